This design comes from an exercise in tuning for small area and a short achievable clock period on the open sky130 flow, not from production work.
The RTL was checked by simulation tests, not by an equivalence proof against the original design.
Runs are listed by start time; runs that overlapped did not see each other's results, and the first one shown may already differ from the original design.
The series may have gaps, and a smaller design here may also do less where the tests do not look.
Power figures rest on the tool's default switching activity, not on a simulated workload.

==> flow/design.v <==
module dgt_raddr_scheduler #(
    parameter int unsigned NUM_REQ     = 256,
    parameter int unsigned PARALLELISM = 4,
    parameter int unsigned NUM_CH      = 2
) (
    input  logic                    clk_i,
    input  logic                    rst_ni,
    input  logic                    en_i,
    input  logic                    flush_i,
    input  logic [NUM_CH-1:0]       req_valid_i,
    output logic [NUM_CH-1:0]       req_ready_o,
    input  logic [NUM_CH*NUM_REQ-1:0] req_i,
    input  logic [NUM_CH-1:0]       msb_first_i,
    input  logic [NUM_CH-1:0]       dense_mode_i,
    input  logic [$clog2(NUM_REQ/PARALLELISM)-1:0]     addr_lower_bound_i,
    input  logic [$clog2(NUM_REQ/PARALLELISM)-1:0]     addr_upper_bound_i,
    output logic                    idx_valid_o,
    input  logic                    idx_ready_i,
    output logic [$clog2(NUM_REQ/PARALLELISM)-1:0]     idx_o,
    output logic [((NUM_CH>1)?$clog2(NUM_CH):1)-1:0]     ch_o,
    output logic [PARALLELISM-1:0]  lane_mask_o,
    output logic [NUM_REQ/PARALLELISM-1:0]    grant_block_one_hot_o,
    output logic                    last_o,
    output logic                    empty_o
);
    localparam int unsigned NUM_BLK    = NUM_REQ / PARALLELISM;
    localparam int unsigned ADDR_WIDTH = $clog2(NUM_BLK);
    localparam int unsigned CH_WIDTH   = (NUM_CH > 1) ? $clog2(NUM_CH) : 1;
    logic [NUM_CH-1:0][NUM_BLK-1:0] pend_q;
    logic [NUM_CH-1:0][NUM_BLK-1:0] pend_d;
    logic [NUM_CH-1:0][NUM_REQ-1:0] lane_q;
    logic [NUM_CH-1:0][NUM_REQ-1:0] lane_d;
    logic [NUM_CH-1:0]     order_q, order_d;
    logic [NUM_CH-1:0]     loaded_q, loaded_d;
    logic [CH_WIDTH-1:0]   rr_q, rr_d;
    logic [CH_WIDTH-1:0]   lock_ch_q, lock_ch_d;
    logic                  lock_q, lock_d;
    logic                  sel_any;
    logic                  sel_last;
    logic                  found;
    logic                  hs;
    logic [CH_WIDTH-1:0]   sel_ch;
    logic [CH_WIDTH-1:0]   cand;
    logic [ADDR_WIDTH-1:0] sel_idx;
    logic [ADDR_WIDTH-1:0] blk;
    logic [NUM_BLK-1:0]    sel_pend;
    logic [NUM_REQ-1:0]    sel_lanes;
    logic [PARALLELISM-1:0] lane_sel;
    always_comb begin : select
        sel_any   = 1'b0;
        sel_ch    = '0;
        cand      = '0;
        found     = 1'b0;
        sel_idx   = '0;
        blk       = '0;
        lane_sel  = '0;
        if (lock_q) begin
            sel_any = 1'b1;
            sel_ch  = lock_ch_q;
        end else begin
            for (int unsigned i = 0; i < NUM_CH; i++) begin
                cand = CH_WIDTH'((32'(rr_q) + i) % NUM_CH);
                if (!sel_any && loaded_q[cand]) begin
                    sel_any = 1'b1;
                    sel_ch  = cand;
                end
            end
        end
        sel_pend  = pend_q[sel_ch];
        sel_lanes = lane_q[sel_ch];
        for (int unsigned b = 0; b < NUM_BLK; b++) begin
            blk = order_q[sel_ch] ? ADDR_WIDTH'(NUM_BLK - 1 - b) : ADDR_WIDTH'(b);
            if (!found && sel_pend[blk]) begin
                found   = 1'b1;
                sel_idx = blk;
            end
        end
        for (int unsigned b = 0; b < NUM_BLK; b++) begin
            if (ADDR_WIDTH'(b) == sel_idx) lane_sel = sel_lanes[b*PARALLELISM +: PARALLELISM];
        end
        sel_last = sel_any && ((sel_pend & (sel_pend - NUM_BLK'(1))) == '0);
    end
    assign hs = en_i & sel_any & idx_ready_i;
    always_comb begin : next_state
        pend_d    = pend_q;
        lane_d    = lane_q;
        order_d   = order_q;
        loaded_d  = loaded_q;
        rr_d      = rr_q;
        lock_ch_d = lock_ch_q;
        lock_d    = lock_q;
        if (flush_i) begin
            for (int unsigned c = 0; c < NUM_CH; c++) begin
                pend_d[c] = '0;
                lane_d[c] = '0;
            end
            order_d   = '0;
            loaded_d  = '0;
            rr_d      = '0;
            lock_ch_d = '0;
            lock_d    = 1'b0;
        end else if (en_i) begin
            if (hs) begin
                pend_d[sel_ch][sel_idx] = 1'b0;
                if (sel_last) loaded_d[sel_ch] = 1'b0;
                rr_d   = CH_WIDTH'((32'(sel_ch) + 32'd1) % NUM_CH);
                lock_d = 1'b0;
            end else if (sel_any) begin
                lock_d    = 1'b1;
                lock_ch_d = sel_ch;
            end
            for (int unsigned c = 0; c < NUM_CH; c++) begin
                if (req_valid_i[c] && !loaded_q[c]) begin
                    for (int unsigned b = 0; b < NUM_BLK; b++) begin
                        pend_d[c][b] = (ADDR_WIDTH'(b) >= addr_lower_bound_i)
                                    && (ADDR_WIDTH'(b) <= addr_upper_bound_i)
                                    && (dense_mode_i[c]
                                        || (|req_i[c*NUM_REQ + b*PARALLELISM +: PARALLELISM]));
                    end
                    lane_d[c]   = req_i[c*NUM_REQ +: NUM_REQ];
                    order_d[c]  = msb_first_i[c];
                    loaded_d[c] = |pend_d[c];
                end
            end
        end
    end
    always_ff @(posedge clk_i or negedge rst_ni) begin : state_reg
        if (!rst_ni) begin
            for (int unsigned c = 0; c < NUM_CH; c++) begin
                pend_q[c] <= '0;
                lane_q[c] <= '0;
            end
            order_q   <= '0;
            loaded_q  <= '0;
            rr_q      <= '0;
            lock_ch_q <= '0;
            lock_q    <= 1'b0;
        end else begin
            pend_q    <= pend_d;
            lane_q    <= lane_d;
            order_q   <= order_d;
            loaded_q  <= loaded_d;
            rr_q      <= rr_d;
            lock_ch_q <= lock_ch_d;
            lock_q    <= lock_d;
        end
    end
    assign req_ready_o           = ~loaded_q;
    assign empty_o               = ~|loaded_q;
    assign idx_valid_o           = en_i & sel_any;
    assign idx_o                 = sel_any ? sel_idx : '0;
    assign ch_o                  = sel_any ? sel_ch : '0;
    assign lane_mask_o           = sel_any ? lane_sel : '0;
    assign last_o                = sel_last;
    assign grant_block_one_hot_o = sel_any ? (NUM_BLK'(1) << sel_idx) : '0;
endmodule
==> flow/run.sh <==
#!/bin/bash
# synth_recipe.tcl (not shown) runs the flow's synth.tcl, then flattens the netlist and writes it again
# the make line also repeats each setting of config.mk as NAME=value (left out here)
make -C /OpenROAD-flow-scripts/flow DESIGN_CONFIG=/design/flow/config.mk WORK_HOME=/design/flow/orfs CLKGATE_MAP_FILE= SYNTH_SCRIPT=/design/flow/synth_recipe.tcl finish
==> flow/config.mk <==
export PLATFORM = sky130hd
export DESIGN_NAME = dgt_raddr_scheduler
export DESIGN_NICKNAME = dgt_raddr_scheduler
export VERILOG_FILES = /design/flow/design.v
export SDC_FILE = /design/flow/constraint.sdc
export NUM_CORES = 4
export LEC_CHECK = 0
export CAP_MARGIN = 20
export CORE_MARGIN = 2
export CORE_UTILIZATION = 40
export SETUP_SLACK_MARGIN = 0.3
export SLEW_MARGIN = 20
==> flow/constraint.sdc <==
create_clock -name core_clock -period 10.0 [get_ports {clk_i}]
set_input_delay 2.0000 -clock core_clock [delete_from_list [all_inputs] [get_ports {clk_i}]]
set_output_delay 2.0000 -clock core_clock [all_outputs]
set_load 0.01 [all_outputs]
==> results of run 1 <==
## power groups by stage
stage	registers [mW]	clock network (mW)	logic (mW)
5_1_grt	2.85	2.92	6.16
3_5_place_dp	2.88	0	5.49
2_1_floorplan	2.85	0	2.57
4_1_cts	2.83	2.81	5.69
6_report	2.84	2.82	6.07
3_3_place_gp	2.88	0	5.51
## timing repair
item / CTS / global route
endpoints found under the setup margin: 4 / 4
hold buffers: 0 / 0
gates resized for setup: 108 / 72
setup buffers: 26 / 22
pin swaps: 28 / 42
cloned: 3 / 0
## cell usage in the layout, fill, tap and decap left out, types with 192 or more instances in the layout
master and count:
nor3_1 198, nand2_1 1138, mux2i_1 207, dfrtp_1 642, o21ai_0 202, a21oi_1 595
clkdlybuf4s50_1 606, nor2_1 360, nand3_1 192, buf_4 408, a22o_1 261
## metrics by stage
| step | power, mW | utilization [%] |
|---|---|---|
| 2_1_floorplan | 5.42 | - |
| 3_3_place_gp | 8.39 | 48.7 |
| 3_5_place_dp | 8.37 | 48.7 |
| 4_1_cts | 11.3 | 51.7 |
| 5_1_grt | 11.9 | 52.2 |
| 6_report | 11.7 | 52.2 |
## worst max-delay path: cells and delay by family (launching register included)
| kind | cells | cell delay (ns) |
|---|---|---|
| compound gates | 10 | 2.64 |
| fa+ha+maj | 1 | 0.29 |
| mux | 1 | 0.38 |
| buf+inv | 6 | 1.14 |
| simple gates | 6 | 2.16 |
| flops | 1 | 0.42 |
## registers in the layout, indices dropped and copies added, names as in the netlist
signal and count:
order_q 2, rr_q 1, lock_q 1, lock_ch_q 1, loaded_q 2, lane_q 512
pend_q 128
## metal layers
| layer | GRT usage, % | share of wire, % |
|---|---|---|
| met1 | 52.0 | 36 |
| met2 | 67.0 | 44 |
| met3 | 12.5 | 11 |
| met4 | 31.8 | 8.8 |
| met5 | 0.174 | 0.068 |
## path summary, 6_finish.rpt
kind | start | to | slack [ns] | cells after the start
max | lock_q$_DFFE_PN0P_ | lane_mask_o[2] | 0.26 | 24
min | lane_q[129]$_DFFE_PN0P_ | lane_q[129]$_DFFE_PN0P_ | 0.50 | 1
max reg2reg | lock_q$_DFFE_PN0P_ | pend_q[71]$_DFFE_PN0P_ | 1.32 | 43
min reg2reg | lane_q[129]$_DFFE_PN0P_ | lane_q[129]$_DFFE_PN0P_ | 0.50 | 1
max in group asynchronous | rst_ni | lane_q[174]$_DFFE_PN0P_ | 6.29 | 3
min in group asynchronous | rst_ni | lane_q[97]$_DFFE_PN0P_ | 1.41 | 1
## cell type report
type                            count  area [um2]  area share [%]
Inverter                           53         209           0.369
Tap cell                         1414        1770            3.12
Timing Repair Buffer             1065        9960            17.6
Clock buffer                       95        2010            3.55
Clock inverter                     33         414           0.731
Multi-Input combinational cell   4387       26000            46.0
Sequential cell                   647       16200            28.6
Antenna cell                       14        35.0          0.0619
## kinds of logic (layout without fill, tap and decap cells)
kind of cell    Yosys count  in the layout  share of synthesized area (%)
simple gates           2459           2459                           26.2
flops                   647            647                           37.1
fa+ha+maj                26             26                          0.699
compound gates         1631           1631                           24.6
xor+xnor                  8              8                          0.178
other cells               0             14                              0
mux                     263            263                           6.22
buf+inv                 507           1246                           5.01
==> summary.md, run 1 <==
| Metric | Value |
|---|---|
| Core Region | 109000 um2 |
| Clock sinks | 647 |
| RSZ-0062 raised after global routing | yes |
| Place WS | -0.173 ns |
| RePlAce Congestion | 1.05 |
| P&R area growth vs syn | 29.7% |
| Startpoint types | flip-flop |
| Chip height | 334 um |
| Total GRT Usage | 43.6% |
| Hold Slack | 0.504 ns |
| Final routed DRC violation total | 0 |
| Ys async rst share | 100% |
| Cell taking the most area after synthesis | dfrtp_1 |
| Synth Register Bits | 647 |
| Vias in the first global route | 48523 |
| Clk buf depth | 3 |
| Wire per inst | 32.7 um |
| HPWL after detailed placement | 192000 um |
| P_int | 6.29 mW |
| FMAX | 103 MHz |
| # IOs | 615 |
| Net Sw Frac | 46.4% |
| Setup TNS | 0 ns |
| Routed Antenna Nets | 0 |
| Power share of the combinational group | 51.8% |
| I/O Buffers | 614 |
| Slew headroom | 15.3% |
| Fin. Hold Viols | 0 |
| Leakage power | 23.2 nW |
| Worst skew pair latency | 0.67 ns |
| Clock power frac | 24.0% |
| Die outline width | 334 um |
| Slew Viols, Final | 0 |
| Top post-synthesis cells by area | dfrtp_1, nand2_1, a21oi_1, a22o_1, mux2i_1 |
| Crit path arrival time | 7.74 ns |
| EDFF count, synth | 0 |
| Synth top area share | 37.1% |
| Peak supply drop | 253 uV |
| Pre-Repair DR Iteration Count | 6 |
| Top FF cell, synth | dfrtp_1 |
| CTS tree | done |
| Synth Cell Area | 43700 um2 |
| WL final | 252000 um |
| H-tree depth | 3 |
| Fin crit share | 97.4% |
| Power per cell area | 207 nW/um2 |
| Mapped Cells | 5541 |
| Initial Utilization | 40.2% |
| CP cell instances | nand2b_4, o21ai_4, buf_12, buf_12, buf_4, mux2_2, a211oi_1, a21oi_1, nor4_1, a211oi_1, a311oi_4, inv_1, ha_2, and3_4, or3_4, o21bai_4, or4_4, or4_4, a31oi_4, o41ai_2, buf_4, a41o_1, o2bb2ai_4, buf_6 |
| Yosys cell types | 99 |
| First-pass GRT wire length | 354000 um |
| Post-DP Area | 52900 um2 |
| CP max stage cell | a311oi_4 |
| YS warnings | 1 |
| Seq/Total Area, Yosys | 37.1% |
| Max Cap Viol | 0 |
| Status | timing/DRC/antenna clean |
| Initial antenna violation count | 29 |
| Worst hold path class | reg -> reg |
| Net Count, Synth | 6094 |
| Initial DRC count | 6610 |
| Gr ovfl total | 0 |
| Worst setup margin | 0.263 ns |
| Crit-path max cell delay | 0.61 ns |
| # rows | 121 |
| Die footprint | 112000 um2 |
| # setup viols final | 0 |
| Non-Filler Instances | 7708 |
| Syn avg cell area | 7.88 um2 |
| Largest net degree at the start of global routing | 178 |
| Required @ worst endpoint | 8.00 ns |
| Placed Cells | 7514 |
| Count leader, synth | nand2_1 |
| Share of power burned in registers | 24.2% |
| CTS root buffer | clkbuf_16 |
| Via count | 50981 |
| Net count, final | 6778 |
| Max Clock Skew | 0.0258 ns |
| Fillers | 10511 |
| Net switching power | 5.44 mW |
| Min cycle time layout | 9.74 ns |
| Clk pin slew, worst setup/hold paths | 0.06 ns |
| CP endpoint kind | output pin |
| Layout cell share with drive strength beyond 1 | 12.6% |
| Worst-margin pin slew | 1.27 ns |
| Crit path kind | reg -> out |
| Commonest cells post-synth | nand2_1, dfrtp_1, a21oi_1, nor2_1, clkbuf_1 |
| TritonCTS Buffers | 71 |
| Avg Vias per Cell | 6.61 |
| Fin area | 56600 um2 |
| Critical Path Fanout Max | 14 |
==> inputs of run 2 (changes only) <==
==> flow/design.v (replaced) <==
module dgt_raddr_scheduler #(
    parameter int unsigned NUM_REQ     = 256,
    parameter int unsigned PARALLELISM = 4,
    parameter int unsigned NUM_CH      = 2
) (
    input  logic                    clk_i,
    input  logic                    rst_ni,
    input  logic                    en_i,
    input  logic                    flush_i,
    input  logic [NUM_CH-1:0]       req_valid_i,
    output logic [NUM_CH-1:0]       req_ready_o,
    input  logic [NUM_CH*NUM_REQ-1:0] req_i,
    input  logic [NUM_CH-1:0]       msb_first_i,
    input  logic [NUM_CH-1:0]       dense_mode_i,
    input  logic [$clog2(NUM_REQ/PARALLELISM)-1:0]     addr_lower_bound_i,
    input  logic [$clog2(NUM_REQ/PARALLELISM)-1:0]     addr_upper_bound_i,
    output logic                    idx_valid_o,
    input  logic                    idx_ready_i,
    output logic [$clog2(NUM_REQ/PARALLELISM)-1:0]     idx_o,
    output logic [((NUM_CH>1)?$clog2(NUM_CH):1)-1:0]     ch_o,
    output logic [PARALLELISM-1:0]  lane_mask_o,
    output logic [NUM_REQ/PARALLELISM-1:0]    grant_block_one_hot_o,
    output logic                    last_o,
    output logic                    empty_o
);
    localparam int unsigned NUM_BLK    = NUM_REQ / PARALLELISM;
    localparam int unsigned ADDR_WIDTH = $clog2(NUM_BLK);
    localparam int unsigned CH_WIDTH   = (NUM_CH > 1) ? $clog2(NUM_CH) : 1;
    logic [NUM_CH-1:0][NUM_REQ-1:0]    lane_q;
    logic [NUM_CH-1:0][ADDR_WIDTH-1:0] lo_q, hi_q;
    logic [NUM_CH-1:0]                 order_q, dense_q;
    logic [NUM_CH-1:0]                 armed_q;
    logic [CH_WIDTH-1:0]               rr_q;
    logic [NUM_CH-1:0][NUM_BLK-1:0]    pv;
    logic [NUM_CH-1:0]                 c_any, c_multi;
    logic [NUM_CH-1:0][ADDR_WIDTH-1:0] c_idx;
    logic [NUM_CH-1:0][NUM_BLK-1:0]    c_oh;
    logic [NUM_CH-1:0][PARALLELISM-1:0] c_lanes;
    logic [ADDR_WIDTH:0][NUM_BLK-1:0]                 t_any, t_multi;
    logic [ADDR_WIDTH:0][NUM_BLK-1:0][ADDR_WIDTH-1:0] t_idx;
    logic al, ar, take_r;
    always_comb begin : per_channel
        for (int unsigned c = 0; c < NUM_CH; c++) begin
            for (int unsigned b = 0; b < NUM_BLK; b++)
                pv[c][b] = (dense_q[c] | (|lane_q[c][b*PARALLELISM +: PARALLELISM]))
                         && (ADDR_WIDTH'(b) >= lo_q[c]) && (ADDR_WIDTH'(b) <= hi_q[c]);
            t_any   = '0;
            t_multi = '0;
            t_idx   = '0;
            t_any[0] = pv[c];
            for (int unsigned l = 1; l <= ADDR_WIDTH; l++) begin
                for (int unsigned j = 0; j < (NUM_BLK >> l); j++) begin
                    al = t_any[l-1][2*j];
                    ar = t_any[l-1][2*j+1];
                    take_r = order_q[c] ? ar : ~al;
                    t_any[l][j]   = al | ar;
                    t_multi[l][j] = t_multi[l-1][2*j] | t_multi[l-1][2*j+1] | (al & ar);
                    t_idx[l][j]   = take_r ? t_idx[l-1][2*j+1] : t_idx[l-1][2*j];
                    t_idx[l][j][l-1] = take_r;
                end
            end
            c_any[c]   = t_any[ADDR_WIDTH][0];
            c_multi[c] = t_multi[ADDR_WIDTH][0];
            c_idx[c]   = t_idx[ADDR_WIDTH][0];
            c_oh[c]    = NUM_BLK'(1) << c_idx[c];
            c_lanes[c] = '0;
            for (int unsigned b = 0; b < NUM_BLK; b++)
                c_lanes[c] = c_lanes[c]
                           | ({PARALLELISM{c_oh[c][b]}} & lane_q[c][b*PARALLELISM +: PARALLELISM]);
        end
    end
    logic [NUM_CH-1:0] loaded;
    assign loaded = armed_q & c_any;
    logic                  sel_any;
    logic [CH_WIDTH-1:0]   sel_ch;
    always_comb begin : pick
        logic [CH_WIDTH-1:0] cand;
        sel_any = 1'b0;
        sel_ch  = '0;
        for (int unsigned i = 0; i < NUM_CH; i++) begin
            cand = CH_WIDTH'((32'(rr_q) + i) % NUM_CH);
            if (!sel_any && loaded[cand]) begin
                sel_any = 1'b1;
                sel_ch  = cand;
            end
        end
    end
    logic [ADDR_WIDTH-1:0] sel_idx;
    logic                  sel_last;
    logic                  hs;
    assign sel_idx  = c_idx[sel_ch];
    assign sel_last = sel_any & ~c_multi[sel_ch];
    assign hs       = en_i & sel_any & idx_ready_i;
    always_ff @(posedge clk_i or negedge rst_ni) begin : ctrl_reg
        if (!rst_ni) begin
            armed_q <= '0;
            rr_q    <= '0;
        end else if (flush_i) begin
            armed_q <= '0;
            rr_q    <= '0;
        end else begin
            for (int unsigned c = 0; c < NUM_CH; c++) begin
                if (!loaded[c])
                    armed_q[c] <= en_i & req_valid_i[c];
                else if (hs && sel_ch == CH_WIDTH'(c) && sel_last)
                    armed_q[c] <= 1'b0;
            end
            if (en_i && sel_any)
                rr_q <= idx_ready_i ? CH_WIDTH'((32'(sel_ch) + 32'd1) % NUM_CH) : sel_ch;
        end
    end
    always_ff @(posedge clk_i) begin : data_reg
        for (int unsigned c = 0; c < NUM_CH; c++) begin
            if (!loaded[c]) begin
                lane_q[c]  <= req_i[c*NUM_REQ +: NUM_REQ];
                lo_q[c]    <= addr_lower_bound_i;
                hi_q[c]    <= addr_upper_bound_i;
                order_q[c] <= msb_first_i[c];
                dense_q[c] <= dense_mode_i[c];
            end else if (hs && sel_ch == CH_WIDTH'(c)) begin
                if (order_q[c]) hi_q[c] <= sel_idx - ADDR_WIDTH'(1);
                else            lo_q[c] <= sel_idx + ADDR_WIDTH'(1);
            end
        end
    end
    assign req_ready_o           = ~loaded;
    assign empty_o               = ~|loaded;
    assign idx_valid_o           = en_i & sel_any;
    assign idx_o                 = sel_any ? sel_idx : '0;
    assign ch_o                  = sel_any ? sel_ch : '0;
    assign lane_mask_o           = sel_any ? c_lanes[sel_ch] : '0;
    assign last_o                = sel_last;
    assign grant_block_one_hot_o = sel_any ? (NUM_BLK'(1) << sel_idx) : '0;
endmodule
==> summary.md, run 2 <==
| Metric | Value |
|---|---|
| Simple-gate share of the synthesized area | 18.1% (-8.2 points) |
| Net Count, Synth | 3427 (-44%) |
| Power per cell area | 220 nW/um2 (+6.1%) |
| Initial antenna violation count | 15 (-48%) |
| Cell taking the most area after synthesis | edfxtp_1 |
| Worst skew pair latency | 0.65 ns (-0.02 ns) |
| RePlAce Congestion | 1.16 (+10%) |
| Count leader, synth | edfxtp_1 |
| Die outline width | 281 um (-16%) |
| FMAX | 103 MHz (+0.38%) |
| First-pass GRT wire length | 234000 um (-34%) |
| Clock sinks | 543 (-16%) |
| Top flop regs | lane_q (512), hi_q (12), lo_q (12) |
| Max Clock Skew | 0.0272 ns (+0.00136 ns) |
| Synth Cell Area | 30700 um2 (-30%) |
| Synth top area share | 52.8% (+16 points) |
| HPWL after detailed placement | 139000 um (-28%) |
| Largest net degree at the start of global routing | 209 (+17%) |
| Fin. Hold Viols | 0 (unchanged) |
| Top post-synthesis cells by area | edfxtp_1, nor2_1, nand2_1, or4_1, a21oi_1 |
| Chip height | 281 um (-16%) |
| Leakage power | 14.0 nW (-40%) |
| Yosys cell types | 103 (+4.0%) |
| Mapped Cells | 2885 (-48%) |
| I/O Buffers | 614 (unchanged) |
| Total GRT Usage | 42.3% (-1.2 points) |
| # setup viols final | 0 (unchanged) |
| Commonest cells post-synth | edfxtp_1, nor2_1, nand2_1, a21oi_1, o21ai_0 |
| Initial Utilization | 40.4% (+0.19 points) |
| Slew headroom | 16.9% (+1.6 points) |
| Reg2reg start | dense_q[1]$_DFFE_PN_ |
| Clk pin slew, worst setup/hold paths | 0.06 ns (about the same) |
| Crit-path max cell delay | 0.81 ns (+0.20 ns) |
| Register-to-Register Path Depth | 16 (-63%) |
| CP endpoint kind | output pin |
| Max Cap Viol | 0 (unchanged) |
| Required @ worst endpoint | 8.00 ns (about the same) |
| Slew Viols, Final | 0 (unchanged) |
| Pre-Repair DR Iteration Count | 8 (+2) |
| H-tree depth | 2 (-1) |
| XOR/XNOR Fraction of Synth Area | 0.228% (+0.051 points) |
| CP Capture Point | lane_mask_o[3] |
| Net count, final | 4091 (-40%) |
| Adder and majority gate portion of the synthesized area | 0.383% (-0.32 points) |
| Largest family of logic cells by synthesized area | compound AO/OA/AOI/OAI gates |
| Vias in the first global route | 30449 (-37%) |
| CP max stage cell | nor3_1 |
| Wire per inst | 37.3 um (+14%) |
| Crit path arrival time | 7.70 ns (-0.04 ns) |
| Clk buf depth | 3 (unchanged) |
| Mux share of post-synthesis cell area | 1.48% (-4.7 points) |
| Crit path kind | reg -> out |
| Layout cell share with drive strength beyond 1 | 10.7% (-1.9 points) |
| CTS root buffer | clkbuf_16 |
| Max reg flops | 512 (unchanged) |
| Final routed DRC violation total | 0 (unchanged) |
| Peak supply drop | 172 uV (-32%) |
| Top FF cell, synth | edfxtp_1 |
| # IOs | 615 (unchanged) |
| EDFF count, synth | 540 (+540) |
| YS warnings | 1 (unchanged) |
| Critical Path Fanout Max | 34 (+20) |
| Startpoint types | flip-flop |
| Status | timing/DRC/antenna clean |
| Via count | 32749 (-36%) |
| P&R area growth vs syn | 33.0% |
| Initial DRC count | 6422 (-2.8%) |
| Die footprint | 79000 um2 (-29%) |
| Gr ovfl total | 0 (unchanged) |
| Avg Vias per Cell | 7.07 (+6.9%) |
| CP cell instances | buf_4, nor2_1, o21ai_0, nor3_1, nor4_1, and4_1, o211ai_1, o2bb2a_1, a31oi_1, a21o_2, buf_12, mux2i_1, o2111ai_1, a2111o_1, nor4_1, a21oi_1, buf_4, clkdlybuf4s50_1 |
| CTS tree | done |
| Worst-margin pin slew | 1.24 ns (-0.0350 ns) |
| Reg2reg end | hi_q[8]$_DFFE_PP_ |
| Final core utilization | 53.8% (+1.6 points) |
| Commonest non-fill, non-tap cell in the layout | clkdlybuf4s50_1 |
| Min cycle time layout | 9.70 ns (-0.0370 ns) |
| Setup TNS | 0 ns (unchanged) |
| Total power | 8.97 mW (-23%) |
| Syn avg cell area | 10.6 um2 (+35%) |
| Ys async rst share | 0.552% (-99 points) |
| Most frequent cells in the layout | clkdlybuf4s50_1, edfxtp_1, nor2_1 |
| WL final | 173000 um (-31%) |
| Compound-Gate Fraction of Synth Area | 23.7% (-0.93 points) |
| RSZ-0062 raised after global routing | no |
| Core Region | 75900 um2 (-30%) |
| Largest Register | lane_q |
| CTS Hold Buffers Added | 0 (unchanged) |
| Flop2flop setup slack | 3.30 ns (+1.98 ns) |
| Seq/Total Area, Yosys | 53.1% (+16 points) |
| Critical path origin | lo_q[5]$_DFFE_PP_ |
| Synth Register Bits | 543 (-16%) |
| Fin crit share | 97.0% (-0.37 points) |
| Worst hold path class | reg -> reg |
| Fillers | 6486 (-38%) |
| TritonCTS Buffers | 55 (-23%) |
| # rows | 101 (-17%) |
| Routed Antenna Nets | 0 (unchanged) |
## run 2: changes by cell type in the layout (fill, tap and decap cells not counted), sizes merged, moves of 218 or more
cell,previous run,this run
a21oi,604,137
dfrtp,647,3
nand2,1141,229
edfxtp,0,540
a22o,261,43
buf,452,172
## run 2: cells by family (layout without fill, tap and decap cells)
family | after synthesis | after routing
mux | 44 | 44
compound gates | 987 | 987
other cells | 0 | 8
simple gates | 1077 | 1077
buf+inv | 216 | 927
xor+xnor | 8 | 8
fa+ha+maj | 10 | 10
flops | 543 | 543
## run 2: worst max-delay path: cells and delay by family (launching register included)
family                 cells  cell delay, ns
AOI/OAI and AO/OA          8            2.66
muxes                      1            0.38
buffers and inverters      4            1.20
and+or+nand+nor            5            2.06
DFF                        1            0.71
## run 2: area by class of cell
cell class | count | area, um2 | share of cell area [%]
multi-input combinational | 2126 | 13700 | 33.5
sequential | 543 | 16300 | 39.9
antenna | 8 | 20.0 | 0.0490
clock inverter | 45 | 509 | 1.25
tap | 1030 | 1290 | 3.16
inverter | 37 | 146 | 0.358
clock buffer | 59 | 1390 | 3.41
timing repair buffer | 786 | 7520 | 18.4
## run 2: how the worst min path moves through the flow
stage	cells after the start	to	slack (ns)	from
2_1_floorplan	2	rr_q$_DFFE_PN0P_	0.54	rr_q$_DFFE_PN0P_
3_3_place_gp	2	rr_q$_DFFE_PN0P_	0.58	rr_q$_DFFE_PN0P_
3_5_place_dp	2	rr_q$_DFFE_PN0P_	0.60	rr_q$_DFFE_PN0P_
4_1_cts	2	rr_q$_DFFE_PN0P_	0.61	rr_q$_DFFE_PN0P_
5_1_grt	2	rr_q$_DFFE_PN0P_	0.63	rr_q$_DFFE_PN0P_
6_report	2	rr_q$_DFFE_PN0P_	0.61	rr_q$_DFFE_PN0P_
## run 2: layer usage
| layer | global-route usage (%) | share of wire [%] |
|---|---|---|
| met1 | 54.9 | 37 |
| met2 | 60.5 | 41 |
| met3 | 17.6 | 16 |
| met4 | 21.3 | 6.4 |
| met5 | 0 | 0.051 |
## run 2: repair_timing
item / in CTS / in global routing
setup endpoints to repair: 2 / 68
pin swaps: 1 / 1
gates resized for setup: 3 / 13
setup buffers: 3 / 4
## run 2: power breakdown
part / switching, mW / leakage (nW) / internal [mW] / total [mW]
registers: 0.262 / 5.59 / 2.73 / 2.99
clock network: 0.953 / 0.929 / 1.23 / 2.18
logic: 2.53 / 7.47 / 1.26 / 3.80
total: 3.75 / 14.0 / 5.23 / 8.97
## run 2: metrics by stage
stage,cell area (um2),worst slack (ns),hold slack [ns],cells
floorplan,30700,1.55,0.537,2885
global placement,38700,0.560,0.579,4514
detailed placement,38700,0.876,0.598,4514
CTS,40700,0.373,0.611,4621
global route,40800,0.301,0.633,4626
finish,40800,0.300,0.606,4634
==> inputs of run 3 (changes only) <==
--- a/flow/config.mk
+++ b/flow/config.mk
@@ -7,2 +7,3 @@
 export LEC_CHECK = 0
+export ABC_CLOCK_PERIOD_IN_PS = 5000
 export CAP_MARGIN = 20
@@ -10,3 +11,3 @@
 export CORE_UTILIZATION = 40
-export SETUP_SLACK_MARGIN = 0.3
+export SETUP_SLACK_MARGIN = 4.5
 export SLEW_MARGIN = 20
==> summary.md, run 3 <==
| Metric | Value |
|---|---|
| Max Cap Viol | 0 (unchanged) |
| P&R area growth vs syn | 54.8% |
| Die footprint | 79000 um2 (unchanged) |
| Clock sinks | 543 (unchanged) |
| Core Region | 75900 um2 (unchanged) |
| Total GRT Usage | 45.1% (+2.7 points) |
| FMAX | 123 MHz (+19%) |
| Avg Vias per Cell | 7.15 (+1.2%) |
| CP endpoint kind | output pin |
| Wire per inst | 37.7 um (+0.93%) |
| Register-to-Register Path Depth | 22 (+6) |
| Via count | 35798 (+9.3%) |
| Max Clock Skew | 0.0261 ns (-0.00107 ns) |
| Routed wl met3 | 30600 um (+13%) |
| Peak supply drop | 171 uV (-0.23%) |
| Slew Viols, Final | 0 (unchanged) |
| Flop2flop setup slack | 4.43 ns (+1.13 ns) |
| Commonest non-fill, non-tap cell in the layout | edfxtp_1 |
| Synth Register Bits | 543 (unchanged) |
| # rows | 101 (unchanged) |
| Clk pin slew, worst setup/hold paths | 0.06 ns (about the same) |
| # IOs | 615 (unchanged) |
| HPWL after detailed placement | 140000 um (+0.96%) |
| Ys async rst share | 0.552% (unchanged) |
| EDFF count, synth | 540 (unchanged) |
| Clk buf depth | 3 (unchanged) |
| Crit-path max cell delay | 0.83 ns (+0.02 ns) |
| Area of the multi-input gates | 17000 um2 (+24%) |
| Pre-Repair DR Iteration Count | 20 (+12) |
| Top flop regs | lane_q (512), hi_q (12), lo_q (12) |
| Register area | 16300 um2 (unchanged) |
| Layout cell share with drive strength beyond 1 | 32.2% (+22 points) |
| Required @ worst endpoint | 8.00 ns (about the same) |
| Seq/Total Area, Yosys | 53.1% (unchanged) |
| Final routed DRC violation total | 0 (unchanged) |
| Min cycle time layout | 8.16 ns (-1.54 ns) |
| TritonCTS Buffers | 56 (+1.8%) |
| Cell taking the most area after synthesis | edfxtp_1 |
| RSZ-0062 raised after global routing | yes |
| CP cell instances | nor4_1, a211o_1, o21a_1, and4_4, nand3_4, buf_4, o41ai_1, o21a_2, buf_4, a22oi_1, and3_1, a31oi_1, a2111o_1, o31a_1, o31a_1, buf_2 |
| Worst skew pair latency | 0.65 ns (about the same) |
| Worst Min Path Start | rr_q$_DFFE_PN0P_ |
| Yosys cell types | 103 (unchanged) |
| Count leader, synth | edfxtp_1 |
| Net count, final | 4468 (+9.2%) |
| Worst hold path class | reg -> reg |
| Syn avg cell area | 10.6 um2 (unchanged) |
| Hold endpoint | rr_q$_DFFE_PN0P_ |
| First-pass GRT wire length | 249000 um (+6.8%) |
| Startpoint types | flip-flop |
| Hold Path Stages | 2 (unchanged) |
| YS warnings | 1 (unchanged) |
| Reg2reg start | lane_q[500]$_DFFE_PN_ |
| Synth top area share | 52.8% (unchanged) |
| Fin. Hold Viols | 0 (unchanged) |
| WL final | 189000 um (+9.0%) |
| Initial antenna violation count | 19 (+4) |
| CP max stage cell | nor4_1 |
| Gr ovfl total | 0 (unchanged) |
| Routed Antenna Nets | 0 (unchanged) |
| Met1 WL | 66400 um (+4.8%) |
| RePlAce Congestion | 1.15 (-1.3%) |
| Die outline width | 281 um (unchanged) |
| Crit path kind | reg -> out |
| Leakage power | 16.9 nW (+21%) |
| Mapped Cells | 2885 (unchanged) |
| Fillers | 5812 (-10%) |
| Synth Cell Area | 30700 um2 (unchanged) |
| Initial DRC count | 7331 (+14%) |
| Commonest cells post-synth | edfxtp_1, nor2_1, nand2_1, a21oi_1, o21ai_0 |
| Power per cell area | 221 nW/um2 (+0.67%) |
| Critical Path Fanout Max | 8 (-76%) |
| Net Count, Synth | 3427 (unchanged) |
| Top FF cell, synth | edfxtp_1 |
| Crit path arrival time | 6.16 ns (-1.54 ns) |
| CTS tree | done |
| Largest net degree at the start of global routing | 85 (-59%) |
| Met2 routed WL | 78100 um (+9.5%) |
| Status | timing/DRC/antenna clean |
| Chip height | 281 um (unchanged) |
| Final core utilization | 62.6% (+8.8 points) |
| Initial Utilization | 40.4% (unchanged) |
| Largest Register | lane_q |
| Reg2reg end | lo_q[11]$_DFFE_PP_ |
| Most frequent cells in the layout | edfxtp_1, clkdlybuf4s50_1, buf_4 |
| Setup TNS | 0 ns (unchanged) |
| # setup viols final | 0 (unchanged) |
| DR top layer | met5 |
| I/O Buffers | 614 (unchanged) |
| Slew headroom | 25.0% (+8.1 points) |
| H-tree depth | 2 (unchanged) |
| Fin crit share | 81.6% (-15 points) |
| Vias in the first global route | 32859 (+7.9%) |
| Worst-margin pin slew | 1.10 ns (-0.139 ns) |
| Max reg flops | 512 (unchanged) |
| CTS root buffer | clkbuf_16 |
| Top post-synthesis cells by area | edfxtp_1, nor2_1, nand2_1, or4_1, a21oi_1 |
-- run 3: cell count changes in the layout (fill, tap and decap cells not counted), sizes merged --
cell           delta
clkbuf           +14
diode             -1
clkdlybuf4s15     +1
and2              +1
clkdlybuf4s50    -79
buf             +428
dlymetal6s2s      +3
bufbuf            +5
bufinv            -4
clkinvlp          +5
inv               -2
clkinv            -2
dlygate4sd2       +1
-- run 3: where the power goes --
group,leakage (nW),switching (mW),total [mW],internal [mW]
Sequential,5.59,0.225,2.96,2.73
Clock,0.879,0.954,2.10,1.14
Combinational,10.4,3.28,5.46,2.18
-- run 3: metal layers --
layer,vias to the layer above,GRT usage (%)
met5,-,0
met4,22,22.1
met3,960,18.0
met2,3715,66.0
met1,17160,57.7
li1,13941,-
-- run 3: repair_timing --
| action | 4_1_cts | 5_1_grt |
|---|---|---|
| setup buffers | 264 | 126 |
| gates resized for setup | 500 | 462 |
| endpoints found under the setup margin | 280 | 160 |
| pin swaps | 100 | 100 |
| gates cloned | 8 | 5 |
| endpoints found under the hold margin | 0 | 0 |
| hold buffers | 0 | 0 |
-- run 3: how the worst max path moves through the flow --
| stage | from | to | cells past startpoint |
|---|---|---|---|
| global route | hi_q[2]$_DFFE_PP_ | lane_mask_o[0] | 22 |
| floorplan | dense_q[1]$_DFFE_PN_ | lane_mask_o[0] | 17 |
| global placement | hi_q[7]$_DFFE_PP_ | lane_mask_o[1] | 16 |
| CTS | dense_q[1]$_DFFE_PN_ | lane_mask_o[1] | 20 |
| detailed placement | hi_q[7]$_DFFE_PP_ | lane_mask_o[1] | 16 |
| finish | lane_q[397]$_DFFE_PN_ | lane_mask_o[0] | 16 |
-- run 3: cell type report --
| class | instances | area share (%) |
|---|---|---|
| clock inverters | 39 | 0.827 |
| repair buffers | 1158 | 22.9 |
| inverters | 37 | 0.490 |
| repair inverters | 3 | 0.0579 |
| diodes | 7 | 0.0369 |
| flip-flops and latches | 543 | 34.3 |
| clock buffers | 60 | 2.98 |
| well taps | 1030 | 2.71 |
| multi-input cells | 2127 | 35.7 |
-- run 3: kinds of logic after synthesis --
| logic type | share of synthesized area (%) |
|---|---|
| fa+ha+maj | 0.383 |
| xor+xnor | 0.228 |
| compound gates | 23.7 |
| flops | 53.1 |
| mux | 1.48 |
| buf+inv | 3.10 |
| simple gates | 18.1 |
-- run 3: critical path, delay by kind of cell, from the launching register on --
kind | cells | cell delay (ns)
buffers and inverters | 3 | 0.70
AND/OR/NAND/NOR | 4 | 1.54
AO/OA/AOI/OAI | 9 | 2.82
flip-flops | 1 | 0.48
-- run 3: metrics by stage --
step / instance area [um2] / setup slack [ns] / cells / hold WS [ns] / power, mW
6_report: 47500 / 1.84 / 5004 / 0.680 / 10.5
5_1_grt: 47500 / 1.91 / 4998 / 0.728 / 10.6
4_1_cts: 45300 / 2.01 / 4866 / 0.649 / 9.64
3_5_place_dp: 39100 / 0.833 / 4495 / 0.634 / 6.66
3_3_place_gp: 39100 / 0.963 / 4495 / 0.605 / 6.67
2_1_floorplan: 31400 / 3.59 / 2885 / 0.554 / 4.95
==> inputs of run 4 (changes only) <==
==> flow/flow/run.sh (new file) <==
#!/bin/bash
# Standard ORFS layout, with the port buffers made as the smallest plain buffer
# (sky130_fd_sc_hd__buf_1) instead of the default delay-buffer cell.
set -euo pipefail
bash standard.sh "BUFFER_PORTS_ARGS=-buffer_cell sky130_fd_sc_hd__buf_1" finish > orfs_make.log 2>&1
==> flow/standard.sh (new file) <==
#!/bin/bash
# synth_recipe.tcl (not shown) runs the flow's synth.tcl, then flattens the netlist and writes it again
# the make line also repeats each setting of config.mk as NAME=value (left out here)
make -C /OpenROAD-flow-scripts/flow DESIGN_CONFIG=/design/flow/config.mk WORK_HOME=/design/flow/orfs CLKGATE_MAP_FILE= SYNTH_SCRIPT=/design/flow/synth_recipe.tcl "${@:-finish}"
--- a/flow/config.mk
+++ b/flow/config.mk
@@ -7,3 +7,2 @@
 export LEC_CHECK = 0
-export ABC_CLOCK_PERIOD_IN_PS = 5000
 export CAP_MARGIN = 20
removed: flow/run.sh
==> summary.md, run 4 <==
| Metric | Value |
|---|---|
| Flop2flop setup slack | 4.54 ns (+0.11 ns) |
| Via count | 34068 (-4.8%) |
| Initial antenna violation count | 9 (-10) |
| Net Count, Synth | 3427 (unchanged) |
| Non-Filler Instances | 4902 (-2.0%) |
| # IOs | 615 (unchanged) |
| EDFF count, synth | 540 (unchanged) |
| Ys async rst share | 0.552% (unchanged) |
| Avg Vias per Cell | 6.95 (-2.9%) |
| CP endpoint kind | output pin |
| WL final | 182000 um (-3.3%) |
| Die footprint | 79000 um2 (unchanged) |
| Synth top area share | 52.8% (unchanged) |
| Wire per inst | 37.2 um (-1.3%) |
| Fin area | 42900 um2 (-9.7%) |
| Core Region | 75900 um2 (unchanged) |
| Most frequent cells in the layout | buf_1, edfxtp_1, buf_4 |
| Post-DP Area | 35200 um2 (-10%) |
| Yosys cell types | 103 (unchanged) |
| Fin. Hold Viols | 0 (unchanged) |
| Min cycle time layout | 8.00 ns (-0.162 ns) |
| Reg2reg end | lane_q[353]$_DFFE_PN_ |
| Top FF cell, synth | edfxtp_1 |
| Hold Path Stages | 2 (unchanged) |
| Max Clock Skew | 0.0565 ns (+0.0304 ns) |
| Crit path kind | reg -> out |
| Vias in the first global route | 31396 (-4.5%) |
| Register-to-Register Path Depth | 18 (-18%) |
| Top flop regs | lane_q (512), hi_q (12), lo_q (12) |
| Synth Cell Area | 30700 um2 (unchanged) |
| Largest Register | lane_q |
| Clk buf depth | 3 (unchanged) |
| Reg2reg start | lane_q[489]$_DFFE_PN_ |
| TritonCTS Buffers | 57 (+1.8%) |
| Net count, final | 4360 (-2.4%) |
| Slew headroom | 26.7% (+1.7 points) |
| Commonest non-fill, non-tap cell in the layout | buf_1 |
| Hold Slack | 0.623 ns (-0.0568 ns) |
| First-pass GRT wire length | 245000 um (-1.7%) |
| Syn avg cell area | 10.6 um2 (unchanged) |
| Max Cap Viol | 0 (unchanged) |
| Worst-margin pin slew | 1.10 ns (+0.00286 ns) |
| # rows | 101 (unchanged) |
| Gr ovfl total | 0 (unchanged) |
| P&R area growth vs syn | 39.8% |
| Die outline width | 281 um (unchanged) |
| I/O Buffers | 614 (unchanged) |
| Commonest cells post-synth | edfxtp_1, nor2_1, nand2_1, a21oi_1, o21ai_0 |
| Fin crit share | 80.0% (-1.6 points) |
| FMAX | 125 MHz (+2.0%) |
| Startpoint types | flip-flop |
| Mapped Cells | 2885 (unchanged) |
| CTS Hold Buffers Added | 0 (unchanged) |
| Final routed DRC violation total | 0 (unchanged) |
| Count leader, synth | edfxtp_1 |
| RePlAce Congestion | 1.06 (-8.0%) |
| Seq/Total Area, Yosys | 53.1% (unchanged) |
| Routed Antenna Nets | 0 (unchanged) |
| Initial DRC count | 5977 (-18%) |
| CTS root buffer | clkbuf_16 |
| Required @ worst endpoint | 8.00 ns (about the same) |
| Power per cell area | 235 nW/um2 (+6.2%) |
| Setup TNS | 0 ns (unchanged) |
| Max reg flops | 512 (unchanged) |
| Total GRT Usage | 44.6% (-0.51 points) |
| Largest net degree at the start of global routing | 172 (+100%) |
| Worst Min Path Start | rr_q$_DFFE_PN0P_ |
| Placed Cells | 4479 (-0.36%) |
| Pre-Repair DR Iteration Count | 8 (-60%) |
| Top post-synthesis cells by area | edfxtp_1, nor2_1, nand2_1, or4_1, a21oi_1 |
| Worst hold path class | reg -> reg |
| CTS tree | done |
| Chip height | 281 um (unchanged) |
| # setup viols final | 0 (unchanged) |
| Layout cell share with drive strength beyond 1 | 28.8% (-3.4 points) |
| Peak supply drop | 159 uV (-7.5%) |
| Crit path arrival time | 6.00 ns (-0.16 ns) |
| Synth Register Bits | 543 (unchanged) |
| Slew Viols, Final | 0 (unchanged) |
| YS warnings | 1 (unchanged) |
| Critical Path Fanout Max | 7 (-1) |
| RSZ-0062 raised after global routing | yes |
| HPWL after detailed placement | 140000 um (about the same) |
| Clock sinks | 543 (unchanged) |
| Worst skew pair latency | 0.67 ns (+0.02 ns) |
| Clk pin slew, worst setup/hold paths | 0.06 ns (about the same) |
| H-tree depth | 2 (unchanged) |
| Initial Utilization | 40.4% (unchanged) |
| Leakage power | 14.7 nW (-13%) |
| Cell taking the most area after synthesis | edfxtp_1 |
| Hold endpoint | rr_q$_DFFE_PN0P_ |
| Status | timing/DRC/antenna clean |
run 4: critical path, stage by stage (launching register included):
cell,delay [ns]
edfxtp_1,0.50
or4_1,0.60
nor2_2,0.29
a2111oi_2,0.13
buf_4,0.19
nor3_4,0.37
nand2_2,0.23
or3_4,0.45
a221oi_4,0.29
buf_6,0.18
nor4_4,0.06
buf_6,0.13
and2_4,0.20
buf_12,0.15
a221oi_1,0.33
a31oi_1,0.13
nor3_1,0.40
a31oi_2,0.20
o31a_1,0.23
buf_6,0.16
buf_6,0.11
run 4: stage by stage:
stage	utilization, %	worst slack (ns)	power (mW)
floorplan	-	3.59	4.95
finish	56.5	2.00	10.1
global route	56.5	1.96	10.3
global placement	46.3	0.716	6.52
CTS	54.5	2.10	9.55
detailed placement	46.3	0.811	6.47
run 4: what timing repair did:
action,CTS,global route
endpoints found under the setup margin,371,142
pin swaps,106,97
setup buffers,228,71
cloned,8,3
gates resized for setup,501,200
run 4: worst max path at each step:
stage | from | to | slack, ns | cells after the start
3_5_place_dp | hi_q[7]$_DFFE_PP_ | lane_mask_o[2] | 0.81 | 15
4_1_cts | dense_q[1]$_DFFE_PN_ | lane_mask_o[0] | 2.10 | 19
2_1_floorplan | dense_q[1]$_DFFE_PN_ | lane_mask_o[0] | 3.59 | 17
5_1_grt | dense_q[0]$_DFFE_PN_ | lane_mask_o[1] | 1.96 | 21
3_3_place_gp | lane_q[361]$_DFFE_PN_ | lane_mask_o[2] | 0.72 | 14
6_report | lane_q[299]$_DFFE_PN_ | lane_mask_o[1] | 2.00 | 20
run 4: cell type report:
| class | count | area (um2) |
|---|---|---|
| antenna | 5 | 12.5 |
| clock buffer | 68 | 1470 |
| clock inverter | 40 | 460 |
| fill | 6721 | 33000 |
| inverter | 37 | 206 |
| multi-input combinational | 2127 | 16600 |
| sequential | 543 | 16300 |
| tap | 1030 | 1290 |
| timing repair buffer | 1050 | 6540 |
| timing repair inverter | 2 | 16.3 |
run 4: logic make-up after synthesis:
kind of cell	share of synthesized area, %
xor+xnor	0.228
compound gates	23.7
flops	53.1
buf+inv	3.10
fa+ha+maj	0.383
simple gates	18.1
mux	1.48
run 4: routing by layer:
layer  global-route usage (%)  wire [um]
met4                     21.4      12200
met5                        0         30
met1                     58.8      67800
met3                     15.7      27000
met2                     65.1      75300
run 4: where the power goes:
group / switching [mW] / leakage (nW) / internal, mW
sequential: 0.220 / 5.59 / 2.73
clock: 0.960 / 0.929 / 1.24
combinational: 3.11 / 8.22 / 1.82
==> inputs of run 5 (changes only) <==
==> flow/design.v (replaced) <==
module dgt_raddr_scheduler #(
    parameter int unsigned NUM_REQ     = 256,
    parameter int unsigned PARALLELISM = 4,
    parameter int unsigned NUM_CH      = 2
) (
    input  logic                    clk_i,
    input  logic                    rst_ni,
    input  logic                    en_i,
    input  logic                    flush_i,
    input  logic [NUM_CH-1:0]       req_valid_i,
    output logic [NUM_CH-1:0]       req_ready_o,
    input  logic [NUM_CH*NUM_REQ-1:0] req_i,
    input  logic [NUM_CH-1:0]       msb_first_i,
    input  logic [NUM_CH-1:0]       dense_mode_i,
    input  logic [$clog2(NUM_REQ/PARALLELISM)-1:0]     addr_lower_bound_i,
    input  logic [$clog2(NUM_REQ/PARALLELISM)-1:0]     addr_upper_bound_i,
    output logic                    idx_valid_o,
    input  logic                    idx_ready_i,
    output logic [$clog2(NUM_REQ/PARALLELISM)-1:0]     idx_o,
    output logic [((NUM_CH>1)?$clog2(NUM_CH):1)-1:0]     ch_o,
    output logic [PARALLELISM-1:0]  lane_mask_o,
    output logic [NUM_REQ/PARALLELISM-1:0]    grant_block_one_hot_o,
    output logic                    last_o,
    output logic                    empty_o
);
    localparam int unsigned NUM_BLK    = NUM_REQ / PARALLELISM;
    localparam int unsigned ADDR_WIDTH = $clog2(NUM_BLK);
    localparam int unsigned CH_WIDTH   = (NUM_CH > 1) ? $clog2(NUM_CH) : 1;
    logic [NUM_CH-1:0][NUM_REQ-1:0]    lane_q;
    logic [NUM_CH-1:0][ADDR_WIDTH-1:0] cur_q, far_q;
    logic [NUM_CH-1:0]                 order_q, dense_q, last_q;
    logic [NUM_CH-1:0]                 loaded_q;
    logic [CH_WIDTH-1:0]               rr_q;
    logic                  sel_any;
    logic [CH_WIDTH-1:0]   sel_ch;
    always_comb begin : pick
        logic [CH_WIDTH-1:0] cand;
        sel_any = 1'b0;
        sel_ch  = '0;
        for (int unsigned i = 0; i < NUM_CH; i++) begin
            cand = CH_WIDTH'((32'(rr_q) + i) % NUM_CH);
            if (!sel_any && loaded_q[cand]) begin
                sel_any = 1'b1;
                sel_ch  = cand;
            end
        end
    end
    logic hs;
    assign hs = en_i & sel_any & idx_ready_i;
    logic [NUM_CH-1:0][NUM_BLK-1:0]    pv;
    logic [NUM_CH-1:0]                 t_ord;
    logic [NUM_CH-1:0]                 c_any, c_multi;
    logic [NUM_CH-1:0][ADDR_WIDTH-1:0] c_idx;
    logic [NUM_CH-1:0][ADDR_WIDTH-1:0] w_lo, w_hi;
    logic [NUM_CH-1:0]                 w_dense;
    logic [NUM_CH-1:0][NUM_BLK-1:0]    w_nz;
    logic [ADDR_WIDTH:0][NUM_BLK-1:0]                 t_any, t_multi;
    logic [ADDR_WIDTH:0][NUM_BLK-1:0][ADDR_WIDTH-1:0] t_idx;
    logic al, ar, take_r;
    always_comb begin : per_channel
        for (int unsigned c = 0; c < NUM_CH; c++) begin
            if (loaded_q[c]) begin
                w_lo[c]    = order_q[c] ? far_q[c] : cur_q[c] + ADDR_WIDTH'(1);
                w_hi[c]    = order_q[c] ? cur_q[c] - ADDR_WIDTH'(1) : far_q[c];
                w_dense[c] = dense_q[c];
                for (int unsigned b = 0; b < NUM_BLK; b++)
                    w_nz[c][b] = |lane_q[c][b*PARALLELISM +: PARALLELISM];
            end else begin
                w_lo[c]    = addr_lower_bound_i;
                w_hi[c]    = addr_upper_bound_i;
                w_dense[c] = dense_mode_i[c];
                for (int unsigned b = 0; b < NUM_BLK; b++)
                    w_nz[c][b] = |req_i[c*NUM_REQ + b*PARALLELISM +: PARALLELISM];
            end
            for (int unsigned b = 0; b < NUM_BLK; b++)
                pv[c][b] = (w_dense[c] | w_nz[c][b])
                         && (ADDR_WIDTH'(b) >= w_lo[c]) && (ADDR_WIDTH'(b) <= w_hi[c]);
            t_ord[c] = loaded_q[c] ? order_q[c] : msb_first_i[c];
            t_any   = '0;
            t_multi = '0;
            t_idx   = '0;
            t_any[0] = pv[c];
            for (int unsigned l = 1; l <= ADDR_WIDTH; l++) begin
                for (int unsigned j = 0; j < (NUM_BLK >> l); j++) begin
                    al = t_any[l-1][2*j];
                    ar = t_any[l-1][2*j+1];
                    take_r = t_ord[c] ? ar : ~al;
                    t_any[l][j]   = al | ar;
                    t_multi[l][j] = t_multi[l-1][2*j] | t_multi[l-1][2*j+1] | (al & ar);
                    t_idx[l][j]   = take_r ? t_idx[l-1][2*j+1] : t_idx[l-1][2*j];
                    t_idx[l][j][l-1] = take_r;
                end
            end
            c_any[c]   = t_any[ADDR_WIDTH][0];
            c_multi[c] = t_multi[ADDR_WIDTH][0];
            c_idx[c]   = t_idx[ADDR_WIDTH][0];
        end
    end
    always_ff @(posedge clk_i or negedge rst_ni) begin : ctrl_reg
        if (!rst_ni) begin
            loaded_q <= '0;
            rr_q     <= '0;
        end else if (flush_i) begin
            loaded_q <= '0;
            rr_q     <= '0;
        end else if (en_i) begin
            for (int unsigned c = 0; c < NUM_CH; c++) begin
                if (!loaded_q[c])
                    loaded_q[c] <= req_valid_i[c] & c_any[c];
                else if (hs && sel_ch == CH_WIDTH'(c) && last_q[c])
                    loaded_q[c] <= 1'b0;
            end
            if (sel_any)
                rr_q <= idx_ready_i ? CH_WIDTH'((32'(sel_ch) + 32'd1) % NUM_CH) : sel_ch;
        end
    end
    always_ff @(posedge clk_i) begin : data_reg
        for (int unsigned c = 0; c < NUM_CH; c++) begin
            if (!loaded_q[c]) begin
                lane_q[c]  <= req_i[c*NUM_REQ +: NUM_REQ];
                order_q[c] <= msb_first_i[c];
                dense_q[c] <= dense_mode_i[c];
                far_q[c]   <= msb_first_i[c] ? addr_lower_bound_i : addr_upper_bound_i;
            end
            if (!loaded_q[c] || (hs && sel_ch == CH_WIDTH'(c))) begin
                cur_q[c]  <= c_idx[c];
                last_q[c] <= ~c_multi[c];
            end
        end
    end
    logic [NUM_CH-1:0][PARALLELISM-1:0] c_lanes;
    always_comb begin
        for (int unsigned c = 0; c < NUM_CH; c++) begin
            c_lanes[c] = '0;
            for (int unsigned b = 0; b < NUM_BLK; b++)
                c_lanes[c] = c_lanes[c] | ({PARALLELISM{cur_q[c] == ADDR_WIDTH'(b)}}
                                           & lane_q[c][b*PARALLELISM +: PARALLELISM]);
        end
    end
    assign req_ready_o           = ~loaded_q;
    assign empty_o               = ~|loaded_q;
    assign idx_valid_o           = en_i & sel_any;
    assign idx_o                 = sel_any ? cur_q[sel_ch] : '0;
    assign ch_o                  = sel_any ? sel_ch : '0;
    assign lane_mask_o           = sel_any ? c_lanes[sel_ch] : '0;
    assign last_o                = sel_any & last_q[sel_ch];
    assign grant_block_one_hot_o = sel_any ? (NUM_BLK'(1) << cur_q[sel_ch]) : '0;
endmodule
--- a/flow/config.mk
+++ b/flow/config.mk
@@ -10,3 +10,3 @@
 export CORE_UTILIZATION = 40
-export SETUP_SLACK_MARGIN = 4.5
+export SETUP_SLACK_MARGIN = 5
 export SLEW_MARGIN = 20
==> summary.md, run 5 <==
| Metric | Value |
|---|---|
| Syn avg cell area | 10.1 um2 (-5.1%) |
| Power per cell area | 212 nW/um2 (-9.7%) |
| Net Sw Frac | 40.4% (-2.1 points) |
| Routed Antenna Nets | 0 (unchanged) |
| Peak supply drop | 132 uV (-17%) |
| Top post-synthesis cells by area | edfxtp_1, nand2_1, nor4_1, a21oi_1, a22oi_1 |
| Synth Register Bits | 545 (+0.37%) |
| Top flop regs | lane_q (512), cur_q (12), far_q (12) |
| CP endpoint kind | output pin |
| Placed Cells | 4739 (+5.8%) |
| Slew Viols, Final | 0 (unchanged) |
| # IOs | 615 (unchanged) |
| Crit path kind | reg -> out |
| Yosys cell types | 113 (+9.7%) |
| Core Region | 80300 um2 (+5.7%) |
| P_int | 5.08 mW (-12%) |
| Via count | 34765 (+2.0%) |
| Synth Cell Area | 32400 um2 (+5.4%) |
| WP buf/inv | 6 (unchanged) |
| YS warnings | 1 (unchanged) |
| Vias in the first global route | 31243 (-0.49%) |
| Fin crit share | 56.2% (-24 points) |
| Wire per inst | 34.8 um (-6.5%) |
| FMAX | 178 MHz (+42%) |
| H-tree depth | 2 (unchanged) |
| Commonest cells post-synth | edfxtp_1, nand2_1, a21oi_1, nor2_1, nor4_1 |
| Final routed DRC violation total | 0 (unchanged) |
| # setup viols final | 0 (unchanged) |
| Commonest non-fill, non-tap cell in the layout | buf_1 |
| I/O Buffers | 614 (unchanged) |
| TritonCTS Buffers | 57 (unchanged) |
| # rows | 104 (+3.0%) |
| Layout cell share with drive strength beyond 1 | 16.5% (-12 points) |
| Most frequent cells in the layout | buf_1, edfxtp_1, nand2_1 |
| Slew headroom | 23.8% (-2.9 points) |
| Crit path arrival time | 3.62 ns (-2.38 ns) |
| Clk buf depth | 3 (unchanged) |
| Min cycle time layout | 5.62 ns (-2.38 ns) |
| Count leader, synth | edfxtp_1 |
| First-pass GRT wire length | 234000 um (-4.6%) |
| HPWL after detailed placement | 131000 um (-6.2%) |
| Die footprint | 83200 um2 (+5.4%) |
| Critical Path Fanout Max | 7 (unchanged) |
| Initial DRC count | 6283 (+5.1%) |
| Leakage power | 13.1 nW (-11%) |
| CP cell instances | buf_12, clkinvlp_4, ha_4, buf_4, and2_4, buf_8, buf_4, a222oi_1, a21oi_1, a21oi_1, a21oi_1, nor4_2, nor3_1, buf_4 |
| Clock sinks | 545 (+0.37%) |
| Total GRT Usage | 39.3% (-5.2 points) |
| Setup TNS | 0 ns (unchanged) |
| Synth top area share | 49.9% (-2.9 points) |
| Cell taking the most area after synthesis | edfxtp_1 |
| Mapped Cells | 3204 (+11%) |
| Clk pin slew, worst setup/hold paths | 0.06 ns (about the same) |
| Clock power frac | 25.5% (+3.7 points) |
| Max Cap Viol | 0 (unchanged) |
| Net count, final | 4409 (+1.1%) |
| Die outline width | 288 um (+2.6%) |
| Share of power burned in registers | 34.5% (+5.2 points) |
| Status | timing/DRC/antenna clean |
| Ys async rst share | 0.550% (-0.0020 points) |
| Net switching power | 3.45 mW (-20%) |
| Largest net degree at the start of global routing | 134 (-22%) |
| Place WS | 3.63 ns (+2.82 ns) |
| WL final | 173000 um (-5.1%) |
| Gr ovfl total | 0 (unchanged) |
| RSZ-0062 raised after global routing | yes |
| Initial antenna violation count | 13 (+4) |
| Worst skew pair latency | 0.68 ns (about the same) |
| P&R area growth vs syn | 24.2% |
| EDFF count, synth | 538 (-0.37%) |
| Fin. Hold Viols | 0 (unchanged) |
| Startpoint types | flip-flop |
| Max reg flops | 512 (unchanged) |
| Non-Filler Instances | 4975 (+1.5%) |
| Seq/Total Area, Yosys | 50.4% (-2.7 points) |
| Worst-margin pin slew | 1.14 ns (+0.0429 ns) |
| Flop2flop setup slack | 5.03 ns (+0.49 ns) |
| Power share of the combinational group | 40.0% (-8.9 points) |
| Net Count, Synth | 3749 (+9.4%) |
| CTS tree | done |
| Required @ worst endpoint | 8.00 ns (about the same) |
| Crit-path max cell delay | 0.44 ns (-0.16 ns) |
| Initial Utilization | 40.3% (-0.11 points) |
| CTS Hold Buffers Added | 0 (unchanged) |
| Worst setup margin | 4.38 ns (+2.38 ns) |
| CP max stage cell | a222oi_1 |
| CP delay by family, top | compound AO/OA/AOI/OAI gates |
| Avg Vias per Cell | 6.99 (+0.55%) |
| Max Clock Skew | 0.0676 ns (+0.0111 ns) |
| Chip height | 288 um (+2.6%) |
| Largest Register | lane_q |
| Pre-Repair DR Iteration Count | 7 (-1) |
| Top FF cell, synth | edfxtp_1 |
| RePlAce Congestion | 1.08 (+1.9%) |
| CTS root buffer | clkbuf_16 |
| Worst hold path class | reg -> reg |
run 5: cell count changes after synthesis, sizes merged, moves of 57 or more:
cell | previous run | this run
a21oi | 137 | 232
or4 | 103 | 44
nand2 | 229 | 393
a22oi | 49 | 150
nor4 | 88 | 204
nor2 | 272 | 215
run 5: kinds of logic after synthesis:
kind of cell    after synthesis  synth area share (%)
compound gates             1047                  22.9
xor+xnor                      6                 0.162
fa+ha+maj                    13                 0.479
buf+inv                     233                  3.22
flops                       545                  50.4
mux                          86                  2.86
simple gates               1274                  19.9
run 5: worst paths after layout:
path | to | start | cells past startpoint
setup / recovery | lane_mask_o[0] | cur_q[7]$_DFFE_PP_ | 14
hold / removal | loaded_q[1]$_DFFE_PN0P_ | last_q[1]$_DFFE_PP_ | 1
setup reg to reg | loaded_q[1]$_DFFE_PN0P_ | cur_q[11]$_DFFE_PP_ | 14
hold reg to reg | loaded_q[1]$_DFFE_PN0P_ | last_q[1]$_DFFE_PP_ | 1
max in group asynchronous | loaded_q[1]$_DFFE_PN0P_ | rst_ni | 1
min in group asynchronous | rr_q$_DFFE_PN0P_ | rst_ni | 1
run 5: repair_timing:
action	CTS	global route
gates cloned	2	4
setup buffers	73	47
resized for setup	196	200
pin swaps	52	48
setup endpoints to repair	95	86
run 5: layer usage:
| metal | up-vias | share of wire, % | GRT usage (%) |
|---|---|---|---|
| li1 | 14273 | - | - |
| met1 | 16904 | 38 | 54.5 |
| met2 | 3140 | 41 | 55.3 |
| met3 | 436 | 16 | 15.7 |
| met4 | 12 | 4.2 | 14.0 |
| met5 | - | 0.043 | 0 |
run 5: layout make-up:
class	instances	area [um2]
repair buffers	808	4170
multi-input cells	2428	16300
well taps	1060	1330
clock buffers	69	1470
repair inverters	3	37.5
clock inverters	33	373
flip-flops and latches	545	16300
inverters	21	136
diodes	8	20.0
fillers	7480	40100
run 5: per-stage QoR:
step,util (%),cell area (um2),total power [mW],hold WS [ns]
floorplan,-,32500,4.54,0.433
global placement,44.5,35800,5.72,0.467
detailed placement,44.5,35800,5.70,0.487
CTS,48.7,39100,8.15,0.533
global route,50.0,40200,8.70,0.553
finish,50.1,40200,8.52,0.538
run 5: power by group through the flow:
| stage | sequential [mW] | clock, mW | combinational [mW] |
|---|---|---|---|
| final | 2.94 | 2.17 | 3.41 |
| after CTS | 2.93 | 2.15 | 3.07 |
| after floorplan | 2.87 | 0 | 1.66 |
| after global placement | 3.03 | 0 | 2.70 |
| after detailed placement | 3.03 | 0 | 2.67 |
| after global routing | 2.95 | 2.25 | 3.50 |
==> inputs of run 6 (changes only) <==
--- a/flow/design.v
+++ b/flow/design.v
@@ -30,3 +30,3 @@
     logic [NUM_CH-1:0][ADDR_WIDTH-1:0] cur_q, far_q;
-    logic [NUM_CH-1:0]                 order_q, dense_q, last_q;
+    logic [NUM_CH-1:0]                 order_q, dense_q;
     logic [NUM_CH-1:0]                 loaded_q;
@@ -50,5 +50,4 @@
     logic [NUM_CH-1:0][NUM_BLK-1:0]    pv;
-    logic [NUM_CH-1:0]                 t_ord;
-    logic [NUM_CH-1:0]                 c_any, c_multi;
-    logic [NUM_CH-1:0][ADDR_WIDTH-1:0] c_idx;
+    logic [NUM_CH-1:0]                 c_any;
+    logic [NUM_CH-1:0][ADDR_WIDTH-1:0] c_lo, c_hi;
     logic [NUM_CH-1:0][ADDR_WIDTH-1:0] w_lo, w_hi;
@@ -56,5 +55,4 @@
     logic [NUM_CH-1:0][NUM_BLK-1:0]    w_nz;
-    logic [ADDR_WIDTH:0][NUM_BLK-1:0]                 t_any, t_multi;
-    logic [ADDR_WIDTH:0][NUM_BLK-1:0][ADDR_WIDTH-1:0] t_idx;
-    logic al, ar, take_r;
+    logic [ADDR_WIDTH:0][NUM_BLK-1:0]                 t_any;
+    logic [ADDR_WIDTH:0][NUM_BLK-1:0][ADDR_WIDTH-1:0] t_lo, t_hi;
     always_comb begin : per_channel
@@ -62,4 +60,4 @@
             if (loaded_q[c]) begin
-                w_lo[c]    = order_q[c] ? far_q[c] : cur_q[c] + ADDR_WIDTH'(1);
-                w_hi[c]    = order_q[c] ? cur_q[c] - ADDR_WIDTH'(1) : far_q[c];
+                w_lo[c]    = order_q[c] ? '0 : cur_q[c] + ADDR_WIDTH'(1);
+                w_hi[c]    = order_q[c] ? cur_q[c] - ADDR_WIDTH'(1) : '1;
                 w_dense[c] = dense_q[c];
@@ -77,6 +75,5 @@
                          && (ADDR_WIDTH'(b) >= w_lo[c]) && (ADDR_WIDTH'(b) <= w_hi[c]);
-            t_ord[c] = loaded_q[c] ? order_q[c] : msb_first_i[c];
-            t_any   = '0;
-            t_multi = '0;
-            t_idx   = '0;
+            t_any = '0;
+            t_lo  = '0;
+            t_hi  = '0;
             t_any[0] = pv[c];
@@ -84,14 +81,20 @@
                 for (int unsigned j = 0; j < (NUM_BLK >> l); j++) begin
-                    al = t_any[l-1][2*j];
-                    ar = t_any[l-1][2*j+1];
-                    take_r = t_ord[c] ? ar : ~al;
-                    t_any[l][j]   = al | ar;
-                    t_multi[l][j] = t_multi[l-1][2*j] | t_multi[l-1][2*j+1] | (al & ar);
-                    t_idx[l][j]   = take_r ? t_idx[l-1][2*j+1] : t_idx[l-1][2*j];
-                    t_idx[l][j][l-1] = take_r;
+                    t_any[l][j] = t_any[l-1][2*j] | t_any[l-1][2*j+1];
+                    t_lo[l][j]  = t_any[l-1][2*j]   ? t_lo[l-1][2*j]   : t_lo[l-1][2*j+1];
+                    t_lo[l][j][l-1] = ~t_any[l-1][2*j];
+                    t_hi[l][j]  = t_any[l-1][2*j+1] ? t_hi[l-1][2*j+1] : t_hi[l-1][2*j];
+                    t_hi[l][j][l-1] = t_any[l-1][2*j+1];
                 end
             end
-            c_any[c]   = t_any[ADDR_WIDTH][0];
-            c_multi[c] = t_multi[ADDR_WIDTH][0];
-            c_idx[c]   = t_idx[ADDR_WIDTH][0];
+            c_any[c] = t_any[ADDR_WIDTH][0];
+            c_lo[c]  = t_lo[ADDR_WIDTH][0];
+            c_hi[c]  = t_hi[ADDR_WIDTH][0];
+        end
+    end
+    logic [NUM_CH-1:0][ADDR_WIDTH-1:0] c_next;
+    logic [NUM_CH-1:0]                 last;
+    always_comb begin
+        for (int unsigned c = 0; c < NUM_CH; c++) begin
+            c_next[c] = (loaded_q[c] ? order_q[c] : msb_first_i[c]) ? c_hi[c] : c_lo[c];
+            last[c]   = cur_q[c] == far_q[c];
         end
@@ -109,3 +112,3 @@
                     loaded_q[c] <= req_valid_i[c] & c_any[c];
-                else if (hs && sel_ch == CH_WIDTH'(c) && last_q[c])
+                else if (hs && sel_ch == CH_WIDTH'(c) && last[c])
                     loaded_q[c] <= 1'b0;
@@ -122,7 +125,6 @@
                 dense_q[c] <= dense_mode_i[c];
-                far_q[c]   <= msb_first_i[c] ? addr_lower_bound_i : addr_upper_bound_i;
+                far_q[c]   <= msb_first_i[c] ? c_lo[c] : c_hi[c];
             end
             if (!loaded_q[c] || (hs && sel_ch == CH_WIDTH'(c))) begin
-                cur_q[c]  <= c_idx[c];
-                last_q[c] <= ~c_multi[c];
+                cur_q[c]  <= c_next[c];
             end
@@ -145,3 +147,3 @@
     assign lane_mask_o           = sel_any ? c_lanes[sel_ch] : '0;
-    assign last_o                = sel_any & last_q[sel_ch];
+    assign last_o                = sel_any & last[sel_ch];
     assign grant_block_one_hot_o = sel_any ? (NUM_BLK'(1) << cur_q[sel_ch]) : '0;
==> flow/flow/run.sh (replaced) <==
#!/bin/bash
# Standard ORFS layout with two changes:
# - the port buffers are the smallest plain buffer (sky130_fd_sc_hd__buf_1)
#   instead of the default delay-buffer cell;
# - clock tree synthesis clusters up to 20 sinks within 100 um per leaf
#   buffer and inserts no dummy loads.
set -euo pipefail
bash standard.sh \
  "BUFFER_PORTS_ARGS=-buffer_cell sky130_fd_sc_hd__buf_1" \
  "CTS_ARGS=-sink_clustering_enable -repair_clock_nets -sink_clustering_size 20 -sink_clustering_max_diameter 100 -dont_use_dummy_load" \
  finish > orfs_make.log 2>&1
==> summary.md, run 6 <==
| Metric | Value |
|---|---|
| Layout cell share with drive strength beyond 1 | 14.1% (-2.5 points) |
| Worst-margin pin slew | 1.08 ns (-0.0589 ns) |
| Max Cap Viol | 0 (unchanged) |
| Total GRT Usage | 40.2% (+0.84 points) |
| Flop2flop setup slack | 5.06 ns (+0.03 ns) |
| Cell taking the most area after synthesis | edfxtp_1 |
| RePlAce Congestion | 1.09 (+1.6%) |
| Seq/Total Area, Yosys | 51.3% (+0.87 points) |
| Power share of the combinational group | 41.9% (+1.9 points) |
| Hold endpoint | rr_q$_DFFE_PN0P_ |
| Net Sw Frac | 40.8% (+0.39 points) |
| Max reg flops | 512 (unchanged) |
| Power per cell area | 192 nW/um2 (-9.3%) |
| Mapped Cells | 3113 (-2.8%) |
| Initial antenna violation count | 29 (+16) |
| Crit path arrival time | 3.65 ns (+0.03 ns) |
| Net switching power | 3.02 mW (-12%) |
| P&R area growth vs syn | 21.4% |
| Final routed DRC violation total | 0 (unchanged) |
| Synth Cell Area | 31700 um2 (-2.1%) |
| Top FF cell, synth | edfxtp_1 |
| Largest Register | lane_q |
| HPWL after detailed placement | 129000 um (-1.6%) |
| Commonest non-fill, non-tap cell in the layout | buf_1 |
| Leakage power | 12.1 nW (-8.0%) |
| Pre-Repair DR Iteration Count | 9 (+2) |
| Compound-Gate Fraction of Synth Area | 22.5% (-0.46 points) |
| Peak supply drop | 125 uV (-5.5%) |
| Worst hold path class | reg -> reg |
| Worst skew pair latency | 0.62 ns (-0.06 ns) |
| Most frequent cells in the layout | buf_1, edfxtp_1, nand2_1 |
| Slew headroom | 27.0% (+3.2 points) |
| First-pass GRT wire length | 234000 um (+0.24%) |
| Worst Min Path Start | rr_q$_DFFE_PN0P_ |
| CP max stage cell | nor4_4 |
| Reg2reg start | cur_q[6]$_DFFE_PP_ |
| Synth Register Bits | 543 (-0.37%) |
| CTS Hold Buffers Added | 0 (unchanged) |
| Largest family of logic cells by synthesized area | compound AO/OA/AOI/OAI gates |
| Routed Antenna Nets | 0 (unchanged) |
| CTS root buffer | clkbuf_16 |
| RSZ-0062 raised after global routing | yes |
| Crit path kind | reg -> out |
| XOR/XNOR Fraction of Synth Area | 0.553% (+0.39 points) |
| Max Clock Skew | 0.0670 ns (-0.000590 ns) |
| Die footprint | 81500 um2 (-2.0%) |
| Min cycle time layout | 5.65 ns (+0.0355 ns) |
| Fin crit share | 56.5% (+0.36 points) |
| EDFF count, synth | 536 (-0.37%) |
| Net Count, Synth | 3658 (-2.4%) |
| H-tree depth | 2 (unchanged) |
| TritonCTS Buffers | 35 (-39%) |
| CTS tree | done |
| Wire per inst | 35.8 um (+3.0%) |
| Mux share of post-synthesis cell area | 1.92% (-0.94 points) |
| WP buf/inv | 3 (-3) |
| Ys async rst share | 0.552% (+0.0020 points) |
| Reg2reg end | far_q[7]$_DFFE_PN_ |
| Gr ovfl total | 0 (unchanged) |
| Chip height | 285 um (-1.0%) |
| Initial DRC count | 5259 (-16%) |
| Status | timing/DRC/antenna clean |
| Clock sinks | 543 (-0.37%) |
| Count leader, synth | edfxtp_1 |
| I/O Buffers | 614 (unchanged) |
| Startpoint types | flip-flop |
| YS warnings | 1 (unchanged) |
| Synth top area share | 50.8% (+0.86 points) |
| CP delay by family, top | simple AND/OR/NAND/NOR gates |
| Final core utilization | 48.9% (-1.2 points) |
| Setup TNS | 0 ns (unchanged) |
| Fin. Hold Viols | 0 (unchanged) |
| # IOs | 615 (unchanged) |
| Avg Vias per Cell | 7.01 (+0.37%) |
| Top flop regs | lane_q (512), cur_q (12), far_q (12) |
| Clk pin slew, worst setup/hold paths | 0.07 ns (about the same) |
| WL final | 172000 um (-0.83%) |
| Vias in the first global route | 31523 (+0.90%) |
| P_int | 4.38 mW (-14%) |
| Commonest cells post-synth | edfxtp_1, nand2_1, nor2_1, nor4_1, a21oi_1 |
| CP cell instances | buf_8, inv_1, nor2_1, nand4_1, a32o_2, nor4_4, nor3_2, buf_4 |
| Net count, final | 4264 (-3.3%) |
| FMAX | 177 MHz (-0.63%) |
| CP endpoint kind | output pin |
| Top post-synthesis cells by area | edfxtp_1, nand2_1, nor4_1, a22oi_1, a21oi_1 |
| Syn avg cell area | 10.2 um2 (+0.80%) |
| Share of power burned in registers | 39.2% (+4.7 points) |
| Clock power frac | 18.9% (-6.6 points) |
| Total power | 7.41 mW (-13%) |
| # rows | 103 (-0.96%) |
| Initial Utilization | 40.3% (-0.057 points) |
| Hold Path Stages | 2 (+1) |
| Die outline width | 285 um (-1.0%) |
| Critical path origin | cur_q[5]$_DFFE_PP_ |
| Largest net degree at the start of global routing | 149 (+11%) |
| Simple-gate share of the synthesized area | 20.0% (+0.077 points) |
| Adder and majority gate portion of the synthesized area | 0.395% (-0.085 points) |
| # setup viols final | 0 (unchanged) |
| Required @ worst endpoint | 8.00 ns (about the same) |
| Critical Path Fanout Max | 71 (+64) |
| Yosys cell types | 102 (-9.7%) |
| Via count | 33597 (-3.4%) |
| Clk buf depth | 3 (unchanged) |
| Slew Viols, Final | 0 (unchanged) |
| Core Region | 78700 um2 (-1.9%) |
| Register-to-Register Path Depth | 17 (+3) |
| Crit-path max cell delay | 0.48 ns (+0.04 ns) |
[run 6: per-layer routing]
layer	up-vias	wire length, um	part of all wire, %	track usage [%]
met4	10	14600	8.5	27.0
met1	16412	60000	35	48.4
met5	-	61	0.036	0
met2	2737	77300	45	64.8
met3	641	19800	12	8.82
li1	13797	-	-	-
[run 6: how the worst max path moves through the flow]
stage	end	slack, ns	cells past startpoint
after floorplan	grant_block_one_hot_o[51]	4.98	14
after global placement	far_q[1]$_DFFE_PN_	3.24	13
after detailed placement	grant_block_one_hot_o[34]	3.59	7
after CTS	lane_mask_o[2]	4.46	12
after global routing	lane_mask_o[1]	4.30	14
final	lane_mask_o[1]	4.35	8
[run 6: final cells by class]
type / instances / area, um2
Tap cell: 1050 / 1310
Sequential cell: 543 / 16300
Timing Repair Buffer: 786 / 3990
Antenna cell: 23 / 57.6
Clock buffer: 35 / 876
Fill cell: 7500 / 40300
Multi-Input combinational cell: 2326 / 15800
Inverter: 26 / 166
Timing Repair inverter: 1 / 16.3
[run 6: tightest hold or removal path, stage by stage, from the launching register on]
cell,delay (ns)
dfrtp_1,0.41
nor2_1,0.11
a211oi_1,0.05
[run 6: power groups by stage]
| stage | Sequential (mW) | Combinational (mW) | Clock [mW] |
|---|---|---|---|
| after floorplan | 2.87 | 1.47 | 0 |
| after global placement | 2.97 | 2.46 | 0 |
| after detailed placement | 2.97 | 2.45 | 0 |
| after CTS | 2.90 | 2.85 | 1.39 |
| after global routing | 2.92 | 3.17 | 1.46 |
| final | 2.91 | 3.10 | 1.40 |
[run 6: logic make-up after synthesis]
family / after synthesis
DFF: 543
AOI/OAI and AO/OA: 996
buffers and inverters: 246
xor gates and xnor gates: 20
adders and majority gates: 10
and+or+nand+nor: 1241
muxes: 57
[run 6: repair_timing]
action                     in CTS  in global routing
resized for setup             260                106
pin swaps                      42                 20
setup endpoints to repair     102                 76
gates cloned                    4                  3
setup buffers                  55                 26
[run 6: metrics by stage]
stage	setup WS, ns	cell area (um2)	hold WS (ns)	cells
final	4.35	38500	0.614	4790
after global routing	4.30	38500	0.648	4787
after CTS	4.46	37700	0.616	4737
after detailed placement	3.59	35100	0.607	4643
after global placement	3.24	35100	0.598	4643
after floorplan	4.98	31800	0.580	3113
==> inputs of run 7 (changes only) <==
--- a/flow/design.v
+++ b/flow/design.v
@@ -29,2 +29,3 @@
     logic [NUM_CH-1:0][NUM_REQ-1:0]    lane_q;
+    logic [NUM_CH-1:0][3:0]            cur_h_q, cur_m_q, cur_l_q;
     logic [NUM_CH-1:0][ADDR_WIDTH-1:0] cur_q, far_q;
@@ -128,5 +129,14 @@
             if (!loaded_q[c] || (hs && sel_ch == CH_WIDTH'(c))) begin
-                cur_q[c]  <= c_next[c];
+                cur_h_q[c] <= 4'(1) << c_next[c][5:4];
+                cur_m_q[c] <= 4'(1) << c_next[c][3:2];
+                cur_l_q[c] <= 4'(1) << c_next[c][1:0];
             end
         end
+    end
+    function automatic logic [1:0] enc4(input logic [3:0] oh);
+        enc4 = {oh[3] | oh[2], oh[3] | oh[1]};
+    endfunction
+    always_comb begin
+        for (int unsigned c = 0; c < NUM_CH; c++)
+            cur_q[c] = {enc4(cur_h_q[c]), enc4(cur_m_q[c]), enc4(cur_l_q[c])};
     end
@@ -137,4 +147,5 @@
             for (int unsigned b = 0; b < NUM_BLK; b++)
-                c_lanes[c] = c_lanes[c] | ({PARALLELISM{cur_q[c] == ADDR_WIDTH'(b)}}
-                                           & lane_q[c][b*PARALLELISM +: PARALLELISM]);
+                c_lanes[c] = c_lanes[c]
+                           | ({PARALLELISM{cur_h_q[c][b/16] & cur_m_q[c][(b/4)%4] & cur_l_q[c][b%4]}}
+                              & lane_q[c][b*PARALLELISM +: PARALLELISM]);
         end
==> summary.md, run 7 <==
| Metric | Value |
|---|---|
| Worst setup margin | 4.61 ns (+0.262 ns) |
| Fin. Hold Viols | 0 (unchanged) |
| Net count, final | 4435 (+4.0%) |
| Most frequent cells in the layout | buf_1, edfxtp_1, nor2_1 |
| Layout cell share with drive strength beyond 1 | 18.5% (+4.5 points) |
| Total GRT Usage | 44.7% (+4.5 points) |
| Yosys cell types | 110 (+7.8%) |
| Commonest non-fill, non-tap cell in the layout | buf_1 |
| WP buf/inv | 2 (-1) |
| EDFF count, synth | 548 (+2.2%) |
| Crit-path max cell delay | 0.78 ns (+0.30 ns) |
| Slew Viols, Final | 0 (unchanged) |
| Die footprint | 83500 um2 (+2.4%) |
| HPWL after detailed placement | 149000 um (+15%) |
| Largest Register | lane_q |
| Largest net degree at the start of global routing | 123 (-17%) |
| Initial DRC count | 5218 (-0.78%) |
| Initial antenna violation count | 22 (-24%) |
| Post-DP Area | 36000 um2 (+2.5%) |
| CTS root buffer | clkbuf_16 |
| TritonCTS Buffers | 36 (+2.9%) |
| Crit path arrival time | 3.39 ns (-0.26 ns) |
| Syn avg cell area | 10.2 um2 (about the same) |
| Max Cap Viol | 0 (unchanged) |
| Net Count, Synth | 3728 (+1.9%) |
| Via count | 35306 (+5.1%) |
| Pre-Repair DR Iteration Count | 9 (unchanged) |
| Synth top area share | 50.7% (-0.090 points) |
| Min cycle time layout | 5.39 ns (-0.262 ns) |
| Top flop regs | lane_q (512), far_q (12) |
| Fin crit share | 53.9% (-2.6 points) |
| Chip height | 289 um (+1.2%) |
| Startpoint types | flip-flop |
| CP endpoint kind | output pin |
| Final core utilization | 51.1% (+2.2 points) |
| H-tree depth | 2 (unchanged) |
| Fin area | 41100 um2 (+6.7%) |
| Clk pin slew, worst setup/hold paths | 0.09 ns (+0.02 ns) |
| Register area | 16600 um2 (+2.2%) |
| CTS tree | done |
| Placed Cells | 4740 (+2.1%) |
| Power per cell area | 208 nW/um2 (+8.2%) |
| Core Region | 80400 um2 (+2.1%) |
| WL final | 195000 um (+14%) |
| Gr ovfl total | 0 (unchanged) |
| Vias in the first global route | 32707 (+3.8%) |
| FMAX | 185 MHz (+4.9%) |
| CP delay by family, top | compound AO/OA/AOI/OAI gates |
| Top post-synthesis cells by area | edfxtp_1, a22oi_1, nor4_1, nor2_1, nand2_1 |
| Worst-margin pin slew | 1.31 ns (+0.229 ns) |
| Clk buf depth | 3 (unchanged) |
| Ys async rst share | 0.541% (-0.012 points) |
| Synth Register Bits | 555 (+2.2%) |
| Final routed DRC violation total | 0 (unchanged) |
| Fillers | 7491 (-0.12%) |
| Wire per inst | 39.3 um (+9.7%) |
| CP cell instances | buf_12, a22o_1, a32o_1, a222oi_1, nand3_1, a21oi_2, a41o_2, a31oi_4, buf_2 |
| CP max stage cell | a222oi_1 |
| Commonest cells post-synth | edfxtp_1, nor2_1, nand2_1, nor4_1, a21oi_1 |
| Worst hold path class | reg -> reg |
| Die outline width | 289 um (+1.2%) |
| Initial Utilization | 40.4% (+0.12 points) |
| Leakage power | 13.5 nW (+12%) |
| Avg Vias per Cell | 7.11 (+1.3%) |
| P&R area growth vs syn | 26.6% |
| Worst skew pair latency | 0.59 ns (-0.03 ns) |
| Count leader, synth | edfxtp_1 |
| I/O Buffers | 614 (unchanged) |
| Place WS | 3.29 ns (-0.306 ns) |
| Max Clock Skew | 0.0881 ns (+0.0211 ns) |
| Flop2flop setup slack | 5.06 ns (about the same) |
| RSZ-0062 raised after global routing | yes |
| Required @ worst endpoint | 8.00 ns (about the same) |
| RePlAce Congestion | 1.07 (-2.1%) |
| Top FF cell, synth | edfxtp_1 |
| Routed Antenna Nets | 0 (unchanged) |
| Slew headroom | 11.7% (-15 points) |
| Non-Filler Instances | 4967 (+3.7%) |
| # IOs | 615 (unchanged) |
| YS warnings | 1 (unchanged) |
| Crit path kind | reg -> out |
| # setup viols final | 0 (unchanged) |
| First-pass GRT wire length | 259000 um (+10%) |
| Seq/Total Area, Yosys | 51.2% (-0.10 points) |
| Max reg flops | 512 (unchanged) |
| Cell taking the most area after synthesis | edfxtp_1 |
| Peak supply drop | 130 uV (+4.1%) |
| # rows | 104 (+0.97%) |
| Setup TNS | 0 ns (unchanged) |
| Status | timing/DRC/antenna clean |
| Synth Cell Area | 32500 um2 (+2.4%) |
| Mapped Cells | 3189 (+2.4%) |
| Clock sinks | 555 (+2.2%) |
| Critical Path Fanout Max | 4 (-94%) |
| Area of the multi-input gates | 17000 um2 (+7.6%) |
## run 7: area by class of cell
type | count | share of cell area (%)
multi-input cells | 2406 | 41.4
repair inverters | 2 | 0.0548
flip-flops and latches | 555 | 40.4
diodes | 13 | 0.0792
clock buffers | 36 | 2.19
inverters | 26 | 0.381
well taps | 1060 | 3.23
repair buffers | 869 | 12.2
## run 7: repair_timing
action | in CTS | in global routing
pin swaps | 56 | 63
cloned | 6 | 6
hold buffers | 0 | 0
setup buffers | 97 | 69
endpoints found under the setup margin | 107 | 97
resized for setup | 362 | 201
## run 7: worst register-to-register path, delay by kind of cell (launching register included)
family | cells | cell delay, ns
flops | 1 | 0.39
xor+xnor | 1 | 0.20
fa+ha+maj | 1 | 0.25
buf+inv | 3 | 0.54
mux | 1 | 0.30
simple gates | 5 | 1.42
compound gates | 6 | 1.62
## run 7: worst paths after layout
kind	startpoint	endpoint	cells after the start
min in group asynchronous	rst_ni	loaded_q[0]$_DFFE_PN0P_	1
setup reg to reg	cur_l_q[5]$_SDFFCE_PP0P_	cur_l_q[5]$_SDFFCE_PP0P_	17
hold / removal	rr_q$_DFFE_PN0P_	rr_q$_DFFE_PN0P_	2
max in group asynchronous	rst_ni	loaded_q[1]$_DFFE_PN0P_	1
setup / recovery	cur_l_q[2]$_SDFFCE_PN0P_	lane_mask_o[3]	9
hold reg to reg	rr_q$_DFFE_PN0P_	rr_q$_DFFE_PN0P_	2
## run 7: layer usage
metal  GRT usage (%)  vias up  part of all wire (%)
met5               0        -                 0.056
met1            52.0    17432                    34
met4            34.4       16                    10
met2            71.4     2741                    45
met3            10.5      751                    10
li1                -    14366                     -
## run 7: where the power goes
group          switching, mW  total (mW)  internal [mW]
clock                  0.784        1.42          0.640
sequential             0.189        3.02           2.83
combinational           2.74        4.11           1.37
total                   3.72        8.56           4.84
## run 7: kinds of logic after synthesis
family / share of synthesized area [%]
simple gates: 20.0
xor+xnor: 0.432
compound gates: 24.4
mux: 0.883
buf+inv: 2.97
fa+ha+maj: 0.154
flops: 51.2
## run 7: through the flow
| step | hold slack (ns) | power, mW |
|---|---|---|
| after floorplan | 0.538 | 4.76 |
| after global placement | 0.579 | 6.20 |
| after detailed placement | 0.595 | 6.15 |
| after global routing | 0.659 | 8.68 |
| after CTS | 0.608 | 8.09 |
| final | 0.634 | 8.56 |
==> inputs of run 8 (changes only) <==
--- a/flow/design.v
+++ b/flow/design.v
@@ -29,3 +29,2 @@
     logic [NUM_CH-1:0][NUM_REQ-1:0]    lane_q;
-    logic [NUM_CH-1:0][3:0]            cur_h_q, cur_m_q, cur_l_q;
     logic [NUM_CH-1:0][ADDR_WIDTH-1:0] cur_q, far_q;
@@ -129,14 +128,5 @@
             if (!loaded_q[c] || (hs && sel_ch == CH_WIDTH'(c))) begin
-                cur_h_q[c] <= 4'(1) << c_next[c][5:4];
-                cur_m_q[c] <= 4'(1) << c_next[c][3:2];
-                cur_l_q[c] <= 4'(1) << c_next[c][1:0];
+                cur_q[c]  <= c_next[c];
             end
         end
-    end
-    function automatic logic [1:0] enc4(input logic [3:0] oh);
-        enc4 = {oh[3] | oh[2], oh[3] | oh[1]};
-    endfunction
-    always_comb begin
-        for (int unsigned c = 0; c < NUM_CH; c++)
-            cur_q[c] = {enc4(cur_h_q[c]), enc4(cur_m_q[c]), enc4(cur_l_q[c])};
     end
@@ -147,5 +137,4 @@
             for (int unsigned b = 0; b < NUM_BLK; b++)
-                c_lanes[c] = c_lanes[c]
-                           | ({PARALLELISM{cur_h_q[c][b/16] & cur_m_q[c][(b/4)%4] & cur_l_q[c][b%4]}}
-                              & lane_q[c][b*PARALLELISM +: PARALLELISM]);
+                c_lanes[c] = c_lanes[c] | ({PARALLELISM{cur_q[c] == ADDR_WIDTH'(b)}}
+                                           & lane_q[c][b*PARALLELISM +: PARALLELISM]);
         end
--- a/flow/config.mk
+++ b/flow/config.mk
@@ -10,3 +10,3 @@
 export CORE_UTILIZATION = 40
-export SETUP_SLACK_MARGIN = 5
+export SETUP_SLACK_MARGIN = 4.3
 export SLEW_MARGIN = 20
==> summary.md, run 8 <==
| Metric | Value |
|---|---|
| CTS tree | done |
| Total power | 7.16 mW (-16%) |
| Initial DRC count | 4442 (-15%) |
| Max Clock Skew | 0.0591 ns (-0.0290 ns) |
| Net count, final | 4188 (-5.6%) |
| Count leader, synth | edfxtp_1 |
| Cell taking the most area after synthesis | edfxtp_1 |
| Die outline width | 285 um (-1.2%) |
| Top post-synthesis cells by area | edfxtp_1, nand2_1, nor4_1, a22oi_1, a21oi_1 |
| Fin crit share | 59.1% (+5.2 points) |
| Critical Path Fanout Max | 14 (+10) |
| Seq/Total Area, Yosys | 51.3% (+0.10 points) |
| Avg Vias per Cell | 6.92 (-2.7%) |
| Worst skew pair latency | 0.62 ns (+0.03 ns) |
| HPWL after detailed placement | 136000 um (-8.9%) |
| Most frequent cells in the layout | buf_1, edfxtp_1, nand2_1 |
| Die footprint | 81500 um2 (-2.3%) |
| Wire per inst | 36.7 um (-6.8%) |
| Power per cell area | 196 nW/um2 (-5.9%) |
| Clock sinks | 543 (-2.2%) |
| YS warnings | 1 (unchanged) |
| Min cycle time layout | 5.91 ns (+0.516 ns) |
| H-tree depth | 2 (unchanged) |
| # IOs | 615 (unchanged) |
| First-pass GRT wire length | 235000 um (-9.1%) |
| RePlAce Congestion | 1.10 (+2.7%) |
| Top FF cell, synth | edfxtp_1 |
| Yosys cell types | 102 (-7.3%) |
| Synth Cell Area | 31700 um2 (-2.4%) |
| CP cell instances | buf_12, inv_1, ha_2, and3_4, buf_12, a222oi_1, nand4_1, o21ai_2, a21oi_2, a2111oi_4, nor3_1, buf_4 |
| Startpoint types | flip-flop |
| Placed Cells | 4642 (-2.1%) |
| Setup TNS | 0 ns (unchanged) |
| WP buf/inv | 4 (+2) |
| Largest Register | lane_q |
| EDFF count, synth | 536 (-2.2%) |
| Worst hold path class | reg -> reg |
| Crit path depth | 12 (+3) |
| Leakage power | 11.4 nW (-16%) |
| Register-to-Register Path Depth | 13 (-4) |
| Chip height | 285 um (-1.2%) |
| Initial antenna violation count | 12 (-45%) |
| CP endpoint kind | output pin |
| Syn avg cell area | 10.2 um2 (about the same) |
| Synth Register Bits | 543 (-2.2%) |
| Worst-margin pin slew | 1.18 ns (-0.137 ns) |
| CP delay by family, top | compound AO/OA/AOI/OAI gates |
| Crit-path most repeated cell | buf_12 |
| TritonCTS Buffers | 34 (-5.6%) |
| Routed Antenna Nets | 0 (unchanged) |
| Compound-Gate Fraction of Synth Area | 22.5% (-1.9 points) |
| Commonest cells post-synth | edfxtp_1, nand2_1, nor2_1, nor4_1, a21oi_1 |
| Initial Utilization | 40.3% (-0.12 points) |
| XOR/XNOR Fraction of Synth Area | 0.553% (+0.12 points) |
| Final routed DRC violation total | 0 (unchanged) |
| Peak supply drop | 133 uV (+2.2%) |
| Fin. Hold Viols | 0 (unchanged) |
| Crit-path max cell delay | 0.88 ns (+0.10 ns) |
| Crit path arrival time | 3.91 ns (+0.52 ns) |
| Largest family of logic cells by synthesized area | compound AO/OA/AOI/OAI gates |
| Top flop regs | lane_q (512), cur_q (12), far_q (12) |
| Total GRT Usage | 40.8% (-3.9 points) |
| Mapped Cells | 3113 (-2.4%) |
| Hold Slack | 0.622 ns (-0.0116 ns) |
| Status | timing/DRC/antenna clean |
| Net Count, Synth | 3658 (-1.9%) |
| Largest net degree at the start of global routing | 151 (+23%) |
| Vias in the first global route | 31002 (-5.2%) |
| # rows | 103 (-0.96%) |
| Adder and majority gate portion of the synthesized area | 0.395% (+0.24 points) |
| Gr ovfl total | 0 (unchanged) |
| CTS root buffer | clkbuf_16 |
| Core Region | 78700 um2 (-2.1%) |
| P&R area growth vs syn | 15.3% |
| WL final | 172000 um (-12%) |
| Synth top area share | 50.8% (+0.090 points) |
| Simple-gate share of the synthesized area | 20.0% (about the same) |
| Commonest non-fill, non-tap cell in the layout | buf_1 |
| I/O Buffers | 614 (unchanged) |
| Via count | 32497 (-8.0%) |
| Slew headroom | 21.6% (+9.9 points) |
| Clk buf depth | 3 (unchanged) |
| RSZ-0062 raised after global routing | yes |
| Hold Path Stages | 2 (unchanged) |
| CTS Hold Buffers Added | 0 (unchanged) |
| Ys async rst share | 0.552% (+0.012 points) |
| Fillers | 7689 (+2.6%) |
| Flop2flop setup slack | 4.46 ns (-0.60 ns) |
| Non-Filler Instances | 4698 (-5.4%) |
| Max reg flops | 512 (unchanged) |
| Layout cell share with drive strength beyond 1 | 8.10% (-10 points) |
| Required @ worst endpoint | 8.00 ns (about the same) |
| Mux share of post-synthesis cell area | 1.92% (+1.0 points) |
| Clk pin slew, worst setup/hold paths | 0.09 ns (about the same) |
| Crit path kind | reg -> out |
| FMAX | 169 MHz (-8.7%) |
| Pre-Repair DR Iteration Count | 7 (-2) |
| # setup viols final | 0 (unchanged) |
| Slew Viols, Final | 0 (unchanged) |
| CP max stage cell | a222oi_1 |
| Max Cap Viol | 0 (unchanged) |
[run 8: final cells by class]
cell class              count  area, um2  share of cell area (%)
repair buffers            714       3200                    8.75
well taps                1050       1310                    3.60
inverters                  26        130                   0.356
diodes                      7       17.5                  0.0479
clock buffers              34        851                    2.33
multi-input cells        2324      14800                    40.4
flip-flops and latches    543      16300                    44.5
[run 8: metrics by stage]
step	setup slack, ns	cell area (um2)	util (%)
floorplan	4.37	31700	-
global placement	3.33	35000	44.5
detailed placement	3.29	35100	44.5
CTS	4.29	36400	46.2
global route	4.16	36500	46.4
finish	4.09	36500	46.4
[run 8: kinds of logic (layout without fill, tap and decap cells)]
logic type / after synthesis / in the layout
AOI/OAI and AO/OA: 996 / 996
xor gates and xnor gates: 20 / 20
adders and majority gates: 10 / 10
buffers and inverters: 246 / 774
DFF: 543 / 543
muxes: 57 / 57
other: 0 / 7
and+or+nand+nor: 1241 / 1241
[run 8: power by group]
part / switching, mW / internal [mW] / total (mW)
sequential: 0.166 / 2.74 / 2.91
clock: 0.779 / 0.607 / 1.39
combinational: 2.00 / 0.860 / 2.86
[run 8: path summary, 6_finish.rpt]
kind                                              start                      end
max in group asynchronous                        rst_ni  loaded_q[1]$_DFFE_PN0P_
worst max-delay path                 cur_q[1]$_DFFE_PP_           lane_mask_o[2]
worst min register to register         rr_q$_DFFE_PN0P_         rr_q$_DFFE_PN0P_
min in group asynchronous                        rst_ni  loaded_q[0]$_DFFE_PN0P_
worst min-delay path                   rr_q$_DFFE_PN0P_         rr_q$_DFFE_PN0P_
worst max register to register  loaded_q[0]$_DFFE_PN0P_       cur_q[1]$_DFFE_PP_
[run 8: per-layer routing]
layer / track usage (%) / wire length (um) / up-vias
met5: 0 / 40 / -
met4: 31.2 / 16100 / 6
met3: 9.63 / 18800 / 578
met2: 67.2 / 79400 / 2608
met1: 45.9 / 57900 / 15670
li1: - / - / 13635
[run 8: worst min-delay path: stages (launching register included)]
cell and delay, ns:
dfrtp_1 0.42, nor2_1 0.11, a211oi_1 0.06
[run 8: what timing repair did]
action	CTS	global route
pin swaps	9	2
cloned	1	0
resized for setup	91	41
setup buffers	14	0
setup endpoints to repair	72	21
==> inputs of run 9 (changes only) <==
--- a/flow/config.mk
+++ b/flow/config.mk
@@ -9,3 +9,3 @@
 export CORE_MARGIN = 2
-export CORE_UTILIZATION = 40
+export CORE_UTILIZATION = 45
 export SETUP_SLACK_MARGIN = 4.3
==> summary.md, run 9 <==
| Metric | Value |
|---|---|
| RSZ-0062 raised after global routing | no |
| Fin. Hold Viols | 0 (unchanged) |
| # IOs | 615 (unchanged) |
| Gr ovfl total | 0 (unchanged) |
| EDFF count, synth | 536 (unchanged) |
| Compound-Gate Fraction of Synth Area | 22.5% (unchanged) |
| Largest net degree at the start of global routing | 126 (-17%) |
| Critical Path Fanout Max | 40 (+26) |
| Crit path kind | reg -> out |
| Max Cap Viol | 0 (unchanged) |
| Synth top area share | 50.8% (unchanged) |
| CTS root buffer | clkbuf_16 |
| Crit path arrival time | 3.75 ns (-0.16 ns) |
| Top FF cell, synth | edfxtp_1 |
| Vias in the first global route | 31349 (+1.1%) |
| Largest family of logic cells by synthesized area | compound AO/OA/AOI/OAI gates |
| HPWL after detailed placement | 127000 um (-6.0%) |
| Clock sinks | 543 (unchanged) |
| Met1 WL | 53900 um (-6.8%) |
| First-pass GRT wire length | 229000 um (-2.7%) |
| Avg Vias per Cell | 7.16 (+3.5%) |
| # rows | 97 (-5.8%) |
| Synth Register Bits | 543 (unchanged) |
| Clk pin slew, worst setup/hold paths | 0.09 ns (about the same) |
| CP cell instances | buf_6, buf_8, mux2_2, a32oi_1, a32oi_1, a21oi_1, o311ai_0, a21oi_1, nor3_1, buf_1 |
| Cell taking the most area after synthesis | edfxtp_1 |
| Net count, final | 4175 (-0.31%) |
| Place WS | 3.42 ns (+0.135 ns) |
| Slew headroom | 23.5% (+1.9 points) |
| Yosys cell types | 102 (unchanged) |
| Total GRT Usage | 43.4% (+2.7 points) |
| Met2 routed WL | 74800 um (-5.8%) |
| Worst skew pair latency | 0.61 ns (about the same) |
| Pre-Repair DR Iteration Count | 9 (+2) |
| Die outline width | 269 um (-5.6%) |
| Net switching power | 2.79 mW (-5.5%) |
| Adder and majority gate portion of the synthesized area | 0.395% (unchanged) |
| Power per cell area | 192 nW/um2 (-2.1%) |
| Worst-margin pin slew | 1.15 ns (-0.0284 ns) |
| DR top layer | met5 |
| Min cycle time layout | 5.75 ns (-0.157 ns) |
| XOR/XNOR Fraction of Synth Area | 0.553% (unchanged) |
| FMAX | 174 MHz (+2.7%) |
| TritonCTS Buffers | 34 (unchanged) |
| Worst hold path class | reg -> reg |
| Max reg flops | 512 (unchanged) |
| Most frequent cells in the layout | buf_1, edfxtp_1, nand2_1 |
| Routed wl met3 | 17600 um (-6.0%) |
| Max Clock Skew | 0.0545 ns (-0.00465 ns) |
| Flop2flop setup slack | 4.43 ns (-0.03 ns) |
| WP buf/inv | 3 (-1) |
| Non-Filler Instances | 4590 (-2.3%) |
| CTS Hold Buffers Added | 0 (unchanged) |
| Crit-path max cell delay | 0.44 ns (-0.44 ns) |
| Commonest non-fill, non-tap cell in the layout | buf_1 |
| Setup TNS | 0 ns (unchanged) |
| P&R area growth vs syn | 14.6% |
| Chip height | 269 um (-5.6%) |
| Synth Cell Area | 31700 um2 (unchanged) |
| Simple-gate share of the synthesized area | 20.0% (unchanged) |
| CP max stage cell | mux2_2 |
| Core Region | 69900 um2 (-11%) |
| RePlAce Congestion | 1.11 (+0.60%) |
| Seq/Total Area, Yosys | 51.3% (unchanged) |
| Clk buf depth | 3 (unchanged) |
| Post-DP Area | 34700 um2 (-1.0%) |
| Placed Cells | 4509 (-2.9%) |
| Die footprint | 72600 um2 (-11%) |
| Initial antenna violation count | 23 (+11) |
| Mapped Cells | 3113 (unchanged) |
| Largest Register | lane_q |
| H-tree depth | 2 (unchanged) |
| Top flop regs | lane_q (512), cur_q (12), far_q (12) |
| Commonest cells post-synth | edfxtp_1, nand2_1, nor2_1, nor4_1, a21oi_1 |
| Net Sw Frac | 40.0% (-1.2 points) |
| Power share of the combinational group | 38.6% (-1.4 points) |
| Wire per inst | 35.8 um (-2.3%) |
| Leakage power | 11.3 nW (-0.72%) |
| Worst setup margin | 4.25 ns (+0.157 ns) |
| I/O Buffers | 614 (unchanged) |
| YS warnings | 1 (unchanged) |
| Hold Slack | 0.602 ns (-0.0204 ns) |
| Status | timing/DRC/antenna clean |
| Layout cell share with drive strength beyond 1 | 7.83% (-0.27 points) |
| Count leader, synth | edfxtp_1 |
| Mux share of post-synthesis cell area | 1.92% (unchanged) |
| Routed Antenna Nets | 0 (unchanged) |
| Via count | 32849 (+1.1%) |
| Syn avg cell area | 10.2 um2 (unchanged) |
| CP endpoint kind | output pin |
| Fin area | 36300 um2 (-0.54%) |
| CP delay by family, top | compound AO/OA/AOI/OAI gates |
| P_int | 4.18 mW (-0.72%) |
| # setup viols final | 0 (unchanged) |
| Top post-synthesis cells by area | edfxtp_1, nand2_1, nor4_1, a22oi_1, a21oi_1 |
| Initial DRC count | 5948 (+34%) |
| Net Count, Synth | 3658 (unchanged) |
| Final routed DRC violation total | 0 (unchanged) |
| Clock power frac | 19.6% (+0.2 points) |
| Initial Utilization | 45.3% (+5.1 points) |
| Required @ worst endpoint | 8.00 ns (about the same) |
| WL final | 164000 um (-4.6%) |
| Peak supply drop | 161 uV (+21%) |
| Ys async rst share | 0.552% (unchanged) |
| CTS tree | done |
| Share of power burned in registers | 41.8% (+1.1 points) |
| Startpoint types | flip-flop |
| Slew Viols, Final | 0 (unchanged) |
| Fin crit share | 57.5% (-1.6 points) |
run 9: area by class of cell:
cell class	instances	area (um2)
diodes	22	55.1
clock buffers	34	851
fillers	6521	33600
inverters	26	135
multi-input cells	2324	14800
flip-flops and latches	543	16300
well taps	940	1180
repair buffers	701	3050
run 9: layer usage:
metal / vias to the layer above / global-route usage (%)
met4: 8 / 37.4
met3: 633 / 8.73
met1: 15869 / 49.6
met2: 2715 / 70.0
met5: - / 0
li1: 13624 / -
run 9: kinds of logic after synthesis:
kind of cell,after synthesis
AO/OA/AOI/OAI,996
XOR/XNOR,20
adder cells (fa/ha/maj),10
buffers and inverters,246
flip-flops,543
multiplexers,57
AND/OR/NAND/NOR,1241
run 9: worst paths after layout:
path                       depth (start not counted)               startpoint                      end
setup / recovery                                  10       cur_q[5]$_DFFE_PP_           lane_mask_o[3]
hold / removal                                     2         rr_q$_DFFE_PN0P_         rr_q$_DFFE_PN0P_
setup reg to reg                                  13  loaded_q[1]$_DFFE_PN0P_       cur_q[7]$_DFFE_PP_
hold reg to reg                                    2         rr_q$_DFFE_PN0P_         rr_q$_DFFE_PN0P_
max in group asynchronous                          1                   rst_ni  loaded_q[1]$_DFFE_PN0P_
min in group asynchronous                          1                   rst_ni  loaded_q[0]$_DFFE_PN0P_
run 9: repair_timing:
action                                 in CTS  in global routing
gates resized for setup                    66                 67
setup buffers                               3                 16
pin swaps                                   3                 10
endpoints found under the hold margin       0                  0
setup endpoints to repair                  68                 54
cloned                                      0                  1
run 9: metrics by stage:
step / utilization [%] / power [mW]
5_1_grt: 51.9 / 7.15
3_5_place_dp: 49.6 / 5.34
6_report: 52.0 / 6.97
2_1_floorplan: - / 4.34
3_3_place_gp: 49.6 / 5.34
4_1_cts: 51.2 / 6.74
run 9: worst register-to-register path, cell delays in order, from the launching register on:
cell	delay [ns]
dfrtp_4	0.73
clkinv_8	0.56
buf_6	0.59
buf_4	0.58
nand2_1	0.15
a21oi_1	0.60
a311oi_1	0.19
o21ai_0	0.39
nand4_1	0.25
a31o_1	0.27
a311o_1	0.32
a311o_1	0.35
a32oi_1	0.26
mux2_2	0.20
run 9: power groups by stage:
stage          Clock, mW  Combinational, mW  Sequential, mW
3_3_place_gp           0               2.38            2.96
6_report            1.36               2.69            2.91
2_1_floorplan          0               1.47            2.87
5_1_grt             1.44               2.78            2.92
4_1_cts             1.36               2.47            2.91
3_5_place_dp           0               2.38            2.96
==> inputs of run 10 (changes only) <==
--- a/flow/config.mk
+++ b/flow/config.mk
@@ -9,4 +9,4 @@
 export CORE_MARGIN = 2
-export CORE_UTILIZATION = 45
-export SETUP_SLACK_MARGIN = 4.3
+export CORE_UTILIZATION = 40
+export SETUP_SLACK_MARGIN = 3.9
 export SLEW_MARGIN = 20
==> summary.md, run 10 <==
| Metric | Value |
|---|---|
| Crit-path max cell delay | 0.49 ns (+0.05 ns) |
| Setup TNS | 0 ns (unchanged) |
| Count leader, synth | edfxtp_1 |
| YS warnings | 1 (unchanged) |
| Power per cell area | 194 nW/um2 (+1.4%) |
| Initial antenna violation count | 12 (-48%) |
| CP delay by family, top | simple AND/OR/NAND/NOR gates |
| Net switching power | 2.89 mW (+3.6%) |
| Largest net degree at the start of global routing | 151 (+20%) |
| Max Clock Skew | 0.0788 ns (+0.0243 ns) |
| Flop2flop setup slack | 4.00 ns (-0.43 ns) |
| Die footprint | 81500 um2 (+12%) |
| Power share of the combinational group | 38.7% (about the same) |
| Critical Path Fanout Max | 22 (-45%) |
| Worst hold path class | reg -> reg |
| Clk pin slew, worst setup/hold paths | 0.09 ns (about the same) |
| Status | timing/DRC/antenna clean |
| Yosys cell types | 102 (unchanged) |
| Chip height | 285 um (+6.0%) |
| Net count, final | 4175 (unchanged) |
| Routed Antenna Nets | 0 (unchanged) |
| Fillers | 7708 (+18%) |
| Register-to-Register Path Depth | 12 (-1) |
| FMAX | 162 MHz (-6.6%) |
| Cell taking the most area after synthesis | edfxtp_1 |
| Largest Register | lane_q |
| Top FF cell, synth | edfxtp_1 |
| CP endpoint kind | output pin |
| Clk buf depth | 3 (unchanged) |
| Clock power frac | 19.7% (about the same) |
| Net Sw Frac | 41.1% (+1.2 points) |
| Crit path depth | 11 (+1) |
| Post-DP Area | 35100 um2 (+1.0%) |
| Synth Cell Area | 31700 um2 (unchanged) |
| Pre-Repair DR Iteration Count | 10 (+1) |
| Top flop regs | lane_q (512), cur_q (12), far_q (12) |
| Initial Utilization | 40.3% (-5.1 points) |
| EDFF count, synth | 536 (unchanged) |
| Synth top area share | 50.8% (unchanged) |
| Max Cap Viol | 0 (unchanged) |
| First-pass GRT wire length | 234000 um (+2.2%) |
| P&R area growth vs syn | 13.9% |
| # setup viols final | 0 (unchanged) |
| Commonest cells post-synth | edfxtp_1, nand2_1, nor2_1, nor4_1, a21oi_1 |
| Slew Viols, Final | 0 (unchanged) |
| Core Region | 78700 um2 (+13%) |
| P_int | 4.13 mW (-1.2%) |
| Peak supply drop | 133 uV (-17%) |
| Final routed DRC violation total | 0 (unchanged) |
| Synth Register Bits | 543 (unchanged) |
| CTS root buffer | clkbuf_16 |
| Startpoint types | flip-flop |
| CP max stage cell | nor3_1 |
| Mapped Cells | 3113 (unchanged) |
| Top post-synthesis cells by area | edfxtp_1, nand2_1, nor4_1, a22oi_1, a21oi_1 |
| Fin. Hold Viols | 0 (unchanged) |
| WP buf/inv | 3 (unchanged) |
| Syn avg cell area | 10.2 um2 (unchanged) |
| RePlAce Congestion | 1.10 (-0.60%) |
| Initial DRC count | 4852 (-18%) |
| WL final | 171000 um (+4.3%) |
| Crit path kind | reg -> out |
| Gr ovfl total | 0 (unchanged) |
| Critical path origin | cur_q[0]$_DFFE_PP_ |
| CTS tree | done |
| TritonCTS Buffers | 34 (unchanged) |
| Share of power burned in registers | 41.6% (-0.2 points) |
| Crit path arrival time | 4.15 ns (+0.40 ns) |
| Max reg flops | 512 (unchanged) |
| Ys async rst share | 0.552% (unchanged) |
| # rows | 103 (+6.2%) |
| Leakage power | 11.2 nW (-0.56%) |
| Worst skew pair latency | 0.62 ns (about the same) |
| Min cycle time layout | 6.15 ns (+0.403 ns) |
| Hold Path Stages | 2 (unchanged) |
| CTS Hold Buffers Added | 0 (unchanged) |
| Required @ worst endpoint | 8.00 ns (about the same) |
| Total GRT Usage | 40.4% (-3.0 points) |
| Hold Slack | 0.621 ns (+0.0196 ns) |
| Worst Min Path Start | rr_q$_DFFE_PN0P_ |
| I/O Buffers | 614 (unchanged) |
| Slew headroom | 21.6% (-1.9 points) |
| Die outline width | 285 um (+6.0%) |
| Net Count, Synth | 3658 (unchanged) |
| Worst-margin pin slew | 1.17 ns (+0.0221 ns) |
| Most frequent cells in the layout | buf_1, edfxtp_1, nand2_1 |
| Reg2reg start | loaded_q[1]$_DFFE_PN0P_ |
| Via count | 32315 (-1.6%) |
| Commonest non-fill, non-tap cell in the layout | buf_1 |
| HPWL after detailed placement | 136000 um (+6.4%) |
| RSZ-0062 raised after global routing | yes |
| Vias in the first global route | 30740 (-1.9%) |
| Fin crit share | 61.5% (+4.0 points) |
| H-tree depth | 2 (unchanged) |
| Clock sinks | 543 (unchanged) |
| Wire per inst | 36.6 um (+2.2%) |
| CP cell instances | buf_4, ha_1, and2_1, buf_4, a22oi_1, a41oi_1, nor3_1, a21oi_1, nor4_4, nor3_1, buf_1 |
| Fin area | 36100 um2 (-0.66%) |
| Layout cell share with drive strength beyond 1 | 6.62% (-1.2 points) |
| Avg Vias per Cell | 6.90 (-3.6%) |
| Total power | 7.01 mW (+0.69%) |
| Seq/Total Area, Yosys | 51.3% (unchanged) |
| # IOs | 615 (unchanged) |
==> run 10: cell count changes in the layout (fill, tap and decap cells not counted), sizes merged <==
cell	previous run	this run
buf	699	701
clkbuf	36	34
clkinv	4	3
clkinvlp	2	0
diode	22	8
inv	20	23
==> run 10: path summary, 6_finish.rpt <==
kind                                           endpoint
max in group asynchronous       loaded_q[1]$_DFFE_PN0P_
worst min-delay path                   rr_q$_DFFE_PN0P_
min in group asynchronous       loaded_q[0]$_DFFE_PN0P_
worst min register to register         rr_q$_DFFE_PN0P_
worst max-delay path                     lane_mask_o[0]
worst max register to register       cur_q[7]$_DFFE_PP_
==> run 10: logic make-up after synthesis <==
kind of cell | share of synthesized area [%]
buf+inv | 3.37
fa+ha+maj | 0.395
mux | 1.92
compound gates | 22.5
simple gates | 20.0
xor+xnor | 0.553
flops | 51.3
==> run 10: stage by stage <==
stage | cells | setup slack [ns] | utilization, %
2_1_floorplan | 3113 | 4.37 | -
4_1_cts | 4677 | 3.90 | 45.7
3_5_place_dp | 4642 | 3.29 | 44.5
5_1_grt | 4686 | 3.77 | 45.8
6_report | 4686 | 3.85 | 45.8
3_3_place_gp | 4642 | 3.33 | 44.5
==> run 10: power groups by stage <==
stage	clock network [mW]	registers, mW	logic, mW
global route	1.45	2.93	2.81
CTS	1.39	2.91	2.59
floorplan	0	2.87	1.47
detailed placement	0	2.96	2.55
global placement	0	2.97	2.58
finish	1.38	2.92	2.72
==> run 10: worst register-to-register path: cells and delay by family (launching register included) <==
family | cells | cell delay (ns)
AO/OA/AOI/OAI | 5 | 2.07
multiplexers | 1 | 0.30
AND/OR/NAND/NOR | 4 | 1.58
flip-flops | 1 | 0.84
buffers and inverters | 2 | 0.94
==> run 10: layer usage <==
metal  GRT usage, %  vias up  routed length [um]
met5              0        -                  44
met3           9.27      558               18700
met1           46.0    15558               57900
met2           66.6     2576               79200
li1               -    13617                   -
met4           30.3        6               15500
==> run 10: final cells by class <==
cell class,count,area (um2),share of cell area (%)
multi-input combinational,2324,14600,40.3
inverter,26,118,0.326
antenna,8,20.0,0.0555
clock buffer,34,851,2.36
timing repair buffer,701,2980,8.25
sequential,543,16300,45.0
tap,1050,1310,3.64
==> run 10: timing repair <==
action                                  4_1_cts  5_1_grt
setup buffers                                 1        1
resized for setup                            23       14
gates cloned                                  0        0
endpoints found under the setup margin       59        9
endpoints found under the hold margin         0        0
==> inputs of run 11 (changes only) <==
--- a/flow/config.mk
+++ b/flow/config.mk
@@ -9,4 +9,4 @@
 export CORE_MARGIN = 2
-export CORE_UTILIZATION = 40
-export SETUP_SLACK_MARGIN = 3.9
+export CORE_UTILIZATION = 50
+export SETUP_SLACK_MARGIN = 4.3
 export SLEW_MARGIN = 20
==> summary.md, run 11 <==
| Metric | Value |
|---|---|
| Synth Register Bits | 543 (unchanged) |
| Via count | 34062 (+5.4%) |
| Total GRT Usage | 49.4% (+9.0 points) |
| Wire per inst | 37.3 um (+1.9%) |
| Worst skew pair latency | 0.60 ns (-0.02 ns) |
| Commonest non-fill, non-tap cell in the layout | buf_1 |
| Layout cell share with drive strength beyond 1 | 7.56% (+0.95 points) |
| Syn avg cell area | 10.2 um2 (unchanged) |
| Top FF cell, synth | edfxtp_1 |
| # setup viols final | 0 (unchanged) |
| EDFF count, synth | 536 (unchanged) |
| Most frequent cells in the layout | buf_1, edfxtp_1, nand2_1 |
| HPWL after detailed placement | 128000 um (-5.8%) |
| RSZ-0062 raised after global routing | yes |
| Chip height | 256 um (-10%) |
| Hold Path Stages | 2 (unchanged) |
| Ys async rst share | 0.552% (unchanged) |
| Commonest cells post-synth | edfxtp_1, nand2_1, nor2_1, nor4_1, a21oi_1 |
| Crit path kind | reg -> out |
| Net switching power | 2.83 mW (-2.0%) |
| TritonCTS Buffers | 34 (unchanged) |
| CTS Hold Buffers Added | 0 (unchanged) |
| Final routed DRC violation total | 0 (unchanged) |
| Pre-Repair DR Iteration Count | 10 (unchanged) |
| Net count, final | 4158 (-0.41%) |
| Startpoint types | flip-flop |
| Hold Slack | 0.620 ns (-0.000898 ns) |
| Synth top area share | 50.8% (unchanged) |
| Worst-margin pin slew | 1.26 ns (+0.0925 ns) |
| Initial antenna violation count | 17 (+5) |
| Area of the multi-input gates | 14800 um2 (+1.5%) |
| Share of power burned in registers | 41.8% (+0.2 points) |
| Worst hold path class | reg -> reg |
| Yosys cell types | 102 (unchanged) |
| Die outline width | 256 um (-10%) |
| FMAX | 174 MHz (+7.1%) |
| Core Region | 62900 um2 (-20%) |
| YS warnings | 1 (unchanged) |
| Net Count, Synth | 3658 (unchanged) |
| Fin. Hold Viols | 0 (unchanged) |
| Mapped Cells | 3113 (unchanged) |
| # rows | 92 (-11%) |
| First-pass GRT wire length | 234000 um (about the same) |
| Setup TNS | 0 ns (unchanged) |
| Max Clock Skew | 0.0765 ns (-0.00234 ns) |
| Avg Vias per Cell | 7.62 (+10%) |
| Max reg flops | 512 (unchanged) |
| Peak supply drop | 194 uV (+45%) |
| Required @ worst endpoint | 8.00 ns (about the same) |
| WL final | 167000 um (-2.7%) |
| Post-DP Area | 34500 um2 (-1.5%) |
| Register-to-Register Path Depth | 14 (+2) |
| Place WS | 3.45 ns (+0.162 ns) |
| Cell taking the most area after synthesis | edfxtp_1 |
| Synth Cell Area | 31700 um2 (unchanged) |
| Leakage power | 11.2 nW (-0.18%) |
| Die footprint | 65400 um2 (-20%) |
| Fin crit share | 57.5% (-4.1 points) |
| CTS root buffer | clkbuf_16 |
| Power per cell area | 194 nW/um2 (-0.33%) |
| Min cycle time layout | 5.75 ns (-0.406 ns) |
| Slew headroom | 15.9% (-5.7 points) |
| Largest Register | lane_q |
| Power share of the combinational group | 38.6% (about the same) |
| Crit path arrival time | 3.75 ns (-0.40 ns) |
| Clock power frac | 19.6% (about the same) |
| Vias in the first global route | 32203 (+4.8%) |
| Initial DRC count | 6849 (+41%) |
| Clock sinks | 543 (unchanged) |
| Fin area | 36000 um2 (-0.18%) |
| Worst setup margin | 4.25 ns (+0.406 ns) |
| H-tree depth | 2 (unchanged) |
| Critical Path Fanout Max | 56 (+150%) |
| Top flop regs | lane_q (512), cur_q (12), far_q (12) |
| Routed Antenna Nets | 0 (unchanged) |
| Largest net degree at the start of global routing | 180 (+19%) |
| Slew Viols, Final | 0 (unchanged) |
| Clk pin slew, worst setup/hold paths | 0.08 ns (about the same) |
| Seq/Total Area, Yosys | 51.3% (unchanged) |
| P_int | 4.15 mW (+0.49%) |
| P&R area growth vs syn | 13.7% |
| Gr ovfl total | 0 (unchanged) |
| Fillers | 5428 (-30%) |
| Clk buf depth | 3 (unchanged) |
| CTS tree | done |
| Max Cap Viol | 0 (unchanged) |
| I/O Buffers | 614 (unchanged) |
| Top post-synthesis cells by area | edfxtp_1, nand2_1, nor4_1, a22oi_1, a21oi_1 |
| Initial Utilization | 50.4% (+10 points) |
| Status | timing/DRC/antenna clean |
| # IOs | 615 (unchanged) |
| RePlAce Congestion | 1.14 (+3.5%) |
| Register area | 16300 um2 (unchanged) |
| Count leader, synth | edfxtp_1 |
| Net Sw Frac | 40.6% (-0.60 points) |
| CP endpoint kind | output pin |
run 11: what timing repair did:
action,in CTS,in global routing
gates resized for setup,57,65
setup buffers,12,5
pin swaps,1,10
endpoints found under the setup margin,84,62
run 11: layer usage:
layer | share of wire [%] | up-vias | global-route usage, %
met2 | 43 | 3549 | 75.7
met4 | 12 | 8 | 45.9
met3 | 13 | 955 | 13.2
met5 | 0.034 | - | 0
met1 | 31 | 15982 | 56.5
li1 | - | 13568 | -
run 11: worst paths after layout:
| path | startpoint | endpoint | slack (ns) |
|---|---|---|---|
| max reg2reg | loaded_q[0]$_DFFE_PN0P_ | far_q[1]$_DFFE_PN_ | 4.51 |
| min | rr_q$_DFFE_PN0P_ | rr_q$_DFFE_PN0P_ | 0.62 |
| max in group asynchronous | rst_ni | loaded_q[1]$_DFFE_PN0P_ | 8.61 |
| min in group asynchronous | rst_ni | loaded_q[0]$_DFFE_PN0P_ | 1.21 |
| max | cur_q[10]$_DFFE_PP_ | lane_mask_o[3] | 4.25 |
| min reg2reg | rr_q$_DFFE_PN0P_ | rr_q$_DFFE_PN0P_ | 0.62 |
run 11: cell type report:
type / count / share of cell area, %
Inverter: 26 / 0.361
Clock buffer: 34 / 2.36
Antenna cell: 14 / 0.0972
Multi-Input combinational cell: 2324 / 41.0
Sequential cell: 543 / 45.1
Tap cell: 846 / 2.94
Timing Repair Buffer: 684 / 8.10
run 11: cells by family (layout without fill, tap and decap cells):
family / Yosys count / count (layout) / synth area share, %
buffers and inverters: 246 / 744 / 3.37
DFF: 543 / 543 / 51.3
adders and majority gates: 10 / 10 / 0.395
other: 0 / 14 / 0
and+or+nand+nor: 1241 / 1241 / 20.0
AOI/OAI and AO/OA: 996 / 996 / 22.5
muxes: 57 / 57 / 1.92
xor gates and xnor gates: 20 / 20 / 0.553
run 11: critical path, stage by stage, from the launching register on:
cell        delay (ns)
edfxtp_1          0.42
buf_4             0.62
clkinvlp_4        0.23
buf_4             0.22
a221oi_1          0.36
a31oi_1           0.07
a21oi_1           0.35
a21oi_1           0.14
nor3_1            0.39
nor3_1            0.11
buf_1             0.18
run 11: metrics by stage:
stage          std cells  power, mW  util, %
4_1_cts             4449       6.73     56.7
3_3_place_gp        4403       5.32     54.9
6_report            4471       6.98     57.3
2_1_floorplan       3113       4.34        -
5_1_grt             4469       7.10     57.3
3_5_place_dp        4403       5.34     55.0
run 11: power groups by stage:
stage	combinational [mW]	clock [mW]	sequential, mW
floorplan	1.47	0	2.87
global placement	2.35	0	2.97
detailed placement	2.36	0	2.98
CTS	2.46	1.36	2.91
global route	2.76	1.42	2.93
finish	2.69	1.37	2.92

-- port drivers added, routing unchanged --
The flow's constraints put no driver on any port. The routed layouts listed below were extracted and timed again, unchanged, in two steps.
Step 1: set_driving_cell puts a clkbuf_16 on clk_i and a buf_2 on each other input, an assumption about the parent block.
Step 2 adds t to the input delays and takes it off the output delays; t is the mean of the earliest and latest rising clock arrival at the registers after step 1. Input paths then give back, and output paths get back, about the clock's delay inside the block.
a / b / c = ideal / step 1 / step 2; a / b = the first two.
run | t, ns | setup WS [ns] | worst setup path at the end | clock arrival spread, ns | pins driven straight from the clock port
run 1 | 0.726 | 0.263 / 0.189 / 0.915 | register to output | 0.032 / 0.032 | 1
run 2 | 0.714 | 0.300 / 0.229 / 0.942 | register to output | 0.029 / 0.029 | 1
run 3 | 0.699 | 1.837 / 1.771 / 2.470 | register to output | 0.026 / 0.026 | 1
run 4 | 0.705 | 1.999 / 1.932 / 2.637 | register to output | 0.059 / 0.059 | 1
run 5 | 0.710 | 4.381 / 4.318 / 4.279 | input to register | 0.067 / 0.068 | 1
run 6 | 0.633 | 4.346 / 4.287 / 4.311 | input to register | 0.089 / 0.088 | 1
run 7 | 0.631 | 4.608 / 4.532 / 4.336 | input to register | 0.108 / 0.108 | 1
run 8 | 0.654 | 4.092 / 4.024 / 3.698 | input to register | 0.067 / 0.067 | 1
run 9 | 0.631 | 4.249 / 4.183 / 3.757 | input to register | 0.083 / 0.084 | 1
run 10 | 0.659 | 3.845 / 3.770 / 3.431 | input to register | 0.079 / 0.079 | 1
run 11 | 0.637 | 4.252 / 4.183 / 3.717 | input to register | 0.079 / 0.079 | 1
After both steps setup and hold are still met in every run listed. For run 11, which loses most, drivers alone change the setup slack by -0.069 ns; drivers and shift together by -0.535 ns.
